What follows belongs to an exercise in optimizing a design on an open flow for small area; a production flow would make more cautious choices. RTL that was checked went through simulation tests only; none was proved equivalent to the original. Runs are listed by start time; runs that overlapped did not see each other's results, and the first one shown may already differ from the original design. Not every run is shown, and edits may drop behaviour that the tests do not exercise. No functional check of the RTL was part of runs 2 to 7. Power figures rest on the tool's default switching activity, not on a simulated workload.

File: design/flow/run.sh
#!/bin/bash
# synth_recipe.tcl (not shown) runs the flow's synth.tcl, then flattens the netlist and writes it again
# the make line also repeats each setting of config.mk as NAME=value (left out here)
make -C /OpenROAD-flow-scripts/flow DESIGN_CONFIG=/design/flow/config.mk WORK_HOME=/design/flow/orfs CLKGATE_MAP_FILE= SYNTH_SCRIPT=/design/flow/synth_recipe.tcl finish
File: design/flow/config.mk
export PLATFORM = sky130hd
export DESIGN_NAME = regfile_4r2w
export DESIGN_NICKNAME = regfile_4r2w
export VERILOG_FILES = /design/flow/design.v
export SDC_FILE = /design/flow/constraint.sdc
export NUM_CORES = 4
export LEC_CHECK = 0
export CAP_MARGIN = 20
export CELL_PAD_IN_SITES_DETAIL_PLACEMENT = 1
export CELL_PAD_IN_SITES_GLOBAL_PLACEMENT = 2
export CORE_MARGIN = 2
export CORE_UTILIZATION = 30
export SLEW_MARGIN = 20
File: design/flow/constraint.sdc
create_clock -name core_clock -period 6.0 [get_ports {clk}]
set_input_delay 1.2000 -clock core_clock [delete_from_list [all_inputs] [get_ports {clk}]]
set_output_delay 1.2000 -clock core_clock [all_outputs]
set_load 0.01 [all_outputs]
File: design/flow/design.v
package regfile_pkg;
  typedef enum logic {
    RF_INIT,
    RF_READY
  } rf_state_e;
  function automatic integer rf_aw(input integer nreg);
    rf_aw = $clog2(nreg);
  endfunction
endpackage
module regfile_init_fsm
#(
  parameter int NREG = 32
) (
  input  logic                     clk,
  input  logic                     rst,
  output logic                     busy,
  output logic                     clr_we,
  output logic [$clog2(NREG)-1:0]  clr_addr
);
  localparam int AW = regfile_pkg::rf_aw(NREG);
  regfile_pkg::rf_state_e      state_q, state_d;
  logic [AW-1:0]  cnt_q, cnt_d;
  always_comb begin
    state_d = state_q;
    cnt_d   = cnt_q;
    if (state_q == regfile_pkg::RF_INIT) begin
      if (cnt_q == AW'(NREG - 1)) state_d = regfile_pkg::RF_READY;
      else cnt_d = cnt_q + AW'(1);
    end
  end
  always_ff @(posedge clk or posedge rst) begin
    if (rst) begin
      state_q <= regfile_pkg::RF_INIT;
      cnt_q   <= '0;
    end else begin
      state_q <= state_d;
      cnt_q   <= cnt_d;
    end
  end
  assign busy     = (state_q == regfile_pkg::RF_INIT);
  assign clr_we   = busy;
  assign clr_addr = cnt_q;
endmodule
module regfile_mp
#(
  parameter int XLEN     = 32,
  parameter int NREG     = 32,
  parameter int NRD      = 2,
  parameter int NWR      = 1,
  parameter int ZERO_REG = 1
) (
  input  logic                          clk,
  input  logic                          rst,
  input  logic [NWR-1:0]                wen,
  input  logic [NWR*$clog2(NREG)-1:0]   waddr,
  input  logic [NWR*XLEN-1:0]           wdata,
  input  logic [NRD*$clog2(NREG)-1:0]   raddr,
  output logic [NRD*XLEN-1:0]           rdata,
  output logic                          init_busy
);
  localparam int AW = regfile_pkg::rf_aw(NREG);
  logic            clr_we;
  logic [AW-1:0]   clr_addr;
  logic [NWR-1:0]  wr_ok;
  logic [NREG-1:0][XLEN-1:0] mem_q;
  logic [NREG-1:0][XLEN-1:0] mem_d;
  regfile_init_fsm #(
    .NREG (NREG)
  ) u_init (
    .clk      (clk),
    .rst      (rst),
    .busy     (init_busy),
    .clr_we   (clr_we),
    .clr_addr (clr_addr)
  );
  always_comb begin
    wr_ok = '0;
    for (int i = 0; i < NWR; i++) begin
      wr_ok[i] = wen[i] && !init_busy &&
                 (ZERO_REG == 0 || waddr[i*AW +: AW] != '0);
    end
  end
  always_comb begin
    mem_d = mem_q;
    if (clr_we) begin
      mem_d[clr_addr] = '0;
    end else begin
      for (int i = 0; i < NWR; i++) begin
        if (wr_ok[i]) mem_d[waddr[i*AW +: AW]] = wdata[i*XLEN +: XLEN];
      end
    end
  end
  always_ff @(posedge clk) begin
    mem_q <= mem_d;
  end
  for (genvar j = 0; j < NRD; j++) begin : g_rd
    logic [AW-1:0]   ra;
    logic [XLEN-1:0] rd;
    assign ra = raddr[j*AW +: AW];
    always_comb begin
      rd = mem_q[ra];
      for (int i = 0; i < NWR; i++) begin
        if (wr_ok[i] && waddr[i*AW +: AW] == ra) rd = wdata[i*XLEN +: XLEN];
      end
      if (init_busy || (ZERO_REG != 0 && ra == '0)) rd = '0;
    end
    assign rdata[j*XLEN +: XLEN] = rd;
  end
endmodule
module regfile_4r2w (
  input  logic          clk,
  input  logic          rst,
  input  logic [1:0]    wen,
  input  logic [9:0]    waddr,
  input  logic [63:0]   wdata,
  input  logic [19:0]   raddr,
  output logic [127:0]  rdata,
  output logic          init_busy
);
  regfile_mp #(
    .XLEN     (32),
    .NREG     (32),
    .NRD      (4),
    .NWR      (2),
    .ZERO_REG (1)
  ) u_rf (
    .clk       (clk),
    .rst       (rst),
    .wen       (wen),
    .waddr     (waddr),
    .wdata     (wdata),
    .raddr     (raddr),
    .rdata     (rdata),
    .init_busy (init_busy)
  );
endmodule
==> results.sh, run 1 <==
export IMPL_run_status="timing/DRC/antenna clean"
export IMPL_drv_slew=0
export IMPL_path_max_fanout=13
export IMPL_global_route_congestion_overflow_total=0
export IMPL_power_frac_comb_pct=33.8
export IMPL_worst_endpoint_arrival_ps=4740
export IMPL_rr_endpoint="u_rf.mem_q[257]$_DFF_P_"
export IMPL_synth_area_leaders="sky130_fd_sc_hd__mux4_2 25%, sky130_fd_sc_hd__dfxtp_1 24%, sky130_fd_sc_hd__o21ai_0 9.5%"
export IMPL_dr_first_iter_drc_count=15800
export IMPL_routed_via_density=7.51
export IMPL_drv_cap=0
export IMPL_via_total_after_detailed_routing=96300
export IMPL_floorplan_io_pins=227
export IMPL_place_congestion=1.02
export IMPL_grt_start_max_net_pins=91
export IMPL_cp_data_required_time_ps=4800
export IMPL_synth_top_area_share_pct=24.6
export IMPL_yosysMostFrequentCell="sky130_fd_sc_hd__o21ai_0"
export IMPL_antenna_found_initial=98
export IMPL_critPathLaunchType="input port"
export IMPL_syn_inst=9082
export IMPL_synthesis_yosys_warnings=2
export IMPL_synth_top_cells_by_count="1610 x sky130_fd_sc_hd__o21ai_0, 1024 x sky130_fd_sc_hd__dfxtp_1, 986 x sky130_fd_sc_hd__clkbuf_1, 925 x sky130_fd_sc_hd__mux4_2, 903 x sky130_fd_sc_hd__a21oi_1"
export IMPL_power_leakage_uw=0.0372
export IMPL_p_sw_uw=11700
export IMPL_reg2reg_slack_ps=1450
export IMPL_finalHoldViolations=0
export IMPL_core_box_area_um2=282000
export IMPL_final_setup_skew_ps=61.1
export IMPL_worstMarginPinSlew_ps=1280
export IMPL_p_per_area_nw_per_um2=314
export IMPL_hold_path_class="reg -> reg"
export IMPL_grt_total_usage_pct=41.8
export IMPL_start_util_pct=30.1
export IMPL_relSlewSlack_pct=15.0
export IMPL_buffer_ports_inserted=226
export IMPL_path_class="in -> out"
export IMPL_grt_pass1_wl_mm=827
export IMPL_row_count=195
export IMPL_cts_buffer_depth=4
export IMPL_num_fill_cells=31300
export IMPL_hold_path_startpoint="u_rf.mem_q[449]$_DFF_P_"
export IMPL_flow_area_growth_from_synthesis_pct=17.6
export IMPL_async_flop_share_pct=0.583
export IMPL_cts_reportedPaths_clkPinSlew_ps=60
export IMPL_timing_final_crit_period_ps=5940
export IMPL_synth_sequential_area_ratio_pct=24.4
export IMPL_worstHoldEndpoint="u_rf.mem_q[449]$_DFF_P_"
export IMPL_drt_wl_total_mm=621
export IMPL_critical_path_endpoint_type="output pin"
export IMPL_die_width_um=535
export IMPL_worst_hold_path_num_cells=1
export IMPL_post_dp_hpwl_mm=396
export IMPL_ant_nets=0
export IMPL_tritoncts_num_sinks=1030
export IMPL_yosys_area_top_type="sky130_fd_sc_hd__mux4_2"
export IMPL_p_sw_share_pct=37.4
export IMPL_ctsRootBufferMaster="sky130_fd_sc_hd__clkbuf_16"
export IMPL_grt_pass1_vias=91100
export IMPL_avgSynthCellArea_um2=9.33
export IMPL_r2r_worst_path_cells=9
export IMPL_setup_violations_final=0
export IMPL_layout_core_utilization_pct=35.4
export IMPL_die_height_um=535
export IMPL_drive_gt1_share_pct=23.6
export IMPL_htree_num_levels=4
export IMPL_first_pass_iters=7
export IMPL_syn_nets=9188
export IMPL_overall_die_area_um2=287000
export IMPL_cts_buffers=152
export IMPL_seq_power_share_pct=35.7
export IMPL_num_nets_final=8992
export IMPL_power_ir_vdd_worst_v=0.000195
export IMPL_yosysUniqueCellTypes=78
export IMPL_drt_drc_violations_left=0
export IMPL_worst_skew_pair_late_latency_ps=900
export IMPL_final_period_utilization_pct=99.1
export IMPL_crit_reg2reg_launch="u_rf.u_init.state_q$_DFF_PP0_"
export IMPL_total_power_of_the_final_layout_uw=31300
export IMPL_synth_enable_flop_cells=0
export IMPL_max_freq_ghz=0.168
export IMPL_routedWlPerCell_um=48.4
export IMPL_ys_seq_elements=1030
export IMPL_synth_flop_cell="sky130_fd_sc_hd__dfxtp_1"
export IMPL_netlist_area_um2=84700
export IMPL_power_clock_fraction_pct=30.6
export IMPL_p_int_uw=19600
export IMPL_cts_tree="built"
[kinds of logic (layout without fill, tap and decap cells)]
family	after synthesis	after routing	share of synthesized area, %
other	0	86	0
muxes	1539	1539	32.0
DFF	1030	1030	24.4
adders and majority gates	8	8	0.118
AOI/OAI and AO/OA	4267	4267	31.7
xor gates and xnor gates	46	46	0.476
buffers and inverters	1288	1202	5.99
and+or+nand+nor	904	905	5.42
[per-stage QoR]
step	worst slack [ps]	area [um^2]	hold slack [ps]	TNS, ps	std cells
2_1_floorplan	893	84700	470	0	9082
3_3_place_gp	-633	94000	483	-23660	12500
3_5_place_dp	-496	94000	499	-19110	12500
4_1_cts	-73.1	99100	509	-137	12700
5_1_grt	-2.52	99400	525	-4.40	12800
6_report	56.5	99600	508	0	12800
[repair_timing]
action,CTS,global route
resized for setup,5,63
pin swaps,2,5
endpoints found under the setup margin,86,65
hold buffers,0,0
gates cloned,1,2
setup buffers,6,2
endpoints found under the hold margin,0,0
[worst max-delay path: stages]
cell and delay (ps):
sky130_fd_sc_hd__clkdlybuf4s50_1 480, sky130_fd_sc_hd__inv_1 50, sky130_fd_sc_hd__ha_1 180, sky130_fd_sc_hd__nor3b_2 170
sky130_fd_sc_hd__ha_1 190, sky130_fd_sc_hd__nand3b_1 160, sky130_fd_sc_hd__buf_4 200, sky130_fd_sc_hd__nor4_1 290
sky130_fd_sc_hd__buf_4 160, sky130_fd_sc_hd__a31oi_1 90, sky130_fd_sc_hd__buf_4 210, sky130_fd_sc_hd__inv_1 110
sky130_fd_sc_hd__nor2_4 60, sky130_fd_sc_hd__buf_12 180, sky130_fd_sc_hd__buf_12 170, sky130_fd_sc_hd__a221o_1 300
sky130_fd_sc_hd__clkdlybuf4s50_1 510
[layout by cell type, fill, tap and decap left out, drive strengths merged, types with 40 or more instances in the layout]
cell type	netlist	layout
a21o	326	326
a21oi	903	903
a221o	79	79
a22o	90	90
a22oi	202	202
and2	72	73
buf	251	702
clkbuf	988	229
clkdlybuf4s50	0	133
dfxtp	1024	1024
diode	0	86
dlymetal6s2s	0	49
inv	49	51
mux2	72	72
mux2i	542	542
mux4	925	925
nand2	400	400
nand3	89	89
nor2	67	67
nor3	66	66
o21ai	1659	1659
o21bai	96	96
o221ai	97	97
o22ai	84	84
o2bb2ai	574	574
o31ai	75	75
or2	40	40
[power by group through the flow]
stage | clock network (uW) | registers, uW | logic [uW]
final | 9560 | 11200 | 10600
after global routing | 9840 | 11300 | 10800
after CTS | 9570 | 10900 | 10200
after detailed placement | 0 | 11100 | 10200
after global placement | 0 | 10900 | 10000
after floorplan | 0 | 9990 | 6510
[area by class of cell]
type                       count  area, um^2  share of cell area (%)
antenna                       86         215                   0.216
sequential                  1030       20700                    20.7
clock inverter                39         439                   0.441
tap                         3743        4680                    4.70
timing repair buffer         888        9070                    9.10
clock buffer                 226        4560                    4.57
inverter                      49         185                   0.186
multi-input combinational   6765       59800                    60.0
[how the worst max path moves through the flow]
stage / start / endpoint / slack (ps) / depth (start not counted)
CTS: waddr[6] / rdata[113] / -70 / 15
global placement: waddr[0] / rdata[78] / -630 / 14
finish: waddr[6] / rdata[4] / 60 / 17
floorplan: waddr[0] / rdata[18] / 890 / 15
detailed placement: waddr[0] / rdata[113] / -500 / 14
global route: waddr[1] / rdata[10] / -3 / 15
[layer usage]
metal | track usage (%) | wire length [um] | part of all wire, % | up-vias
met4 | 38.0 | 66300 | 11 | 34
met2 | 58.8 | 254000 | 41 | 8380
met1 | 50.3 | 223000 | 36 | 49700
met3 | 13.9 | 77300 | 12 | 2437
met5 | 0.233 | 328 | 0.053 | -
li1 | - | - | - | 35700
[flip-flops by register name, indices dropped and copies added, names as in the netlist]
| register | flops |
|---|---|
| u_rf.u_init.state_q | 1 |
| u_rf.u_init.cnt_q | 5 |
| u_rf.mem_q | 1024 |
==> run 2: changes to the inputs <==
==> design/flow/design.v (replaced) <==
package regfile_pkg;
  function automatic integer rf_aw(input integer nreg);
    rf_aw = $clog2(nreg);
  endfunction
endpackage
module regfile_init_fsm
#(
  parameter int NREG = 32
) (
  input  logic clk,
  input  logic rst,
  output logic busy
);
  localparam int CW = $clog2(NREG) + 1;
  logic [CW-1:0] cnt_q;
  always_ff @(posedge clk or posedge rst) begin
    if (rst)       cnt_q <= '0;
    else if (busy) cnt_q <= cnt_q + CW'(1);
  end
  assign busy = !cnt_q[CW-1];
endmodule
module regfile_aoi222 (
  input  logic a1, a2, b1, b2, c1, c2,
  output logic y
);
  assign y = ~((a1 & a2) | (b1 & b2) | (c1 & c2));
endmodule
module regfile_rdcomb #(
  parameter int N = 11
) (
  input  logic [N-1:0] n,
  input  logic         p,
  output logic         y
);
  assign y = ~(&n) ^ p;
endmodule
module regfile_mp
#(
  parameter int XLEN     = 32,
  parameter int NREG     = 32,
  parameter int NRD      = 2,
  parameter int NWR      = 1,
  parameter int ZERO_REG = 1
) (
  input  logic                          clk,
  input  logic                          rst,
  input  logic [NWR-1:0]                wen,
  input  logic [NWR*$clog2(NREG)-1:0]   waddr,
  input  logic [NWR*XLEN-1:0]           wdata,
  input  logic [NRD*$clog2(NREG)-1:0]   raddr,
  output logic [NRD*XLEN-1:0]           rdata,
  output logic                          init_busy
);
  localparam int AW = regfile_pkg::rf_aw(NREG);
  localparam int E0 = (ZERO_REG != 0) ? 1 : 0;    
  localparam int NS = NREG - E0;                  
  localparam int NIN = NS + 2;                    
  localparam int NG = (NIN + 2) / 3;              
  logic busy;
  logic par_q;
  regfile_init_fsm #(
    .NREG (NREG)
  ) u_init (
    .clk  (clk),
    .rst  (rst),
    .busy (busy)
  );
  assign init_busy = busy;
  always_ff @(posedge clk or posedge rst) begin
    if (rst) par_q <= 1'b0;
    else      par_q <= !par_q;
  end
  logic [AW-1:0] wa0, wa1;
  assign wa0 = waddr[0 +: AW];
  assign wa1 = waddr[AW +: AW];
  logic [XLEN-1:0] wx0, wx1;
  assign wx0 = wdata[0 +: XLEN] ^ {XLEN{par_q}};
  assign wx1 = (wdata[XLEN +: XLEN] & {XLEN{!busy}}) ^ {XLEN{par_q}};
  logic [NREG-1:0] m0, m1, hold, we0, we1;
  always_comb begin
    m0 = '0; m1 = '0; hold = '0; we0 = '0; we1 = '0;
    for (int e = E0; e < NREG; e++) begin
      m0[e]   = wen[0] && wa0 == AW'(e);
      m1[e]   = wen[1] && wa1 == AW'(e);
      we1[e]  = busy || m1[e];
      we0[e]  = !busy && m0[e] && !m1[e];
      hold[e] = !busy && !m0[e] && !m1[e];
    end
  end
  logic [NREG-1:0][XLEN-1:0] mem_q;
  logic [NREG-1:0][XLEN-1:0] mem_d;
  for (genvar e = 0; e < NREG; e++) begin : g_ent
    if (e < E0) begin : g_zero
      assign mem_d[e] = '0;
      assign mem_q[e] = '0;
    end else begin : g_st
      for (genvar b = 0; b < XLEN; b++) begin : g_bit
        regfile_aoi222 u_nx (
          .a1 (hold[e]), .a2 (mem_q[e][b]),
          .b1 (we0[e]),  .b2 (wx0[b]),
          .c1 (we1[e]),  .c2 (wx1[b]),
          .y  (mem_d[e][b])
        );
      end
      always_ff @(posedge clk) begin
        mem_q[e] <= mem_d[e];
      end
    end
  end
  for (genvar j = 0; j < NRD; j++) begin : g_rd
    logic [AW-1:0] ra;
    logic          act, hit0, hit1;
    logic [NREG-1:0] sel;
    logic          pz;
    assign ra   = raddr[j*AW +: AW];
    assign act  = !busy && (ZERO_REG == 0 || ra != '0);
    assign hit1 = act && wen[1] && wa1 == ra;
    assign hit0 = act && wen[0] && wa0 == ra && !(wen[1] && wa1 == ra);
    assign pz   = par_q && act;
    always_comb begin
      sel = '0;
      for (int e = E0; e < NREG; e++)
        sel[e] = hold[e] && ra == AW'(e);
    end
    for (genvar b = 0; b < XLEN; b++) begin : g_bit
      logic [3*NG-1:0] s, d;
      logic [NG-1:0]   n;
      for (genvar k = 0; k < 3*NG; k++) begin : g_in
        if (k < NS) begin : g_m
          assign s[k] = sel[k+E0];
          assign d[k] = mem_q[k+E0][b];
        end else if (k == NS) begin : g_b0
          assign s[k] = hit0;
          assign d[k] = wx0[b];
        end else if (k == NS + 1) begin : g_b1
          assign s[k] = hit1;
          assign d[k] = wx1[b];
        end else begin : g_pad
          assign s[k] = 1'b0;
          assign d[k] = 1'b0;
        end
      end
      for (genvar g = 0; g < NG; g++) begin : g_grp
        regfile_aoi222 u_ao (
          .a1 (s[3*g]),   .a2 (d[3*g]),
          .b1 (s[3*g+1]), .b2 (d[3*g+1]),
          .c1 (s[3*g+2]), .c2 (d[3*g+2]),
          .y  (n[g])
        );
      end
      regfile_rdcomb #(.N(NG)) u_cb (
        .n (n),
        .p (pz),
        .y (rdata[j*XLEN + b])
      );
    end
  end
endmodule
module regfile_4r2w (
  input  logic          clk,
  input  logic          rst,
  input  logic [1:0]    wen,
  input  logic [9:0]    waddr,
  input  logic [63:0]   wdata,
  input  logic [19:0]   raddr,
  output logic [127:0]  rdata,
  output logic          init_busy
);
  regfile_mp #(
    .XLEN     (32),
    .NREG     (32),
    .NRD      (4),
    .NWR      (2),
    .ZERO_REG (1)
  ) u_rf (
    .clk       (clk),
    .rst       (rst),
    .wen       (wen),
    .waddr     (waddr),
    .wdata     (wdata),
    .raddr     (raddr),
    .rdata     (rdata),
    .init_busy (init_busy)
  );
endmodule
==> design/flow/flow/run.sh (new file) <==
#!/bin/bash
# Standard ORFS layout with two changes: ports are buffered with a plain
# buffer instead of a delay cell, and CTS inserts no dummy loads.
set -euo pipefail
export BUFFER_PORTS_ARGS="-buffer_cell sky130_fd_sc_hd__buf_2"
export CTS_ARGS="-sink_clustering_enable -repair_clock_nets -dont_use_dummy_load"
bash standard.sh > make_flow.log 2>&1
==> design/flow/standard.sh (new file) <==
#!/bin/bash
# synth_recipe.tcl (not shown) runs the flow's synth.tcl, then flattens the netlist and writes it again
# the make line also repeats each setting of config.mk as NAME=value (left out here)
make -C /OpenROAD-flow-scripts/flow DESIGN_CONFIG=/design/flow/config.mk WORK_HOME=/design/flow/orfs CLKGATE_MAP_FILE= SYNTH_SCRIPT=/design/flow/synth_recipe.tcl "${@:-finish}"
==> design/flow/config.mk (replaced) <==
export PLATFORM = sky130hd
export DESIGN_NAME = regfile_4r2w
export DESIGN_NICKNAME = regfile_4r2w
export VERILOG_FILES = /design/flow/design.v
export SDC_FILE = /design/flow/constraint.sdc
export NUM_CORES = 4
export LEC_CHECK = 0
export CAP_MARGIN = 20
export CELL_PAD_IN_SITES_DETAIL_PLACEMENT = 0
export CELL_PAD_IN_SITES_GLOBAL_PLACEMENT = 1
export CORE_MARGIN = 2
export CORE_UTILIZATION = 50
export GPL_TIMING_DRIVEN = 0
export SLEW_MARGIN = 20
export SYNTH_HIERARCHICAL = 1
export SYNTH_MINIMUM_KEEP_SIZE = 0
removed: design/flow/run.sh
==> run 2 against run 1 <==
The flow now stops in global routing. Synthesized cell count is 49% lower. Synthesized area is 37% lower.
==> results.sh, run 2 <==
export IMPL_run_status="did not finish"
export IMPL_failing_step="global routing"
export IMPL_toolErrorMsg="[ERROR GRT-0116] Global routing finished with congestion. Check the congestion regions in the DRC Viewer."
export IMPL_post_dp_hpwl_mm=292
export IMPL_die_height_um=330
export IMPL_synth_enable_flop_cells=0
export IMPL_grt_pass1_vias=81900
export IMPL_grt_total_usage_pct=85.6
export IMPL_buffer_ports_inserted=221
export IMPL_ys_seq_elements=999
export IMPL_start_util_pct=50.4
export IMPL_ctsRootBufferMaster="sky130_fd_sc_hd__clkbuf_16"
export IMPL_grt_start_max_net_pins=34
export IMPL_global_route_congestion_overflow_total=460
export IMPL_htree_num_levels=3
export IMPL_synth_top_area_share_pct=45.2
export IMPL_yosys_area_top_type="sky130_fd_sc_hd__a222oi_1"
export IMPL_floorplan_io_pins=227
export IMPL_avgSynthCellArea_um2=11.4
export IMPL_synth_sequential_area_ratio_pct=37.7
export IMPL_cts_buffer_depth=3
export IMPL_syn_inst=4651
export IMPL_yosysUniqueCellTypes=58
export IMPL_synthesis_yosys_warnings=8
export IMPL_yosysMostFrequentCell="sky130_fd_sc_hd__a222oi_1"
export IMPL_synth_area_leaders="sky130_fd_sc_hd__a222oi_1 45%, sky130_fd_sc_hd__dfxtp_1 37%, sky130_fd_sc_hd__xnor2_1 3.1%"
export IMPL_netlist_area_um2=53100
export IMPL_cts_buffers=110
export IMPL_synth_top_cells_by_count="2400 x sky130_fd_sc_hd__a222oi_1, 992 x sky130_fd_sc_hd__dfxtp_1, 261 x sky130_fd_sc_hd__nand4_1, 188 x sky130_fd_sc_hd__xnor2_1, 139 x sky130_fd_sc_hd__nand3_1"
export IMPL_place_congestion=1.03
export IMPL_die_width_um=330
export IMPL_row_count=119
export IMPL_async_flop_share_pct=0.701
export IMPL_syn_nets=4750
export IMPL_postPlaceCellArea_um2=67500
export IMPL_grt_pass1_wl_mm=679
export IMPL_dp_worst_setup_slack_ps=-1010
export IMPL_tritoncts_num_sinks=999
export IMPL_synth_flop_cell="sky130_fd_sc_hd__dfxtp_1"
-- run 2: kinds of logic after synthesis --
kind of cell               Yosys count  synth area share [%]
adders and majority gates            1                0.0236
DFF                                999                  37.7
buffers and inverters               98                  1.23
xor gates and xnor gates           236                  3.89
and+or+nand+nor                    832                  10.4
AOI/OAI and AO/OA                 2484                  46.7
muxes                                1                0.0212
-- run 2: worst max-delay path by stage --
stage	startpoint	to	slack [ps]	cells past startpoint
after floorplan	waddr[9]	rdata[100]	-20	10
after global placement	waddr[9]	rdata[36]	-6460	12
after detailed placement	waddr[7]	rdata[9]	-1010	17
after CTS	waddr[9]	rdata[92]	-4	15
-- run 2: metrics by stage --
| stage | utilization [%] | std cells |
|---|---|---|
| after CTS | 67.3 | 7225 |
| after detailed placement | 64.1 | 7071 |
| after global placement | 53.3 | 6263 |
| after floorplan | - | 4651 |
-- run 2: per-layer routing --
metal	overflow	track usage (%)
met2	152	92.6
met3	77	79.8
met1	58	89.0
met4	159	76.7
met5	14	62.0
-- run 2: power by group through the flow --
stage / clock network [uW] / logic, uW / registers, uW
2_1_floorplan: 0 / 2850 / 9160
3_5_place_dp: 0 / 4770 / 9560
4_1_cts: 5840 / 4820 / 9420
3_3_place_gp: 0 / 4320 / 9450
-- run 2: what timing repair did --
action                                  CTS
setup buffers                            31
pin swaps                                47
hold buffers                              0
gates resized for setup                  58
gates cloned                             14
endpoints found under the setup margin  128
endpoints found under the hold margin     0
==> run 3: changes to the inputs <==
--- a/design/flow/design.v
+++ b/design/flow/design.v
@@ -25,14 +25,29 @@
 );
   assign y = ~((a1 & a2) | (b1 & b2) | (c1 & c2));
 endmodule
-module regfile_rdcomb #(
-  parameter int N = 11
-) (
-  input  logic [N-1:0] n,
-  input  logic         p,
-  output logic         y
-);
-  assign y = ~(&n) ^ p;
+module regfile_nand4 (
+  input  logic a, b, c, d,
+  output logic y
+);
+  assign y = ~(a & b & c & d);
+endmodule
+module regfile_nand3 (
+  input  logic a, b, c,
+  output logic y
+);
+  assign y = ~(a & b & c);
+endmodule
+module regfile_or3 (
+  input  logic a, b, c,
+  output logic y
+);
+  assign y = a | b | c;
+endmodule
+module regfile_xor2 (
+  input  logic a, b,
+  output logic y
+);
+  assign y = a ^ b;
 endmodule
 module regfile_mp
 #(
@@ -148,11 +163,13 @@
           .y  (n[g])
         );
       end
-      regfile_rdcomb #(.N(NG)) u_cb (
-        .n (n),
-        .p (pz),
-        .y (rdata[j*XLEN + b])
-      );
+      logic [2:0] t;
+      logic       z;
+      regfile_nand4 u_c0 (.a(n[0]), .b(n[1]), .c(n[2]),  .d(n[3]), .y(t[0]));
+      regfile_nand4 u_c1 (.a(n[4]), .b(n[5]), .c(n[6]),  .d(n[7]), .y(t[1]));
+      regfile_nand3 u_c2 (.a(n[8]), .b(n[9]), .c(n[10]),           .y(t[2]));
+      regfile_or3   u_c3 (.a(t[0]), .b(t[1]), .c(t[2]),            .y(z));
+      regfile_xor2  u_c4 (.a(z),    .b(pz),                        .y(rdata[j*XLEN + b]));
     end
   end
 endmodule
==> design/flow/flow/run.sh (replaced) <==
#!/bin/bash
# The standard ORFS layout (standard.sh) with these changes:
#  - the register array is placed in bit columns by flow/place_array.tcl
#    before global placement, and released after detailed placement
#    (flow/unfix.tcl);
#  - ports are buffered with a plain buffer instead of a delay cell;
#  - CTS inserts no dummy loads.
# make's output goes to make_flow.log; each ORFS step logs to orfs/logs.
set -euo pipefail
F=$(pwd)/flow
export PRE_GLOBAL_PLACE_SKIP_IO_TCL=$F/place_array.tcl
export POST_DETAIL_PLACE_TCL=$F/unfix.tcl
export ARRAY_COL_SITES=24
export ARRAY_CHAN_SITES=60
export BUFFER_PORTS_ARGS="-buffer_cell sky130_fd_sc_hd__buf_2"
export CTS_ARGS="-sink_clustering_enable -repair_clock_nets -dont_use_dummy_load"
bash standard.sh > make_flow.log 2>&1
==> design/flow/flow/place_array.tcl (new file) <==
# Structured placement of the register array, run before the first global
# placement. Every stored bit, the and-or-invert cells of the read ports and
# the read combine gates are placed in bit columns: bit b's cells sit in a
# vertical strip, entry k's flip-flop in row pair k, each read group next to
# the entries it selects, and the combine gates below. The cells are placed
# legally and marked FIRM so that global placement puts the remaining logic
# (decoders, write-data encoders, port buffers) around them; unfix.tcl
# releases them after detailed placement.
#
# Layout (rows counted from the top of the core):
#   row 0                 spare
#   rows 1 .. 2*NE        entry rows (entry k in rows 1+2k and 2+2k)
#   rows 2*NE+1 ..        read combine rows
# Columns: 16 bit columns, a channel for the decoders, 16 bit columns.

set NB 32
set NE 31
set NJ 4
set CW $::env(ARRAY_COL_SITES)
set CH $::env(ARRAY_CHAN_SITES)

set block [ord::get_db_block]
set rows [lsort -command {apply {{a b} {
  expr {[lindex [$b getOrigin] 1] - [lindex [$a getOrigin] 1]}
}}} [$block getRows]]
set nrows [llength $rows]
set r0 [lindex $rows 0]
set sitew [[$r0 getSite] getWidth]
set x0 [lindex [$r0 getOrigin] 0]
set nsites [$r0 getSiteCount]
puts "place_array: $nrows rows, $nsites sites per row, column $CW sites, channel $CH sites"

# Occupancy of each row: a string of 0 (free) and 1 (taken).
set occ {}
foreach r $rows { lappend occ [string repeat 0 [$r getSiteCount]] }
proc row_of_y {y} {
  global rows
  set i 0
  foreach r $rows {
    if {[lindex [$r getOrigin] 1] == $y} { return $i }
    incr i
  }
  return -1
}
foreach inst [$block getInsts] {
  set st [$inst getPlacementStatus]
  if {$st ne "FIRM" && $st ne "LOCKED" && $st ne "COVER"} continue
  set loc [$inst getLocation]
  set ri [row_of_y [lindex $loc 1]]
  if {$ri < 0} continue
  set s [expr {([lindex $loc 0] - $x0) / $sitew}]
  set w [expr {[[$inst getMaster] getWidth] / $sitew}]
  set o [lindex $occ $ri]
  lset occ $ri [string replace $o $s [expr {$s + $w - 1}] [string repeat 1 $w]]
}

proc col_start {b} {
  global CW CH NB
  set h [expr {$NB / 2}]
  if {$b < $h} { return [expr {$b * $CW}] }
  return [expr {$h * $CW + $CH + ($b - $h) * $CW}]
}

# Place inst in column b, as near row want as possible (rows lo..hi).
proc put {inst b want lo hi} {
  global occ rows sitew x0 CW
  set w [expr {[[$inst getMaster] getWidth] / $sitew}]
  set xs [col_start $b]
  set xe [expr {$xs + $CW}]
  set pat [string repeat 0 $w]
  for {set d 0} {$d <= $hi - $lo} {incr d} {
    foreach ri [list [expr {$want + $d}] [expr {$want - $d}]] {
      if {$ri < $lo || $ri > $hi} continue
      if {$d == 0 && $ri != $want} continue
      set o [lindex $occ $ri]
      set s [string first $pat $o $xs]
      if {$s < 0 || $s + $w > $xe} continue
      set r [lindex $rows $ri]
      lset occ $ri [string replace $o $s [expr {$s + $w - 1}] [string repeat 1 $w]]
      $inst setOrient [$r getOrient]
      $inst setLocation [expr {$x0 + $s * $sitew}] [lindex [$r getOrigin] 1]
      $inst setPlacementStatus FIRM
      return 1
    }
  }
  puts "place_array: no room for [$inst getName] in column $b near row $want"
  return 0
}

proc out_net {inst} {
  foreach it [$inst getITerms] {
    if {[$it isOutputSignal] && [$it getNet] ne "NULL"} { return [[$it getNet] getName] }
  }
  return ""
}

# Classify the cells.
set flops {}
set saoi {}
set raoi {}
set comb {}
set done [dict create]
foreach inst [$block getInsts] {
  set name [$inst getName]
  set net [out_net $inst]
  if {[regexp {mem_q\\\[(\d+)\\\]} $name -> n]} {
    lappend flops [list [expr {$n / $NB}] [expr {$n % $NB}] $inst]
  } elseif {[regexp {g_ent\\\[(\d+)\\\]\.g_st\.g_bit\\\[(\d+)\\\]\.u_nx\.y$} $net -> e b]} {
    lappend saoi [list $e $b $inst]
  } elseif {[regexp {g_rd\\\[(\d+)\\\]\.g_bit\\\[(\d+)\\\]\.g_grp\\\[(\d+)\\\]\.u_ao\.y$} $net -> j b g]} {
    lappend raoi [list $j $b $g $inst]
  } elseif {[regexp {g_rd\\\[(\d+)\\\]\.g_bit\\\[(\d+)\\\]\.(?:u_c|t\\\[)(\d)(?:\.y|\\\])$} $net -> j b c]} {
    lappend comb [list $j $b $c $inst]
    dict set done $name 1
  }
}
# The final xor of each read bit is the load of its or3.
foreach inst [$block getInsts] {
  if {[dict exists $done [$inst getName]]} continue
  foreach it [$inst getITerms] {
    if {![$it isInputSignal]} continue
    set n [$it getNet]
    if {$n eq "NULL"} continue
    if {[regexp {g_rd\\\[(\d+)\\\]\.g_bit\\\[(\d+)\\\]\.u_c3\.y$} [$n getName] -> j b]} {
      lappend comb [list $j $b 4 $inst]
      break
    }
  }
}
puts "place_array: [llength $flops] flops, [llength $saoi] storage aoi, [llength $raoi] read aoi, [llength $comb] combine"

set top 1
set ebot [expr {$top + 2 * $NE - 1}]
set cbot [expr {$nrows - 1}]

# Stored bits: flop and its next-state gate side by side.
set fl [dict create]
foreach f $flops { dict set fl [lindex $f 0],[lindex $f 1] [lindex $f 2] }
set sa [dict create]
foreach f $saoi { dict set sa [lindex $f 0],[lindex $f 1] [lindex $f 2] }
for {set e 1} {$e <= $NE} {incr e} {
  set row [expr {$top + 2 * ($e - 1)}]
  for {set b 0} {$b < $NB} {incr b} {
    put [dict get $fl $e,$b] $b $row $top $ebot
    put [dict get $sa $e,$b] $b $row $top $ebot
  }
}
# Read groups: group g selects entries 3g+1 .. 3g+3.
foreach f [lsort -integer -index 2 $raoi] {
  lassign $f j b g inst
  set want [expr {$top + 6 * $g + 1 + $j}]
  if {$want > $ebot} { set want $ebot }
  put $inst $b $want $top $ebot
}
# Combine: c0..c2 merge groups 0-3, 4-7, 8-10; c3, c4 below the entries.
foreach f [lsort -integer -index 2 $comb] {
  lassign $f j b c inst
  switch $c {
    0 { put $inst $b [expr {$top + 11}] $top $ebot }
    1 { put $inst $b [expr {$top + 35}] $top $ebot }
    2 { put $inst $b [expr {$top + 55}] $top $ebot }
    default { put $inst $b [expr {$ebot + 1}] [expr {$ebot + 1}] $cbot }
  }
}
==> design/flow/flow/unfix.tcl (new file) <==
# Release the cells place_array.tcl fixed, once detailed placement is done.
set n 0
foreach inst [[ord::get_db_block] getInsts] {
  if {[$inst getPlacementStatus] eq "FIRM"} {
    $inst setPlacementStatus PLACED
    incr n
  }
}
puts "unfix: released $n cells"
--- a/design/flow/config.mk
+++ b/design/flow/config.mk
@@ -7,9 +7,9 @@
 export LEC_CHECK = 0
 export CAP_MARGIN = 20
 export CELL_PAD_IN_SITES_DETAIL_PLACEMENT = 0
-export CELL_PAD_IN_SITES_GLOBAL_PLACEMENT = 1
-export CORE_MARGIN = 2
-export CORE_UTILIZATION = 50
+export CELL_PAD_IN_SITES_GLOBAL_PLACEMENT = 0
+export CORE_AREA = 2.3 2.72 383.18 190.4
+export DIE_AREA = 0 0 385.48 193.12
 export GPL_TIMING_DRIVEN = 0
 export SLEW_MARGIN = 20
 export SYNTH_HIERARCHICAL = 1
==> run 3 against run 2 <==
The flow stops in global placement without I/O. Synthesized cell count increased by 0.24%. Synthesized area fell by 1.4%.
==> results.sh, run 3 <==
export IMPL_synth_adder_area_share_pct=0.0239
export IMPL_syn_inst=4662
export IMPL_yosys_area_share_xor_xnor_pct=3.95
export IMPL_synthesis_yosys_warnings=8
export IMPL_synth_compound_area_share_pct=47.2
export IMPL_combinational_family_with_the_most_area_after_synthesis="compound AO/OA/AOI/OAI gates"
export IMPL_synth_sequential_area_ratio_pct=38.3
export IMPL_synth_flop_cell="sky130_fd_sc_hd__dfxtp_1"
export IMPL_row_count=69
export IMPL_yosysMostFrequentCell="sky130_fd_sc_hd__a222oi_1"
export IMPL_toolErrorMsg="Error: global_place_skip_io.tcl, 4 can't read \"rows\": no such variable"
export IMPL_failing_step="global placement without I/O"
export IMPL_synth_top_area_share_pct=45.9
export IMPL_die_width_um=385
export IMPL_run_status="did not finish"
export IMPL_yosys_area_top_type="sky130_fd_sc_hd__a222oi_1"
export IMPL_die_height_um=193
export IMPL_yosysUniqueCellTypes=58
export IMPL_syn_nets=4761
export IMPL_share_of_synthesized_area_spent_on_multiplexers_pct=0.0215
export IMPL_synth_enable_flop_cells=0
export IMPL_avgSynthCellArea_um2=11.2
export IMPL_async_flop_share_pct=0.701
export IMPL_synth_area_leaders="sky130_fd_sc_hd__a222oi_1 46%, sky130_fd_sc_hd__dfxtp_1 38%, sky130_fd_sc_hd__nand4_1 3.1%"
export IMPL_netlist_area_um2=52400
export IMPL_start_util_pct=73.3
export IMPL_synthSimpleGateAreaFrac_pct=9.55
export IMPL_synth_top_cells_by_count="2400 x sky130_fd_sc_hd__a222oi_1, 992 x sky130_fd_sc_hd__dfxtp_1, 262 x sky130_fd_sc_hd__nand4_1, 176 x sky130_fd_sc_hd__xor2_1, 142 x sky130_fd_sc_hd__nand3_1"
export IMPL_ys_seq_elements=999
-- run 3: cell types whose count changed after synthesis, moves of 18 or more --
cell / previous run / this run
sky130_fd_sc_hd__or3_1: 5 / 134
sky130_fd_sc_hd__clkbuf_8: 18 / 0
sky130_fd_sc_hd__xnor2_1: 188 / 60
sky130_fd_sc_hd__xor2_1: 48 / 176
sky130_fd_sc_hd__nor3_2: 128 / 0
sky130_fd_sc_hd__buf_2: 10 / 30
-- run 3: kinds of logic after synthesis --
kind of cell,Yosys count
xor+xnor,236
fa+ha+maj,1
simple gates,836
flops,999
buf+inv,111
mux,1
compound gates,2478
-- run 3: modules after synthesis (local to each module, per instance), a selection --
module / area [um^2] / times used
regfile_xor2: 8.76 / 128
regfile_nand3: 5.00 / 128
regfile_nand4: 6.26 / 256
regfile_aoi222: 10.0 / 2400
regfile_or3: 6.26 / 128
==> run 4: changes to the inputs <==
--- a/design/flow/flow/place_array.tcl
+++ b/design/flow/flow/place_array.tcl
@@ -12,6 +12,10 @@
 #   rows 1 .. 2*NE        entry rows (entry k in rows 1+2k and 2+2k)
 #   rows 2*NE+1 ..        read combine rows
 # Columns: 16 bit columns, a channel for the decoders, 16 bit columns.
+
+# ORFS sources this file inside a procedure; the procedures below share
+# these variables as globals.
+global NB NE NJ CW CH rows sitew x0 occ
 
 set NB 32
 set NE 31
==> run 4 against run 3 <==
The flow stops in global placement. Synthesized area is the same. Synthesized cell count did not move.
==> results.sh, run 4 <==
export IMPL_syn_nets=4761
export IMPL_netlist_area_um2=52400
export IMPL_synth_top_area_share_pct=45.9
export IMPL_start_util_pct=73.3
export IMPL_run_status="did not finish"
export IMPL_synth_enable_flop_cells=0
export IMPL_syn_inst=4662
export IMPL_avgSynthCellArea_um2=11.2
export IMPL_buffer_ports_inserted=211
export IMPL_ys_seq_elements=999
export IMPL_synth_top_cells_by_count="2400 x sky130_fd_sc_hd__a222oi_1, 992 x sky130_fd_sc_hd__dfxtp_1, 262 x sky130_fd_sc_hd__nand4_1, 176 x sky130_fd_sc_hd__xor2_1, 142 x sky130_fd_sc_hd__nand3_1"
export IMPL_synth_flop_cell="sky130_fd_sc_hd__dfxtp_1"
export IMPL_synth_area_leaders="sky130_fd_sc_hd__a222oi_1 46%, sky130_fd_sc_hd__dfxtp_1 38%, sky130_fd_sc_hd__nand4_1 3.1%"
export IMPL_row_count=69
export IMPL_yosysMostFrequentCell="sky130_fd_sc_hd__a222oi_1"
export IMPL_yosysUniqueCellTypes=58
export IMPL_die_width_um=385
export IMPL_yosys_area_top_type="sky130_fd_sc_hd__a222oi_1"
export IMPL_die_height_um=193
export IMPL_floorplan_io_pins=227
export IMPL_failing_step="global placement"
export IMPL_synthesis_yosys_warnings=8
export IMPL_synth_sequential_area_ratio_pct=38.3
export IMPL_async_flop_share_pct=0.701
export IMPL_toolErrorMsg="[ERROR GPL-0305] RePlAce diverged during gradient descent calculation, resulting in an invalid step length (Inf or NaN). This is often caused by numerical instability ..."
run 4: cell counts after synthesis:
No cell type changed its count.
run 4: cells by family after synthesis:
kind of cell	count (synthesis)	share of synthesized area (%)
AO/OA/AOI/OAI	2478	47.2
XOR/XNOR	236	3.95
adder cells (fa/ha/maj)	1	0.0239
buffers and inverters	111	0.987
flip-flops	999	38.3
multiplexers	1	0.0215
AND/OR/NAND/NOR	836	9.55
run 4: Yosys stat by module, one instance, submodules excluded, a selection:
| module | cells inside | times used | cell area, um^2 | flops+latches |
|---|---|---|---|---|
| regfile_nand3 | 1 | 128 | 5.00 | 0 |
| regfile_nand4 | 1 | 256 | 6.26 | 0 |
| regfile_aoi222 | 1 | 2400 | 10.0 | 0 |
| regfile_or3 | 1 | 128 | 6.26 | 0 |
| regfile_xor2 | 1 | 128 | 8.76 | 0 |
==> run 5: changes to the inputs <==
--- a/design/flow/config.mk
+++ b/design/flow/config.mk
@@ -10,7 +10,9 @@
 export CELL_PAD_IN_SITES_GLOBAL_PLACEMENT = 0
 export CORE_AREA = 2.3 2.72 383.18 190.4
 export DIE_AREA = 0 0 385.48 193.12
+export GPL_ROUTABILITY_DRIVEN = 0
 export GPL_TIMING_DRIVEN = 0
+export PLACE_DENSITY = 0.95
 export SLEW_MARGIN = 20
 export SYNTH_HIERARCHICAL = 1
 export SYNTH_MINIMUM_KEEP_SIZE = 0
==> run 5 against run 4 <==
Synthesized area is the same. Synthesized cell count is the same. The run fails in global routing.
==> results.sh, run 5 <==
export IMPL_global_route_congestion_overflow_total=2928
export IMPL_tritoncts_num_sinks=999
export IMPL_avgSynthCellArea_um2=11.2
export IMPL_row_count=69
export IMPL_grt_start_max_net_pins=37
export IMPL_grt_pass1_wl_mm=542
export IMPL_synth_area_leaders="sky130_fd_sc_hd__a222oi_1 46%, sky130_fd_sc_hd__dfxtp_1 38%, sky130_fd_sc_hd__nand4_1 3.1%"
export IMPL_synth_top_area_share_pct=45.9
export IMPL_cts_buffers=82
export IMPL_synth_compound_area_share_pct=47.2
export IMPL_share_of_synthesized_area_spent_on_multiplexers_pct=0.0215
export IMPL_yosys_area_share_xor_xnor_pct=3.95
export IMPL_ctsRootBufferMaster="sky130_fd_sc_hd__clkbuf_16"
export IMPL_syn_nets=4761
export IMPL_synth_top_cells_by_count="2400 x sky130_fd_sc_hd__a222oi_1, 992 x sky130_fd_sc_hd__dfxtp_1, 262 x sky130_fd_sc_hd__nand4_1, 176 x sky130_fd_sc_hd__xor2_1, 142 x sky130_fd_sc_hd__nand3_1"
export IMPL_post_dp_hpwl_mm=220
export IMPL_die_height_um=193
export IMPL_combinational_family_with_the_most_area_after_synthesis="compound AO/OA/AOI/OAI gates"
export IMPL_run_status="did not finish"
export IMPL_start_util_pct=73.3
export IMPL_yosys_area_top_type="sky130_fd_sc_hd__a222oi_1"
export IMPL_yosysUniqueCellTypes=58
export IMPL_synth_flop_cell="sky130_fd_sc_hd__dfxtp_1"
export IMPL_synth_adder_area_share_pct=0.0239
export IMPL_netlist_area_um2=52400
export IMPL_die_width_um=385
export IMPL_toolErrorMsg="[ERROR GRT-0116] Global routing finished with congestion. Check the congestion regions in the DRC Viewer."
export IMPL_grt_total_usage_pct=96.5
export IMPL_floorplan_io_pins=227
export IMPL_syn_inst=4662
export IMPL_ys_seq_elements=999
export IMPL_buffer_ports_inserted=211
export IMPL_place_detailed_instances=6306
export IMPL_synthSimpleGateAreaFrac_pct=9.55
export IMPL_grt_pass1_vias=78200
export IMPL_htree_num_levels=3
export IMPL_synth_sequential_area_ratio_pct=38.3
export IMPL_failing_step="global routing"
export IMPL_synth_enable_flop_cells=0
export IMPL_async_flop_share_pct=0.701
export IMPL_cts_buffer_depth=3
export IMPL_synthesis_yosys_warnings=8
export IMPL_yosysMostFrequentCell="sky130_fd_sc_hd__a222oi_1"
run 5: cell counts after synthesis:
Identical to the previous run, type by type.
run 5: what timing repair did:
item,CTS
gates cloned,17
gates resized for setup,68
setup endpoints to repair,128
setup buffers,12
hold buffers,0
hold endpoints to repair,0
pin swaps,17
run 5: power by group through the flow:
| stage | clock [uW] | combinational [uW] | sequential [uW] |
|---|---|---|---|
| 2_1_floorplan | 0 | 2650 | 9160 |
| 3_3_place_gp | 0 | 3840 | 9510 |
| 3_5_place_dp | 0 | 4130 | 9500 |
| 4_1_cts | 4720 | 4280 | 9450 |
run 5: cell families after synthesis:
family / count (synthesis)
AO/OA/AOI/OAI: 2478
XOR/XNOR: 236
adder cells (fa/ha/maj): 1
buffers and inverters: 111
flip-flops: 999
multiplexers: 1
AND/OR/NAND/NOR: 836
run 5: metal layers:
metal  overflow  track usage [%]
met1        353             95.4
met2       1296              104
met3        469             91.9
met4        726             96.1
met5         84             78.4
run 5: per-module statistics from Yosys (local to each module, per instance), excerpt:
module,flip-flops and latches,copies in the design,area (um^2)
regfile_aoi222,0,2400,10.0
regfile_nand3,0,128,5.00
regfile_nand4,0,256,6.26
regfile_or3,0,128,6.26
regfile_xor2,0,128,8.76
run 5: through the flow:
step	utilization [%]	total power, uW	instance area, um^2	setup slack [ps]
after floorplan	-	11800	52500	-91.8
after detailed placement	85.7	13600	61200	-861
after global placement	76.6	13300	54800	-2670
after CTS	89.3	18400	63800	-8.25
run 5: worst min-delay path by stage:
stage                                                 from                                to  slack [ps]
after floorplan           u_rf.u_init.cnt_q[4]$_DFFE_PP0N_  u_rf.u_init.cnt_q[4]$_DFFE_PP0N_         450
after detailed placement           u_rf.mem_q[844]$_DFF_P_           u_rf.mem_q[844]$_DFF_P_         540
after global placement    u_rf.u_init.cnt_q[4]$_DFFE_PP0N_  u_rf.u_init.cnt_q[4]$_DFFE_PP0N_         480
after CTS                                              rst              u_rf.par_q$_DFF_PP0_         500
==> run 6: changes to the inputs <==
--- a/design/flow/flow/run.sh
+++ b/design/flow/flow/run.sh
@@ -10,8 +10,9 @@
 F=$(pwd)/flow
 export PRE_GLOBAL_PLACE_SKIP_IO_TCL=$F/place_array.tcl
 export POST_DETAIL_PLACE_TCL=$F/unfix.tcl
-export ARRAY_COL_SITES=24
-export ARRAY_CHAN_SITES=60
+export ARRAY_COL_SITES=${ARRAY_COL_SITES:-32}
+export ARRAY_CHAN_SITES=${ARRAY_CHAN_SITES:-80}
+export ARRAY_ROWS_PER_ENTRY=${ARRAY_ROWS_PER_ENTRY:-3}
 export BUFFER_PORTS_ARGS="-buffer_cell sky130_fd_sc_hd__buf_2"
 export CTS_ARGS="-sink_clustering_enable -repair_clock_nets -dont_use_dummy_load"
 bash standard.sh > make_flow.log 2>&1
--- a/design/flow/flow/place_array.tcl
+++ b/design/flow/flow/place_array.tcl
@@ -9,19 +9,20 @@
 #
 # Layout (rows counted from the top of the core):
 #   row 0                 spare
-#   rows 1 .. 2*NE        entry rows (entry k in rows 1+2k and 2+2k)
+#   rows 1 .. RPE*NE      entry rows (entry k from row 1+RPE*k)
 #   rows 2*NE+1 ..        read combine rows
 # Columns: 16 bit columns, a channel for the decoders, 16 bit columns.
 
 # ORFS sources this file inside a procedure; the procedures below share
 # these variables as globals.
-global NB NE NJ CW CH rows sitew x0 occ
+global NB NE NJ CW CH RPE rows sitew x0 occ
 
 set NB 32
 set NE 31
 set NJ 4
 set CW $::env(ARRAY_COL_SITES)
 set CH $::env(ARRAY_CHAN_SITES)
+set RPE $::env(ARRAY_ROWS_PER_ENTRY)
 
 set block [ord::get_db_block]
 set rows [lsort -command {apply {{a b} {
@@ -133,9 +134,15 @@
 }
 puts "place_array: [llength $flops] flops, [llength $saoi] storage aoi, [llength $raoi] read aoi, [llength $comb] combine"
 
+# Row of entry position k (0 .. NE-1, fractional in between).
+proc erow {k} {
+  global RPE
+  return [expr {1 + int(floor($k * $RPE))}]
+}
 set top 1
-set ebot [expr {$top + 2 * $NE - 1}]
+set ebot [expr {[erow $NE] - 1}]
 set cbot [expr {$nrows - 1}]
+puts "place_array: entry rows $top .. $ebot, combine rows [expr {$ebot + 1}] .. $cbot"
 
 # Stored bits: flop and its next-state gate side by side.
 set fl [dict create]
@@ -143,16 +150,17 @@
 set sa [dict create]
 foreach f $saoi { dict set sa [lindex $f 0],[lindex $f 1] [lindex $f 2] }
 for {set e 1} {$e <= $NE} {incr e} {
-  set row [expr {$top + 2 * ($e - 1)}]
+  set row [erow [expr {$e - 1}]]
   for {set b 0} {$b < $NB} {incr b} {
     put [dict get $fl $e,$b] $b $row $top $ebot
     put [dict get $sa $e,$b] $b $row $top $ebot
   }
 }
-# Read groups: group g selects entries 3g+1 .. 3g+3.
+# Read groups: group g selects entries 3g+1 .. 3g+3; port j's cell goes
+# to a different row of the group's span.
 foreach f [lsort -integer -index 2 $raoi] {
   lassign $f j b g inst
-  set want [expr {$top + 6 * $g + 1 + $j}]
+  set want [erow [expr {3 * $g + 0.5 + 0.6 * $j}]]
   if {$want > $ebot} { set want $ebot }
   put $inst $b $want $top $ebot
 }
@@ -160,9 +168,9 @@
 foreach f [lsort -integer -index 2 $comb] {
   lassign $f j b c inst
   switch $c {
-    0 { put $inst $b [expr {$top + 11}] $top $ebot }
-    1 { put $inst $b [expr {$top + 35}] $top $ebot }
-    2 { put $inst $b [expr {$top + 55}] $top $ebot }
+    0 { put $inst $b [erow 6] $top $ebot }
+    1 { put $inst $b [erow 18] $top $ebot }
+    2 { put $inst $b [erow 27.5] $top $ebot }
     default { put $inst $b [expr {$ebot + 1}] [expr {$ebot + 1}] $cbot }
   }
 }
--- a/design/flow/config.mk
+++ b/design/flow/config.mk
@@ -8,8 +8,8 @@
 export CAP_MARGIN = 20
 export CELL_PAD_IN_SITES_DETAIL_PLACEMENT = 0
 export CELL_PAD_IN_SITES_GLOBAL_PLACEMENT = 0
-export CORE_AREA = 2.3 2.72 383.18 190.4
-export DIE_AREA = 0 0 385.48 193.12
+export CORE_AREA = 2.3 2.72 510.14 269.28
+export DIE_AREA = 0 0 512.44 272.0
 export GPL_ROUTABILITY_DRIVEN = 0
 export GPL_TIMING_DRIVEN = 0
 export PLACE_DENSITY = 0.95
==> run 6 against run 5 <==
The flow again stops in global routing. Synthesized cell count unchanged. Synthesized area unchanged.
==> results.sh, run 6 <==
export IMPL_run_status="did not finish"
export IMPL_failing_step="global routing"
export IMPL_toolErrorMsg="[ERROR GRT-0232] Routing congestion too high. Check the congestion heatmap in the GUI."
export IMPL_synth_flop_cell="sky130_fd_sc_hd__dfxtp_1"
export IMPL_start_util_pct=38.7
export IMPL_async_flop_share_pct=0.701
export IMPL_cts_buffer_depth=3
export IMPL_post_dp_hpwl_mm=279
export IMPL_ys_seq_elements=999
export IMPL_floorplan_io_pins=227
export IMPL_die_width_um=512
export IMPL_die_height_um=272
export IMPL_row_count=98
export IMPL_global_route_congestion_overflow_total=51
export IMPL_synth_area_leaders="sky130_fd_sc_hd__a222oi_1 46%, sky130_fd_sc_hd__dfxtp_1 38%, sky130_fd_sc_hd__nand4_1 3.1%"
export IMPL_tritoncts_num_sinks=999
export IMPL_yosys_area_top_type="sky130_fd_sc_hd__a222oi_1"
export IMPL_grt_total_usage_pct=55.7
export IMPL_synth_top_area_share_pct=45.9
export IMPL_postPlaceCellArea_um2=63000
export IMPL_syn_nets=4761
export IMPL_avgSynthCellArea_um2=11.2
export IMPL_syn_inst=4662
export IMPL_grt_start_max_net_pins=34
export IMPL_globalroute_repair_timing_worst_endpoint="rdata[123]"
export IMPL_buffer_ports_inserted=211
export IMPL_place_detailed_instances=7200
export IMPL_netlist_area_um2=52400
export IMPL_synth_top_cells_by_count="2400 x sky130_fd_sc_hd__a222oi_1, 992 x sky130_fd_sc_hd__dfxtp_1, 262 x sky130_fd_sc_hd__nand4_1, 176 x sky130_fd_sc_hd__xor2_1, 142 x sky130_fd_sc_hd__nand3_1"
export IMPL_yosysUniqueCellTypes=58
export IMPL_synthesis_yosys_warnings=8
export IMPL_yosysMostFrequentCell="sky130_fd_sc_hd__a222oi_1"
export IMPL_cts_buffers=98
export IMPL_htree_num_levels=3
export IMPL_synth_sequential_area_ratio_pct=38.3
export IMPL_ctsRootBufferMaster="sky130_fd_sc_hd__clkbuf_16"
export IMPL_synth_enable_flop_cells=0
export IMPL_timing_worst_endpoint_kind="primary output"
[run 6: cell counts after synthesis]
Identical to the previous run, type by type.
[run 6: worst max path at each step]
| stage | startpoint | to | slack (ps) | depth (start not counted) |
|---|---|---|---|---|
| after detailed placement | waddr[6] | rdata[6] | -1030 | 13 |
| after global placement | waddr[7] | rdata[33] | -3520 | 12 |
| after CTS | raddr[18] | rdata[96] | 3 | 12 |
| after floorplan | waddr[6] | rdata[0] | -90 | 10 |
[run 6: metrics by stage]
stage | setup slack, ps | TNS [ps] | util, % | power [uW]
after global placement | -3520 | -832890 | 41.2 | 13900
after CTS | 2.58 | 0 | 48.9 | 19600
after detailed placement | -1030 | -95750 | 46.5 | 14100
after floorplan | -91.8 | -11760 | - | 11800
[run 6: kinds of logic after synthesis]
kind of cell,Yosys count,share of synthesized area (%)
fa+ha+maj,1,0.0239
mux,1,0.0215
buf+inv,111,0.987
xor+xnor,236,3.95
compound gates,2478,47.2
flops,999,38.3
simple gates,836,9.55
[run 6: power groups by stage]
stage / combinational [uW] / clock, uW / sequential [uW]
detailed placement: 4460 / 0 / 9660
global placement: 4190 / 0 / 9670
floorplan: 2650 / 0 / 9160
CTS: 4510 / 5620 / 9510
[run 6: per-module statistics from Yosys, one instance, submodules excluded, excerpt]
module / area (um^2) / cells inside
regfile_aoi222: 10.0 / 1
regfile_nand3: 5.00 / 1
regfile_nand4: 6.26 / 1
regfile_or3: 6.26 / 1
regfile_xor2: 8.76 / 1
[run 6: routing by layer]
layer,track usage [%],overflow
met3,31.8,9
met2,61.2,15
met5,22.0,1
met4,43.8,17
met1,73.4,9
[run 6: what timing repair did]
item	CTS
hold buffers	0
setup buffers	29
gates resized for setup	93
gates cloned	16
setup endpoints to repair	128
pin swaps	149
==> run 7: changes to the inputs <==
--- a/design/flow/design.v
+++ b/design/flow/design.v
@@ -24,6 +24,12 @@
   output logic y
 );
   assign y = ~((a1 & a2) | (b1 & b2) | (c1 & c2));
+endmodule
+module regfile_rsel (
+  input  logic a, b, c,
+  output logic y
+);
+  assign y = ~(a | b | c);
 endmodule
 module regfile_nand4 (
   input  logic a, b, c, d,
@@ -132,10 +138,18 @@
     assign hit1 = act && wen[1] && wa1 == ra;
     assign hit0 = act && wen[0] && wa0 == ra && !(wen[1] && wa1 == ra);
     assign pz   = par_q && act;
+    logic [NREG-1:0] rdec_n;
     always_comb begin
-      sel = '0;
+      rdec_n = '1;
       for (int e = E0; e < NREG; e++)
-        sel[e] = hold[e] && ra == AW'(e);
+        rdec_n[e] = busy || ra != AW'(e);
+    end
+    for (genvar e = 0; e < NREG; e++) begin : g_sel
+      if (e < E0) begin : g_zero
+        assign sel[e] = 1'b0;
+      end else begin : g_st
+        regfile_rsel u_s (.a(rdec_n[e]), .b(m0[e]), .c(m1[e]), .y(sel[e]));
+      end
     end
     for (genvar b = 0; b < XLEN; b++) begin : g_bit
       logic [3*NG-1:0] s, d;
==> design/flow/flow/run.sh (replaced) <==
#!/bin/bash
# The standard ORFS layout (standard.sh) with these changes:
#  - the register array is placed in bit columns by flow/place_array.tcl
#    before global placement, and released after detailed placement
#    (flow/unfix.tcl);
#  - ports are buffered with a plain buffer instead of a delay cell;
#  - CTS inserts no dummy loads and builds the tree from clkbuf_8.
# make's output goes to make_flow.log; each ORFS step logs to orfs/logs.
set -euo pipefail
F=$(pwd)/flow
export PRE_GLOBAL_PLACE_SKIP_IO_TCL=$F/place_array.tcl
export POST_DETAIL_PLACE_TCL=$F/unfix.tcl
export ARRAY_COL_SITES=${ARRAY_COL_SITES:-28}
export ARRAY_CHAN_SITES=${ARRAY_CHAN_SITES:-70}
export ARRAY_ROWS_PER_ENTRY=${ARRAY_ROWS_PER_ENTRY:-2.5}
export ARRAY_GAP_SITES=${ARRAY_GAP_SITES:-1}
export BUFFER_PORTS_ARGS="-buffer_cell sky130_fd_sc_hd__buf_2"
export CTS_ARGS="-sink_clustering_enable -repair_clock_nets -dont_use_dummy_load -buf_list sky130_fd_sc_hd__clkbuf_8"
bash standard.sh > make_flow.log 2>&1
--- a/design/flow/flow/place_array.tcl
+++ b/design/flow/flow/place_array.tcl
@@ -1,8 +1,8 @@
 # Structured placement of the register array, run before the first global
 # placement. Every stored bit, the and-or-invert cells of the read ports and
 # the read combine gates are placed in bit columns: bit b's cells sit in a
-# vertical strip, entry k's flip-flop in row pair k, each read group next to
-# the entries it selects, and the combine gates below. The cells are placed
+# vertical strip, entry k's flip-flop in row 1+RPE*k, each read group next
+# to the entries it selects, and the combine gates near the column's middle. The cells are placed
 # legally and marked FIRM so that global placement puts the remaining logic
 # (decoders, write-data encoders, port buffers) around them; unfix.tcl
 # releases them after detailed placement.
@@ -10,12 +10,12 @@
 # Layout (rows counted from the top of the core):
 #   row 0                 spare
 #   rows 1 .. RPE*NE      entry rows (entry k from row 1+RPE*k)
-#   rows 2*NE+1 ..        read combine rows
+#   rows below            spare
 # Columns: 16 bit columns, a channel for the decoders, 16 bit columns.
 
 # ORFS sources this file inside a procedure; the procedures below share
 # these variables as globals.
-global NB NE NJ CW CH RPE rows sitew x0 occ
+global NB NE NJ CW CH RPE GAP rows sitew x0 occ
 
 set NB 32
 set NE 31
@@ -23,6 +23,7 @@
 set CW $::env(ARRAY_COL_SITES)
 set CH $::env(ARRAY_CHAN_SITES)
 set RPE $::env(ARRAY_ROWS_PER_ENTRY)
+set GAP $::env(ARRAY_GAP_SITES)
 
 set block [ord::get_db_block]
 set rows [lsort -command {apply {{a b} {
@@ -66,10 +67,11 @@
   return [expr {$h * $CW + $CH + ($b - $h) * $CW}]
 }
 
-# Place inst in column b, as near row want as possible (rows lo..hi).
+# Place inst in column b, as near row want as possible (rows lo..hi),
+# keeping GAP free sites after it for pin access.
 proc put {inst b want lo hi} {
-  global occ rows sitew x0 CW
-  set w [expr {[[$inst getMaster] getWidth] / $sitew}]
+  global occ rows sitew x0 CW GAP
+  set w [expr {[[$inst getMaster] getWidth] / $sitew + $GAP}]
   set xs [col_start $b]
   set xe [expr {$xs + $CW}]
   set pat [string repeat 0 $w]
@@ -83,7 +85,7 @@
       set r [lindex $rows $ri]
       lset occ $ri [string replace $o $s [expr {$s + $w - 1}] [string repeat 1 $w]]
       $inst setOrient [$r getOrient]
-      $inst setLocation [expr {$x0 + $s * $sitew}] [lindex [$r getOrigin] 1]
+      $inst setLocation [expr {$x0 + ($s + $GAP) * $sitew}] [lindex [$r getOrigin] 1]
       $inst setPlacementStatus FIRM
       return 1
     }
@@ -164,13 +166,14 @@
   if {$want > $ebot} { set want $ebot }
   put $inst $b $want $top $ebot
 }
-# Combine: c0..c2 merge groups 0-3, 4-7, 8-10; c3, c4 below the entries.
+# Combine: c0..c2 merge groups 0-3, 4-7, 8-10 and sit near their groups,
+# toward the middle of the column, where c3 and c4 (the output gates) sit.
 foreach f [lsort -integer -index 2 $comb] {
   lassign $f j b c inst
   switch $c {
-    0 { put $inst $b [erow 6] $top $ebot }
+    0 { put $inst $b [erow 9] $top $ebot }
     1 { put $inst $b [erow 18] $top $ebot }
-    2 { put $inst $b [erow 27.5] $top $ebot }
-    default { put $inst $b [expr {$ebot + 1}] [expr {$ebot + 1}] $cbot }
+    2 { put $inst $b [erow 25] $top $ebot }
+    default { put $inst $b [erow 17] $top $ebot }
   }
 }
==> design/flow/config.mk (replaced) <==
export PLATFORM = sky130hd
export DESIGN_NAME = regfile_4r2w
export DESIGN_NICKNAME = regfile_4r2w
export VERILOG_FILES = /design/flow/design.v
export SDC_FILE = /design/flow/constraint.sdc
export NUM_CORES = 4
export LEC_CHECK = 0
export CAP_MARGIN = 20
export CELL_PAD_IN_SITES_DETAIL_PLACEMENT = 1
export CELL_PAD_IN_SITES_GLOBAL_PLACEMENT = 0
export CORE_AREA = 2.3 2.72 446.66 228.48
export DIE_AREA = 0 0 448.96 231.2
export GPL_ROUTABILITY_DRIVEN = 0
export GPL_TIMING_DRIVEN = 0
export PLACE_DENSITY = 0.8
export SLEW_MARGIN = 20
export SYNTH_HIERARCHICAL = 1
export SYNTH_MINIMUM_KEEP_SIZE = 0
==> run 7 against run 6 <==
The flow stops in detailed placement. Synthesized area is 1.5% higher. Synthesized cell count rose by 2.7%.
==> results.sh, run 7 <==
export IMPL_failing_step="detailed placement"
export IMPL_post_dp_hpwl_mm=289
export IMPL_yosys_area_top_type="sky130_fd_sc_hd__a222oi_1"
export IMPL_synthesis_yosys_warnings=8
export IMPL_syn_inst=4787
export IMPL_die_height_um=231
export IMPL_yosysMostFrequentCell="sky130_fd_sc_hd__a222oi_1"
export IMPL_synth_adder_area_share_pct=0.0235
export IMPL_synth_area_leaders="sky130_fd_sc_hd__a222oi_1 45%, sky130_fd_sc_hd__dfxtp_1 37%, sky130_fd_sc_hd__nand4_1 3.1%"
export IMPL_synth_top_cells_by_count="2400 x sky130_fd_sc_hd__a222oi_1, 992 x sky130_fd_sc_hd__dfxtp_1, 261 x sky130_fd_sc_hd__nand4_1, 176 x sky130_fd_sc_hd__xor2_1, 152 x sky130_fd_sc_hd__nand3_1"
export IMPL_buffer_ports_inserted=209
export IMPL_syn_nets=4886
export IMPL_synthSimpleGateAreaFrac_pct=12.2
export IMPL_async_flop_share_pct=0.701
export IMPL_start_util_pct=53.0
export IMPL_die_width_um=449
export IMPL_row_count=83
export IMPL_synth_compound_area_share_pct=45.4
export IMPL_synth_sequential_area_ratio_pct=37.7
export IMPL_run_status="did not finish"
export IMPL_toolErrorMsg="[ERROR DPL-0033] detailed placement checks failed during check placement."
export IMPL_netlist_area_um2=53200
export IMPL_combinational_family_with_the_most_area_after_synthesis="compound AO/OA/AOI/OAI gates"
export IMPL_avgSynthCellArea_um2=11.1
export IMPL_synth_top_area_share_pct=45.2
export IMPL_yosys_area_share_xor_xnor_pct=3.89
export IMPL_synth_flop_cell="sky130_fd_sc_hd__dfxtp_1"
export IMPL_synth_enable_flop_cells=0
export IMPL_yosysUniqueCellTypes=47
export IMPL_ys_seq_elements=999
export IMPL_floorplan_io_pins=227
export IMPL_share_of_synthesized_area_spent_on_multiplexers_pct=0.0212
## run 7: cell types whose count changed after synthesis, moves of 12 or more
cell,before,now
sky130_fd_sc_hd__nor3_2,0,132
sky130_fd_sc_hd__a211oi_1,14,0
sky130_fd_sc_hd__nand2_1,15,125
sky130_fd_sc_hd__inv_1,43,3
sky130_fd_sc_hd__a21o_1,14,0
sky130_fd_sc_hd__nor2_1,29,113
sky130_fd_sc_hd__nor3_1,107,37
sky130_fd_sc_hd__nor4_1,28,8
sky130_fd_sc_hd__or2_1,1,13
## run 7: modules after synthesis (local to each module, per instance), excerpt
module	cells inside	cell area [um^2]	flip-flops and latches	copies in the design
regfile_nand3	1	5.00	0	128
regfile_or3	1	6.26	0	128
regfile_xor2	1	8.76	0	128
regfile_rsel	1	10.0	0	124
regfile_nand4	1	6.26	0	256
regfile_aoi222	1	10.0	0	2400
## run 7: worst min path at each step
stage	startpoint	to	slack, ps	cells past startpoint
after floorplan	u_rf.u_init.cnt_q[4]$_DFFE_PP0N_	u_rf.u_init.cnt_q[4]$_DFFE_PP0N_	450	1
after global placement	u_rf.u_init.cnt_q[3]$_DFFE_PP0N_	u_rf.u_init.cnt_q[3]$_DFFE_PP0N_	490	1
## run 7: power groups by stage
stage	logic [uW]	registers, uW	clock network, uW
2_1_floorplan	2640	9160	0
3_3_place_gp	4000	9580	0
## run 7: through the flow
step	worst slack, ps	hold slack, ps	total power, uW
2_1_floorplan	940	445	11800
3_3_place_gp	-1510	487	13600
## run 7: cell families after synthesis
logic type / count (synthesis)
compound gates: 2416
xor+xnor: 236
fa+ha+maj: 1
buf+inv: 65
flops: 999
mux: 1
simple gates: 1069
==> run 8: changes to the inputs <==
--- a/design/flow/design.v
+++ b/design/flow/design.v
@@ -25,11 +25,17 @@
 );
   assign y = ~((a1 & a2) | (b1 & b2) | (c1 & c2));
 endmodule
-module regfile_rsel (
+module regfile_drv (
+  input  logic a,
+  output logic y
+);
+  assign y = ~a;
+endmodule
+module regfile_rseln (
   input  logic a, b, c,
   output logic y
 );
-  assign y = ~(a | b | c);
+  assign y = a | b | c;
 endmodule
 module regfile_nand4 (
   input  logic a, b, c, d,
@@ -94,18 +100,33 @@
   logic [AW-1:0] wa0, wa1;
   assign wa0 = waddr[0 +: AW];
   assign wa1 = waddr[AW +: AW];
-  logic [XLEN-1:0] wx0, wx1;
-  assign wx0 = wdata[0 +: XLEN] ^ {XLEN{par_q}};
-  assign wx1 = (wdata[XLEN +: XLEN] & {XLEN{!busy}}) ^ {XLEN{par_q}};
-  logic [NREG-1:0] m0, m1, hold, we0, we1;
+  logic [XLEN-1:0] wx0, wx1, wx0_n, wx1_n;
+  assign wx0_n = ~(wdata[0 +: XLEN] ^ {XLEN{par_q}});
+  assign wx1_n = ~((wdata[XLEN +: XLEN] & {XLEN{!busy}}) ^ {XLEN{par_q}});
+  for (genvar b = 0; b < XLEN; b++) begin : g_wx
+    regfile_drv u_d0 (.a(wx0_n[b]), .y(wx0[b]));
+    regfile_drv u_d1 (.a(wx1_n[b]), .y(wx1[b]));
+  end
+  logic [NREG-1:0] m0, m1, hold, we0, we1, hold_n, we0_n, we1_n;
   always_comb begin
-    m0 = '0; m1 = '0; hold = '0; we0 = '0; we1 = '0;
+    m0 = '0; m1 = '0; hold_n = '1; we0_n = '1; we1_n = '1;
     for (int e = E0; e < NREG; e++) begin
-      m0[e]   = wen[0] && wa0 == AW'(e);
-      m1[e]   = wen[1] && wa1 == AW'(e);
-      we1[e]  = busy || m1[e];
-      we0[e]  = !busy && m0[e] && !m1[e];
-      hold[e] = !busy && !m0[e] && !m1[e];
+      m0[e]     = wen[0] && wa0 == AW'(e);
+      m1[e]     = wen[1] && wa1 == AW'(e);
+      we1_n[e]  = !(busy || m1[e]);
+      we0_n[e]  = !(!busy && m0[e] && !m1[e]);
+      hold_n[e] = !(!busy && !m0[e] && !m1[e]);
+    end
+  end
+  for (genvar e = 0; e < NREG; e++) begin : g_wc
+    if (e < E0) begin : g_zero
+      assign hold[e] = 1'b0;
+      assign we0[e]  = 1'b0;
+      assign we1[e]  = 1'b0;
+    end else begin : g_st
+      regfile_drv u_h (.a(hold_n[e]), .y(hold[e]));
+      regfile_drv u_0 (.a(we0_n[e]),  .y(we0[e]));
+      regfile_drv u_1 (.a(we1_n[e]),  .y(we1[e]));
     end
   end
   logic [NREG-1:0][XLEN-1:0] mem_q;
@@ -134,11 +155,15 @@
     logic [NREG-1:0] sel;
     logic          pz;
     assign ra   = raddr[j*AW +: AW];
-    assign act  = !busy && (ZERO_REG == 0 || ra != '0);
-    assign hit1 = act && wen[1] && wa1 == ra;
-    assign hit0 = act && wen[0] && wa0 == ra && !(wen[1] && wa1 == ra);
-    assign pz   = par_q && act;
-    logic [NREG-1:0] rdec_n;
+    logic hit0_n, hit1_n, pz_n;
+    assign act    = !busy && (ZERO_REG == 0 || ra != '0);
+    assign hit1_n = !(act && wen[1] && wa1 == ra);
+    assign hit0_n = !(act && wen[0] && wa0 == ra && !(wen[1] && wa1 == ra));
+    assign pz_n   = !(par_q && act);
+    regfile_drv u_h1 (.a(hit1_n), .y(hit1));
+    regfile_drv u_h0 (.a(hit0_n), .y(hit0));
+    regfile_drv u_pz (.a(pz_n),   .y(pz));
+    logic [NREG-1:0] rdec_n, sel_n;
     always_comb begin
       rdec_n = '1;
       for (int e = E0; e < NREG; e++)
@@ -148,7 +173,8 @@
       if (e < E0) begin : g_zero
         assign sel[e] = 1'b0;
       end else begin : g_st
-        regfile_rsel u_s (.a(rdec_n[e]), .b(m0[e]), .c(m1[e]), .y(sel[e]));
+        regfile_rseln u_s (.a(rdec_n[e]), .b(m0[e]), .c(m1[e]), .y(sel_n[e]));
+        regfile_drv   u_d (.a(sel_n[e]), .y(sel[e]));
       end
     end
     for (genvar b = 0; b < XLEN; b++) begin : g_bit
--- a/design/flow/flow/run.sh
+++ b/design/flow/flow/run.sh
@@ -13,7 +13,7 @@
 export ARRAY_COL_SITES=${ARRAY_COL_SITES:-28}
 export ARRAY_CHAN_SITES=${ARRAY_CHAN_SITES:-70}
 export ARRAY_ROWS_PER_ENTRY=${ARRAY_ROWS_PER_ENTRY:-2.5}
-export ARRAY_GAP_SITES=${ARRAY_GAP_SITES:-1}
+export ARRAY_GAP_SITES=${ARRAY_GAP_SITES:-2}
 export BUFFER_PORTS_ARGS="-buffer_cell sky130_fd_sc_hd__buf_2"
 export CTS_ARGS="-sink_clustering_enable -repair_clock_nets -dont_use_dummy_load -buf_list sky130_fd_sc_hd__clkbuf_8"
 bash standard.sh > make_flow.log 2>&1
--- a/design/flow/config.mk
+++ b/design/flow/config.mk
@@ -7,12 +7,12 @@
 export LEC_CHECK = 0
 export CAP_MARGIN = 20
 export CELL_PAD_IN_SITES_DETAIL_PLACEMENT = 1
-export CELL_PAD_IN_SITES_GLOBAL_PLACEMENT = 0
+export CELL_PAD_IN_SITES_GLOBAL_PLACEMENT = 2
 export CORE_AREA = 2.3 2.72 446.66 228.48
 export DIE_AREA = 0 0 448.96 231.2
 export GPL_ROUTABILITY_DRIVEN = 0
 export GPL_TIMING_DRIVEN = 0
-export PLACE_DENSITY = 0.8
+export PLACE_DENSITY = 0.7
 export SLEW_MARGIN = 20
 export SYNTH_HIERARCHICAL = 1
 export SYNTH_MINIMUM_KEEP_SIZE = 0
==> run 8 against run 7 <==
The run again fails in detailed placement. Synthesized cell count grew 6.0%. Synthesized area grew 0.50%.
==> results.sh, run 8 <==
export IMPL_yosysUniqueCellTypes=34
export IMPL_run_status="did not finish"
export IMPL_synth_area_leaders="sky130_fd_sc_hd__a222oi_1 45%, sky130_fd_sc_hd__dfxtp_1 37%, sky130_fd_sc_hd__nand4_1 3.1%"
export IMPL_synth_top_cells_by_count="2400 x sky130_fd_sc_hd__a222oi_1, 992 x sky130_fd_sc_hd__dfxtp_1, 297 x sky130_fd_sc_hd__inv_1, 262 x sky130_fd_sc_hd__nand4_1, 252 x sky130_fd_sc_hd__or3_1"
export IMPL_syn_inst=5073
export IMPL_synth_sequential_area_ratio_pct=37.5
export IMPL_syn_nets=5172
export IMPL_yosysMostFrequentCell="sky130_fd_sc_hd__a222oi_1"
export IMPL_yosys_area_top_type="sky130_fd_sc_hd__a222oi_1"
export IMPL_netlist_area_um2=53400
export IMPL_start_util_pct=53.3
export IMPL_synth_top_area_share_pct=45.0
export IMPL_post_dp_hpwl_mm=241
export IMPL_failing_step="detailed placement"
export IMPL_avgSynthCellArea_um2=10.5
export IMPL_synth_flop_cell="sky130_fd_sc_hd__dfxtp_1"
export IMPL_synth_enable_flop_cells=0
export IMPL_row_count=83
export IMPL_synthesis_yosys_warnings=8
export IMPL_async_flop_share_pct=0.701
export IMPL_floorplan_io_pins=227
export IMPL_ys_seq_elements=999
export IMPL_die_width_um=449
export IMPL_toolErrorMsg="[ERROR DPL-0033] detailed placement checks failed during check placement."
export IMPL_die_height_um=231
export IMPL_buffer_ports_inserted=211
## run 8: cell count changes after synthesis, moves of 15 or more
cell	change
sky130_fd_sc_hd__or3_1	+124
sky130_fd_sc_hd__inv_1	+294
sky130_fd_sc_hd__o21bai_1	-15
sky130_fd_sc_hd__nand2_1	+32
sky130_fd_sc_hd__clkbuf_1	+22
sky130_fd_sc_hd__nor3_1	-23
sky130_fd_sc_hd__nor3_2	-132
sky130_fd_sc_hd__o21ai_0	+28
## run 8: worst max-delay path by stage
stage,endpoint,from,slack [ps]
global placement,rdata[81],u_rf.u_init.cnt_q[5]$_DFF_PP0_,-1360
floorplan,rdata[0],raddr[0],1240
## run 8: kinds of logic after synthesis
| kind of cell | after synthesis | share of synthesized area (%) |
|---|---|---|
| AO/OA/AOI/OAI | 2432 | 45.3 |
| AND/OR/NAND/NOR | 1051 | 10.8 |
| flip-flops | 999 | 37.5 |
| buffers and inverters | 353 | 2.56 |
| XOR/XNOR | 236 | 3.87 |
| multiplexers | 1 | 0.0211 |
| adder cells (fa/ha/maj) | 1 | 0.0234 |
## run 8: per-module statistics from Yosys (local to each module, per instance), excerpt
module | times used | area, um^2 | flops+latches | cells inside
regfile_aoi222 | 2400 | 10.0 | 0 | 1
regfile_drv | 293 | 3.75 | 0 | 1
regfile_nand3 | 128 | 5.00 | 0 | 1
regfile_nand4 | 256 | 6.26 | 0 | 1
regfile_or3 | 128 | 6.26 | 0 | 1
regfile_rseln | 124 | 6.26 | 0 | 1
regfile_xor2 | 128 | 8.76 | 0 | 1
## run 8: power groups by stage
stage / clock network, uW / registers [uW] / logic (uW)
floorplan: 0 / 9160 / 2630
global placement: 0 / 9580 / 4010
## run 8: through the flow
stage	TNS, ps	instance area [um^2]	setup WS [ps]
2_1_floorplan	0	53400	1240
3_3_place_gp	-117270	56200	-1360
==> run 9: changes to the inputs <==
==> design/flow/design.v (replaced) <==
package regfile_pkg;
  typedef enum logic {
    RF_INIT,
    RF_READY
  } rf_state_e;
  function automatic integer rf_aw(input integer nreg);
    rf_aw = $clog2(nreg);
  endfunction
endpackage
module regfile_init_fsm
#(
  parameter int NREG = 32
) (
  input  logic                     clk,
  input  logic                     rst,
  output logic                     busy,
  output logic                     clr_we,
  output logic [$clog2(NREG)-1:0]  clr_addr
);
  localparam int AW = regfile_pkg::rf_aw(NREG);
  regfile_pkg::rf_state_e      state_q, state_d;
  logic [AW-1:0]  cnt_q, cnt_d;
  always_comb begin
    state_d = state_q;
    cnt_d   = cnt_q;
    if (state_q == regfile_pkg::RF_INIT) begin
      if (cnt_q == AW'(NREG - 1)) state_d = regfile_pkg::RF_READY;
      else cnt_d = cnt_q + AW'(1);
    end
  end
  always_ff @(posedge clk or posedge rst) begin
    if (rst) begin
      state_q <= regfile_pkg::RF_INIT;
      cnt_q   <= '0;
    end else begin
      state_q <= state_d;
      cnt_q   <= cnt_d;
    end
  end
  assign busy     = (state_q == regfile_pkg::RF_INIT);
  assign clr_we   = busy;
  assign clr_addr = cnt_q;
endmodule
module regfile_mp
#(
  parameter int XLEN     = 32,
  parameter int NREG     = 32,
  parameter int NRD      = 2,
  parameter int NWR      = 1,
  parameter int ZERO_REG = 1
) (
  input  logic                          clk,
  input  logic                          rst,
  input  logic [NWR-1:0]                wen,
  input  logic [NWR*$clog2(NREG)-1:0]   waddr,
  input  logic [NWR*XLEN-1:0]           wdata,
  input  logic [NRD*$clog2(NREG)-1:0]   raddr,
  output logic [NRD*XLEN-1:0]           rdata,
  output logic                          init_busy
);
  localparam int AW = regfile_pkg::rf_aw(NREG);
  logic            clr_we;
  logic [AW-1:0]   clr_addr;
  logic [NWR-1:0]  wr_ok;
  logic [NREG-1:0][XLEN-1:0] mem_q;
  logic [NREG-1:0][XLEN-1:0] mem_d;
  logic [NREG-1:0][XLEN-1:0] mem_s;    
  regfile_init_fsm #(
    .NREG (NREG)
  ) u_init (
    .clk      (clk),
    .rst      (rst),
    .busy     (init_busy),
    .clr_we   (clr_we),
    .clr_addr (clr_addr)
  );
  always_comb begin
    wr_ok = '0;
    for (int i = 0; i < NWR; i++) begin
      wr_ok[i] = wen[i] && !init_busy &&
                 (ZERO_REG == 0 || waddr[i*AW +: AW] != '0);
    end
  end
  always_comb begin
    mem_d = mem_q;
    if (clr_we) begin
      mem_d = '0;
    end else begin
      for (int i = 0; i < NWR; i++) begin
        if (wr_ok[i]) mem_d[waddr[i*AW +: AW]] = wdata[i*XLEN +: XLEN];
      end
    end
  end
  always_ff @(posedge clk) begin
    mem_s <= mem_d;
  end
  always_comb begin
    mem_q = mem_s;
    if (ZERO_REG != 0) mem_q[0] = '0;
  end
  for (genvar j = 0; j < NRD; j++) begin : g_rd
    logic [AW-1:0]   ra;
    logic [XLEN-1:0] rd;
    assign ra = raddr[j*AW +: AW];
    always_comb begin
      rd = mem_q[ra];
      for (int i = 0; i < NWR; i++) begin
        if (wr_ok[i] && waddr[i*AW +: AW] == ra) rd = wdata[i*XLEN +: XLEN];
      end
      if (init_busy || (ZERO_REG != 0 && ra == '0)) rd = '0;
    end
    assign rdata[j*XLEN +: XLEN] = rd;
  end
endmodule
module regfile_4r2w (
  input  logic          clk,
  input  logic          rst,
  input  logic [1:0]    wen,
  input  logic [9:0]    waddr,
  input  logic [63:0]   wdata,
  input  logic [19:0]   raddr,
  output logic [127:0]  rdata,
  output logic          init_busy
);
  regfile_mp #(
    .XLEN     (32),
    .NREG     (32),
    .NRD      (4),
    .NWR      (2),
    .ZERO_REG (1)
  ) u_rf (
    .clk       (clk),
    .rst       (rst),
    .wen       (wen),
    .waddr     (waddr),
    .wdata     (wdata),
    .raddr     (raddr),
    .rdata     (rdata),
    .init_busy (init_busy)
  );
endmodule
==> design/flow/run.sh (new file) <==
#!/bin/bash
# synth_recipe.tcl (not shown) runs the flow's synth.tcl, then flattens the netlist and writes it again
# the make line also repeats each setting of config.mk as NAME=value (left out here)
make -C /OpenROAD-flow-scripts/flow DESIGN_CONFIG=/design/flow/config.mk WORK_HOME=/design/flow/orfs CLKGATE_MAP_FILE= SYNTH_SCRIPT=/design/flow/synth_recipe.tcl finish
==> design/flow/config.mk (replaced) <==
export PLATFORM = sky130hd
export DESIGN_NAME = regfile_4r2w
export DESIGN_NICKNAME = regfile_4r2w
export VERILOG_FILES = /design/flow/design.v
export SDC_FILE = /design/flow/constraint.sdc
export NUM_CORES = 4
export LEC_CHECK = 0
export CAP_MARGIN = 20
export CELL_PAD_IN_SITES_DETAIL_PLACEMENT = 1
export CELL_PAD_IN_SITES_GLOBAL_PLACEMENT = 2
export CORE_MARGIN = 2
export CORE_UTILIZATION = 30
export SETUP_SLACK_MARGIN = 0.03
export SLEW_MARGIN = 20
removed: design/flow/flow/run.sh
removed: design/flow/flow/place_array.tcl
removed: design/flow/flow/unfix.tcl
removed: design/flow/standard.sh
==> run 9 against run 8 <==
The layout now fails its checks (max-capacitance violations, max-slew violations, negative setup slack). Synthesized area increased by 46%. Synthesized cell count increased by 75%.
==> results.sh, run 9 <==
export IMPL_cts_buffers=139
export IMPL_final_period_utilization_pct=101
export IMPL_max_freq_ghz=0.165
export IMPL_path_class="in -> out"
export IMPL_check_fault_list="max-capacitance violations, max-slew violations, negative setup slack"
export IMPL_cts_reportedPaths_clkPinSlew_ps=50
export IMPL_ys_seq_elements=998
export IMPL_reg_largest_list="u_rf.mem_s (992), u_rf.u_init.cnt_q (5), u_rf.u_init.state_q (1)"
export IMPL_syn_nets=8973
export IMPL_run_status="failed layout checks"
export IMPL_start_util_pct=30.1
export IMPL_buffer_ports_inserted=226
export IMPL_drt_wl_total_mm=505
export IMPL_grt_start_max_net_pins=220
export IMPL_finalHoldViolations=0
export IMPL_tritoncts_num_sinks=998
export IMPL_first_pass_iters=9
export IMPL_power_leakage_uw=0.0368
export IMPL_htree_num_levels=4
export IMPL_syn_inst=8869
export IMPL_cts_tree="built"
export IMPL_num_fill_cells=29100
export IMPL_synth_top_cells_by_count="1406 x sky130_fd_sc_hd__nand2_1, 1124 x sky130_fd_sc_hd__o21ai_0, 992 x sky130_fd_sc_hd__dfxtp_1, 934 x sky130_fd_sc_hd__mux2i_1, 861 x sky130_fd_sc_hd__clkbuf_1"
export IMPL_avgSynthCellArea_um2=8.79
export IMPL_hold_ws_ps=474
export IMPL_relSlewSlack_pct=-2.57
export IMPL_yosys_area_top_type="sky130_fd_sc_hd__dfxtp_1"
export IMPL_routedWlPerCell_um=41.1
export IMPL_via_total_after_detailed_routing=82400
export IMPL_worst_endpoint_arrival_ps=4870
export IMPL_largest_register_ff_count=992
export IMPL_final_setup_skew_ps=33.2
export IMPL_row_count=187
export IMPL_final_setup_worst_slack_ps=-66.4
export IMPL_most_common_layout_cells="1352 x sky130_fd_sc_hd__nand2_1, 1114 x sky130_fd_sc_hd__o21ai_0, 992 x sky130_fd_sc_hd__dfxtp_1"
export IMPL_synth_top_area_share_pct=25.5
export IMPL_post_dp_hpwl_mm=325
export IMPL_final_common_cell="sky130_fd_sc_hd__nand2_1"
export IMPL_hold_path_class="reg -> reg"
export IMPL_synth_enable_flop_cells=0
export IMPL_critical_path_endpoint_type="output pin"
export IMPL_floorplan_io_pins=227
export IMPL_drv_cap=1
export IMPL_cts_buffer_depth=3
export IMPL_die_width_um=514
export IMPL_ctsRootBufferMaster="sky130_fd_sc_hd__clkbuf_16"
export IMPL_core_box_area_um2=259000
export IMPL_grt_total_usage_pct=36.9
export IMPL_flow_area_growth_from_synthesis_pct=18.3
export IMPL_drv_slew=4
export IMPL_dr_first_iter_drc_count=10100
export IMPL_synth_sequential_area_ratio_pct=25.7
export IMPL_power_ir_vdd_worst_v=0.000332
export IMPL_synth_area_leaders="sky130_fd_sc_hd__dfxtp_1 25%, sky130_fd_sc_hd__mux4_2 21%, sky130_fd_sc_hd__mux2i_1 12%"
export IMPL_overall_die_area_um2=264000
export IMPL_worstMarginPinSlew_ps=1520
export IMPL_synth_flop_cell="sky130_fd_sc_hd__dfxtp_1"
export IMPL_global_route_congestion_overflow_total=0
export IMPL_yosysMostFrequentCell="sky130_fd_sc_hd__nand2_1"
export IMPL_die_height_um=514
export IMPL_regMostFlops="u_rf.mem_s"
export IMPL_worst_skew_pair_late_latency_ps=830
export IMPL_path_max_fanout=28
export IMPL_antenna_found_initial=52
export IMPL_p_per_area_nw_per_um2=328
export IMPL_num_nets_final=8893
export IMPL_critPathLaunchType="input port"
export IMPL_cp_data_required_time_ps=4800
export IMPL_synthesis_yosys_warnings=2
export IMPL_grt_pass1_vias=79800
export IMPL_rsz0062_at_grt="false"
export IMPL_yosysUniqueCellTypes=66
export IMPL_timing_final_crit_period_ps=6070
export IMPL_drt_drc_violations_left=0
export IMPL_place_congestion=0.977
export IMPL_totalNegativeSetupSlack_ps=-404
export IMPL_grt_pass1_wl_mm=684
export IMPL_ant_nets=0
export IMPL_routed_via_density=6.70
export IMPL_async_flop_share_pct=0.601
export IMPL_netlist_area_um2=77900
export IMPL_drive_gt1_share_pct=22.9
export IMPL_setup_violations_final=7
[run 9: where the power goes]
| part | internal [uW] | switching (uW) | total, uW |
|---|---|---|---|
| registers | 8470 | 2340 | 10800 |
| clock network | 4820 | 3610 | 8430 |
| logic | 5470 | 5570 | 11000 |
| total | 18800 | 11500 | 30300 |
[run 9: logic make-up (layout without fill, tap and decap cells)]
family	Yosys count	after routing	share of synthesized area [%]
AO/OA/AOI/OAI	2886	2886	22.0
AND/OR/NAND/NOR	1933	1934	10.3
multiplexers	1831	1831	35.3
buffers and inverters	1173	1189	6.17
flip-flops	998	998	25.7
XOR/XNOR	42	42	0.472
adder cells (fa/ha/maj)	6	6	0.0963
other	0	19	0
[run 9: layout make-up]
cell class	instances	area (um^2)	share of cell area (%)
Inverter	18	67.6	0.0733
Multi-Input combinational cell	6699	54000	58.6
Sequential cell	998	20000	21.7
Clock inverter	32	279	0.303
Timing Repair Buffer	933	9440	10.2
Tap cell	3402	4260	4.62
Clock buffer	206	4090	4.43
Antenna cell	19	47.5	0.0516
[run 9: stage by stage]
step / area [um^2] / power, uW / util, % / cells / setup WS, ps
global route: 92200 / 31300 / 35.6 / 12300 / 17.1
CTS: 92000 / 29900 / 35.5 / 12300 / 10.3
global placement: 87400 / 21200 / 33.7 / 12000 / -667
detailed placement: 87400 / 21500 / 33.7 / 12000 / -601
finish: 92200 / 30300 / 35.6 / 12300 / -66.4
floorplan: 77900 / 16700 / - / 8869 / 815
[run 9: timing repair]
| action | 4_1_cts | 5_1_grt |
|---|---|---|
| setup buffers | 5 | 8 |
| hold buffers | 0 | 0 |
| setup endpoints to repair | 51 | 91 |
| gates resized for setup | 49 | 16 |
| pin swaps | 7 | 14 |
| cloned | 0 | 3 |
[run 9: path summary, 6_finish.rpt]
check	start	to	slack, ps	cells past startpoint
max reg2reg	u_rf.u_init.state_q$_DFF_PP0_	u_rf.mem_s[882]$_SDFF_PN0_	1700	6
max	raddr[17]	rdata[106]	-70	9
max in group asynchronous	rst	u_rf.u_init.state_q$_DFF_PP0_	5130	2
min in group asynchronous	rst	u_rf.u_init.state_q$_DFF_PP0_	630	2
min reg2reg	u_rf.u_init.cnt_q[3]$_DFFE_PP0P_	u_rf.u_init.cnt_q[3]$_DFFE_PP0P_	470	1
min	u_rf.u_init.cnt_q[3]$_DFFE_PP0P_	u_rf.u_init.cnt_q[3]$_DFFE_PP0P_	470	1
[run 9: critical path, stage by stage]
cell and delay (ps):
sky130_fd_sc_hd__buf_8 200, sky130_fd_sc_hd__nor2_4 620, sky130_fd_sc_hd__nand3_1 150, sky130_fd_sc_hd__o21ai_0 1180, sky130_fd_sc_hd__nor2b_4 420, sky130_fd_sc_hd__o21ai_0 200
sky130_fd_sc_hd__o21ai_1 90, sky130_fd_sc_hd__buf_4 150, sky130_fd_sc_hd__clkdlybuf4s50_1 480
[run 9: per-layer routing]
metal	share of wire [%]	vias to the layer above	track usage (%)
li1	-	33500	-
met1	40	42700	46.8
met2	44	4824	56.6
met3	9.5	1336	9.45
met4	6.5	26	20.9
met5	0.036	-	0
==> run 10: changes to the inputs <==
==> design/flow/config.mk (replaced) <==
export PLATFORM = sky130hd
export DESIGN_NAME = regfile_4r2w
export DESIGN_NICKNAME = regfile_4r2w
export VERILOG_FILES = /design/flow/design.v
export SDC_FILE = /design/flow/constraint.sdc
export NUM_CORES = 4
export LEC_CHECK = 0
export CAP_MARGIN = 40
export CELL_PAD_IN_SITES_DETAIL_PLACEMENT = 1
export CELL_PAD_IN_SITES_GLOBAL_PLACEMENT = 2
export CORE_MARGIN = 2
export CORE_UTILIZATION = 30
export SETUP_SLACK_MARGIN = 0.3
export SLEW_MARGIN = 40
==> run 10 against run 9 <==
The run now finishes clean. Critical path depth grew 7. Non-clock buffer count grew 30. Synthesized cell count is the same. Count of clock-buffer cells in the layout grew 12. Sequential cell count is the same. Global-route usage grew 0.18 points. Final cell count grew 0.28%. Fmax grew 5.1%. Routed wire length grew 0.39%. Worst setup slack gained 290 ps. Largest power group unchanged.
==> results.sh, run 10 <==
export IMPL_regMostFlops="u_rf.mem_s"
export IMPL_drive_gt1_share_pct=23.5
export IMPL_grt_pass1_wl_mm=687
export IMPL_seq_power_share_pct=35.6
export IMPL_buffer_ports_inserted=226
export IMPL_grt_pass1_vias=80200
export IMPL_start_util_pct=30.1
export IMPL_final_common_cell="sky130_fd_sc_hd__nand2_1"
export IMPL_timing_final_crit_period_ps=5770
export IMPL_finalHoldViolations=0
export IMPL_drv_cap=0
export IMPL_crit_path_max_incr_delay_ps=530
export IMPL_p_sw_share_pct=38.2
export IMPL_power_clock_fraction_pct=28.2
export IMPL_overall_die_area_um2=264000
export IMPL_yosysMostFrequentCell="sky130_fd_sc_hd__nand2_1"
export IMPL_post_dp_hpwl_mm=326
export IMPL_worstMarginPinSlew_ps=971
export IMPL_p_int_uw=18800
export IMPL_yosys_area_share_xor_xnor_pct=0.472
export IMPL_first_pass_iters=8
export IMPL_r2r_worst_path_cells=6
export IMPL_drt_drc_violations_left=0
export IMPL_rsz0062_at_grt="true"
export IMPL_critical_path_cell_chain="clkdlybuf4s50_1 -> inv_1 -> ha_1 -> nand2b_1 -> nor2_1 -> ha_2 -> buf_4 -> and3b_2 -> nand2_1 -> nor4_4 -> buf_4 -> buf_8 -> nor3_1 -> o21ai_0 -> buf_4 -> clkdlybuf4s50_1"
export IMPL_place_congestion=0.977
export IMPL_count_of_hold_fix_buffers_inserted_at_cts=0
export IMPL_synth_sequential_area_ratio_pct=25.7
export IMPL_worstHoldEndpoint="u_rf.u_init.cnt_q[3]$_DFFE_PP0P_"
export IMPL_cp_data_required_time_ps=4800
export IMPL_hold_path_startpoint="u_rf.u_init.cnt_q[3]$_DFFE_PP0P_"
export IMPL_p_sw_uw=11600
export IMPL_synth_top_cells_by_count="1406 x sky130_fd_sc_hd__nand2_1, 1124 x sky130_fd_sc_hd__o21ai_0, 992 x sky130_fd_sc_hd__dfxtp_1, 934 x sky130_fd_sc_hd__mux2i_1, 861 x sky130_fd_sc_hd__clkbuf_1"
export IMPL_num_nets_final=8923
export IMPL_setup_violations_final=0
export IMPL_global_route_congestion_overflow_total=0
export IMPL_via_total_after_detailed_routing=82400
export IMPL_final_period_utilization_pct=96.2
export IMPL_final_setup_worst_slack_ps=228
export IMPL_drv_slew=0
export IMPL_path_class="in -> out"
export IMPL_grt_start_max_net_pins=193
export IMPL_tritoncts_num_sinks=998
export IMPL_timing_critical_path_slowest_stage_cell="sky130_fd_sc_hd__clkdlybuf4s50_1"
export IMPL_cp_common_cell="sky130_fd_sc_hd__buf_4"
export IMPL_dr_first_iter_drc_count=10200
export IMPL_worst_hold_path_num_cells=1
export IMPL_ys_seq_elements=998
export IMPL_worst_endpoint_arrival_ps=4570
export IMPL_place_detailed_instances=12000
export IMPL_postPlaceCellArea_um2=87500
export IMPL_critical_path_endpoint_type="output pin"
export IMPL_synth_flop_cell="sky130_fd_sc_hd__dfxtp_1"
export IMPL_core_box_area_um2=259000
export IMPL_combinational_family_with_the_most_area_after_synthesis="multiplexers"
export IMPL_reg_largest_list="u_rf.mem_s (992), u_rf.u_init.cnt_q (5), u_rf.u_init.state_q (1)"
export IMPL_hold_ws_ps=470
export IMPL_synth_adder_area_share_pct=0.0963
export IMPL_share_of_synthesized_area_spent_on_multiplexers_pct=35.3
export IMPL_yosysUniqueCellTypes=66
export IMPL_p_per_area_nw_per_um2=327
export IMPL_ctsRootBufferMaster="sky130_fd_sc_hd__clkbuf_16"
export IMPL_drt_wl_total_mm=507
export IMPL_avgSynthCellArea_um2=8.79
export IMPL_synth_enable_flop_cells=0
export IMPL_path_max_fanout=18
export IMPL_finalInstanceArea_um2=93000
export IMPL_grt_total_usage_pct=37.0
export IMPL_cts_reportedPaths_clkPinSlew_ps=50
export IMPL_synthesis_yosys_warnings=2
export IMPL_run_status="timing/DRC/antenna clean"
export IMPL_netlist_area_um2=77900
export IMPL_syn_nets=8973
export IMPL_synth_area_leaders="sky130_fd_sc_hd__dfxtp_1 25%, sky130_fd_sc_hd__mux4_2 21%, sky130_fd_sc_hd__mux2i_1 12%"
export IMPL_row_count=187
export IMPL_synthSimpleGateAreaFrac_pct=10.3
export IMPL_totalNegativeSetupSlack_ps=0
export IMPL_most_common_layout_cells="1351 x sky130_fd_sc_hd__nand2_1, 1104 x sky130_fd_sc_hd__o21ai_0, 992 x sky130_fd_sc_hd__dfxtp_1"
export IMPL_syn_inst=8869
export IMPL_routed_via_density=6.68
export IMPL_power_leakage_uw=0.0378
export IMPL_yosys_area_top_type="sky130_fd_sc_hd__dfxtp_1"
export IMPL_ant_nets=0
export IMPL_hold_path_class="reg -> reg"
export IMPL_critPathLaunchType="input port"
export IMPL_final_cells=12300
export IMPL_power_ir_vdd_worst_v=0.000300
export IMPL_worst_skew_pair_late_latency_ps=850
export IMPL_reg2reg_slack_ps=1710
export IMPL_rr_endpoint="u_rf.mem_s[882]$_SDFF_PN0_"
export IMPL_async_flop_share_pct=0.601
export IMPL_dp_worst_setup_slack_ps=-238
export IMPL_die_width_um=514
export IMPL_routedWlPerCell_um=41.1
export IMPL_num_fill_cells=29000
export IMPL_cts_tree="built"
export IMPL_largest_register_ff_count=992
export IMPL_synth_compound_area_share_pct=22.0
export IMPL_final_setup_skew_ps=30.9
export IMPL_flow_area_growth_from_synthesis_pct=19.3
export IMPL_antenna_found_initial=45
export IMPL_relSlewSlack_pct=35.3
export IMPL_max_freq_ghz=0.173
export IMPL_cts_buffers=140
export IMPL_htree_num_levels=4
export IMPL_synth_top_area_share_pct=25.5
export IMPL_floorplan_io_pins=227
export IMPL_die_height_um=514
export IMPL_power_frac_comb_pct=36.2
export IMPL_crit_reg2reg_launch="u_rf.u_init.state_q$_DFF_PP0_"
export IMPL_cts_buffer_depth=3
## run 10: power by group through the flow
stage | clock network, uW | logic, uW | registers [uW]
final | 8590 | 11000 | 10800
after CTS | 8670 | 10800 | 10700
after global routing | 8900 | 11500 | 11100
after floorplan | 0 | 6750 | 9990
after detailed placement | 0 | 10700 | 10800
after global placement | 0 | 10500 | 10600
## run 10: cell type report
class / instances / area [um^2] / share of cell area (%)
Antenna cell: 17 / 42.5 / 0.0458
Clock buffer: 218 / 4160 / 4.47
Clock inverter: 27 / 325 / 0.350
Inverter: 18 / 67.6 / 0.0727
Multi-Input combinational cell: 6698 / 54100 / 58.2
Sequential cell: 998 / 20000 / 21.5
Tap cell: 3402 / 4260 / 4.58
Timing Repair Buffer: 963 / 9980 / 10.7
## run 10: cell families (layout without fill, tap and decap cells)
family / Yosys count / in the layout
fa+ha+maj: 6 / 6
buf+inv: 1173 / 1226
other cells: 0 / 17
compound gates: 2886 / 2886
mux: 1831 / 1831
flops: 998 / 998
simple gates: 1933 / 1933
xor+xnor: 42 / 42
## run 10: metal layers
metal  GRT usage [%]  routed length (um)  vias up
met5               0                 237        -
met4            21.9               35200       36
met3            9.18               46500     1412
met2            56.9              224000     4683
met1            46.9              201000    42600
li1                -                   -    33600
## run 10: worst max path at each step
stage,cells after the start,endpoint,start,slack (ps)
floorplan,12,rdata[12],waddr[5],810
global placement,14,rdata[25],waddr[6],-670
detailed placement,15,rdata[126],waddr[0],-240
CTS,18,rdata[33],waddr[5],170
global route,15,rdata[102],waddr[0],110
finish,16,rdata[102],waddr[0],230
## run 10: through the flow
| stage | power [uW] | util, % |
|---|---|---|
| final | 30400 | 35.9 |
| after global routing | 31500 | 35.9 |
| after CTS | 30100 | 35.7 |
| after detailed placement | 21500 | 33.8 |
| after global placement | 21200 | 33.7 |
| after floorplan | 16700 | - |
## run 10: worst max-delay path: cells and delay by family
kind / cells / cell delay (ps)
fa+ha+maj: 2 / 410
compound gates: 1 / 160
buf+inv: 7 / 1730
simple gates: 6 / 1020
## run 10: repair_timing
item | CTS | global route
pin swaps | 15 | 32
cloned | 2 | 4
endpoints found under the setup margin | 128 | 96
setup buffers | 20 | 12
gates resized for setup | 115 | 101
==> run 11: changes to the inputs <==
==> design/flow/config.mk (replaced) <==
export PLATFORM = sky130hd
export DESIGN_NAME = regfile_4r2w
export DESIGN_NICKNAME = regfile_4r2w
export VERILOG_FILES = /design/flow/design.v
export SDC_FILE = /design/flow/constraint.sdc
export NUM_CORES = 4
export LEC_CHECK = 0
export CAP_MARGIN = 30
export CELL_PAD_IN_SITES_DETAIL_PLACEMENT = 1
export CELL_PAD_IN_SITES_GLOBAL_PLACEMENT = 2
export CORE_MARGIN = 2
export CORE_UTILIZATION = 30
export SETUP_SLACK_MARGIN = 0.2
export SLEW_MARGIN = 30
==> run 11 against run 10 <==
Still clean on timing, DRC and antenna. Sequential share of layout area about the same. Cell area is essentially flat. Register-to-register slack improved by 30 ps. Synthesized cell count is the same. Hold slack better by 2.1 ps. Sequential power about the same. Count of clock-buffer cells in the layout down 4. Fmax shrank 1.4%. Non-clock buffer count decreased by 12. Via count grew 0.56%. Largest power group unchanged. Highest routed layer unchanged.
==> results.sh, run 11 <==
export IMPL_num_nets_final=8912
export IMPL_yosys_area_top_type="sky130_fd_sc_hd__dfxtp_1"
export IMPL_drive_gt1_share_pct=23.3
export IMPL_sequential_cell_area_um2=20000
export IMPL_totalNegativeSetupSlack_ps=0
export IMPL_routed_via_density=6.72
export IMPL_synthesis_yosys_warnings=2
export IMPL_p_per_area_nw_per_um2=331
export IMPL_setup_violations_final=0
export IMPL_async_flop_share_pct=0.601
export IMPL_dp_worst_setup_slack_ps=-244
export IMPL_grt_start_max_net_pins=220
export IMPL_buffer_ports_inserted=226
export IMPL_reg_largest_list="u_rf.mem_s (992), u_rf.u_init.cnt_q (5), u_rf.u_init.state_q (1)"
export IMPL_worst_skew_pair_late_latency_ps=840
export IMPL_tritoncts_num_sinks=998
export IMPL_total_power_of_the_final_layout_uw=30800
export IMPL_rsz0062_at_grt="true"
export IMPL_area_occupied_by_multi_input_gates_um2=54100
export IMPL_synth_sequential_area_ratio_pct=25.7
export IMPL_netlist_area_um2=77900
export IMPL_critical_path_endpoint_type="output pin"
export IMPL_finalInstanceArea_um2=92900
export IMPL_num_fill_cells=29100
export IMPL_most_common_layout_cells="1352 x sky130_fd_sc_hd__nand2_1, 1102 x sky130_fd_sc_hd__o21ai_0, 992 x sky130_fd_sc_hd__dfxtp_1"
export IMPL_rr_endpoint="u_rf.mem_s[882]$_SDFF_PN0_"
export IMPL_antenna_found_initial=47
export IMPL_ys_seq_elements=998
export IMPL_grt_pass1_vias=80100
export IMPL_power_frac_comb_pct=35.9
export IMPL_place_congestion=0.977
export IMPL_reg2reg_slack_ps=1740
export IMPL_worst_endpoint_arrival_ps=4660
export IMPL_grt_pass1_wl_mm=687
export IMPL_timing_final_crit_period_ps=5860
export IMPL_cts_reportedPaths_clkPinSlew_ps=50
export IMPL_layout_core_utilization_pct=35.9
export IMPL_synth_top_area_share_pct=25.5
export IMPL_first_pass_iters=6
export IMPL_syn_inst=8869
export IMPL_p_sw_uw=11600
export IMPL_final_setup_skew_ps=27.6
export IMPL_power_ir_vdd_worst_v=0.000341
export IMPL_power_leakage_uw=0.0377
export IMPL_p_sw_share_pct=37.8
export IMPL_core_box_area_um2=259000
export IMPL_drv_slew=0
export IMPL_via_total_after_detailed_routing=82900
export IMPL_htree_num_levels=4
export IMPL_synth_flop_cell="sky130_fd_sc_hd__dfxtp_1"
export IMPL_die_width_um=514
export IMPL_drv_cap=0
export IMPL_cp_data_required_time_ps=4800
export IMPL_regMostFlops="u_rf.mem_s"
export IMPL_row_count=187
export IMPL_synth_top_cells_by_count="1406 x sky130_fd_sc_hd__nand2_1, 1124 x sky130_fd_sc_hd__o21ai_0, 992 x sky130_fd_sc_hd__dfxtp_1, 934 x sky130_fd_sc_hd__mux2i_1, 861 x sky130_fd_sc_hd__clkbuf_1"
export IMPL_post_dp_hpwl_mm=325
export IMPL_cts_buffers=140
export IMPL_final_period_utilization_pct=97.6
export IMPL_path_max_fanout=11
export IMPL_r2r_worst_path_cells=6
export IMPL_cts_buffer_depth=3
export IMPL_die_height_um=514
export IMPL_drt_wl_total_mm=507
export IMPL_max_freq_ghz=0.171
export IMPL_yosysMostFrequentCell="sky130_fd_sc_hd__nand2_1"
export IMPL_seq_power_share_pct=35.2
export IMPL_grt_total_usage_pct=37.0
export IMPL_run_status="timing/DRC/antenna clean"
export IMPL_worstMarginPinSlew_ps=1230
export IMPL_p_int_uw=19100
export IMPL_hold_path_class="reg -> reg"
export IMPL_relSlewSlack_pct=17.3
export IMPL_worst_setup_path_endpoint="rdata[66]"
export IMPL_path_class="in -> out"
export IMPL_global_route_congestion_overflow_total=0
export IMPL_cts_tree="built"
export IMPL_routedWlPerCell_um=41.1
export IMPL_final_setup_worst_slack_ps=144
export IMPL_ant_nets=0
export IMPL_yosysUniqueCellTypes=66
export IMPL_largest_register_ff_count=992
export IMPL_flow_area_growth_from_synthesis_pct=19.2
export IMPL_power_clock_fraction_pct=29.0
export IMPL_critPathLaunchType="input port"
export IMPL_crit_reg2reg_launch="u_rf.u_init.state_q$_DFF_PP0_"
export IMPL_synth_enable_flop_cells=0
export IMPL_drt_drc_violations_left=0
export IMPL_startpoint_of_the_worst_setup_timing_path="waddr[5]"
export IMPL_dr_first_iter_drc_count=10100
export IMPL_syn_nets=8973
export IMPL_synth_area_leaders="sky130_fd_sc_hd__dfxtp_1 25%, sky130_fd_sc_hd__mux4_2 21%, sky130_fd_sc_hd__mux2i_1 12%"
export IMPL_floorplan_io_pins=227
export IMPL_start_util_pct=30.1
export IMPL_overall_die_area_um2=264000
export IMPL_final_common_cell="sky130_fd_sc_hd__nand2_1"
export IMPL_postPlaceCellArea_um2=87400
export IMPL_avgSynthCellArea_um2=8.79
export IMPL_finalHoldViolations=0
export IMPL_hold_path_startpoint="u_rf.u_init.cnt_q[3]$_DFFE_PP0P_"
export IMPL_ctsRootBufferMaster="sky130_fd_sc_hd__clkbuf_16"
## run 11: through the flow
stage	hold slack [ps]	std cells
6_report	472	12300
4_1_cts	474	12300
5_1_grt	493	12300
3_5_place_dp	466	12000
3_3_place_gp	452	12000
2_1_floorplan	438	8869
## run 11: how the worst min path moves through the flow
stage	end	depth (start not counted)
floorplan	u_rf.u_init.cnt_q[3]$_DFFE_PP0P_	1
global placement	u_rf.u_init.cnt_q[3]$_DFFE_PP0P_	1
detailed placement	u_rf.u_init.cnt_q[3]$_DFFE_PP0P_	1
CTS	u_rf.u_init.cnt_q[3]$_DFFE_PP0P_	1
global route	u_rf.u_init.cnt_q[3]$_DFFE_PP0P_	1
finish	u_rf.u_init.cnt_q[3]$_DFFE_PP0P_	1
## run 11: timing repair
| item | 4_1_cts | 5_1_grt |
|---|---|---|
| gates resized for setup | 82 | 75 |
| setup endpoints to repair | 123 | 98 |
| hold buffers | 0 | 0 |
| pin swaps | 19 | 9 |
| setup buffers | 13 | 15 |
| gates cloned | 1 | 2 |
## run 11: logic make-up (layout without fill, tap and decap cells)
kind of cell	Yosys count	after routing	synth area share, %
AOI/OAI and AO/OA	2886	2886	22.0
other	0	17	0
adders and majority gates	6	6	0.0963
and+or+nand+nor	1933	1934	10.3
DFF	998	998	25.7
xor gates and xnor gates	42	42	0.472
muxes	1831	1831	35.3
buffers and inverters	1173	1216	6.17
## run 11: power groups by stage
| stage | Clock (uW) | Combinational [uW] | Sequential [uW] |
|---|---|---|---|
| after global routing | 9240 | 11500 | 11100 |
| final | 8920 | 11000 | 10800 |
| after global placement | 0 | 10500 | 10600 |
| after CTS | 8990 | 10800 | 10700 |
| after detailed placement | 0 | 10700 | 10800 |
| after floorplan | 0 | 6750 | 9990 |
## run 11: worst max-delay path, stage by stage
cell and delay [ps]:
sky130_fd_sc_hd__clkdlybuf4s50_1 490, sky130_fd_sc_hd__inv_1 70, sky130_fd_sc_hd__ha_1 200, sky130_fd_sc_hd__nor3b_1 140
sky130_fd_sc_hd__ha_1 180, sky130_fd_sc_hd__nand3b_1 220, sky130_fd_sc_hd__buf_4 210, sky130_fd_sc_hd__or4_4 560
sky130_fd_sc_hd__buf_4 160, sky130_fd_sc_hd__o21bai_4 160, sky130_fd_sc_hd__buf_4 170, sky130_fd_sc_hd__clkbuf_16 190
sky130_fd_sc_hd__a211oi_1 70, sky130_fd_sc_hd__a21o_1 280, sky130_fd_sc_hd__dlygate4sd2_1 330
## run 11: layout make-up
type | count | area share (%)
flip-flops and latches | 998 | 21.5
well taps | 3402 | 4.58
inverters | 18 | 0.0727
repair buffers | 951 | 10.5
clock inverters | 33 | 0.544
multi-input cells | 6699 | 58.2
clock buffers | 214 | 4.54
diodes | 17 | 0.0458
## run 11: layer usage
metal	vias to the layer above	wire [um]	track usage, %
met1	43100	201000	47.1
li1	33600	-	-
met4	26	34600	22.0
met2	4805	223000	56.4
met3	1410	48000	9.24
met5	-	173	0
==> run 12: changes to the inputs <==
==> design/flow/config.mk (replaced) <==
export PLATFORM = sky130hd
export DESIGN_NAME = regfile_4r2w
export DESIGN_NICKNAME = regfile_4r2w
export VERILOG_FILES = /design/flow/design.v
export SDC_FILE = /design/flow/constraint.sdc
export NUM_CORES = 4
export LEC_CHECK = 0
export CAP_MARGIN = 40
export CELL_PAD_IN_SITES_DETAIL_PLACEMENT = 1
export CELL_PAD_IN_SITES_GLOBAL_PLACEMENT = 2
export CORE_MARGIN = 2
export CORE_UTILIZATION = 25
export SETUP_SLACK_MARGIN = 0.3
export SLEW_MARGIN = 40
==> run 12 against run 11 <==
Count of clock-buffer cells in the layout fell by 10. Die area is 20% higher. First-iteration DRC count shrank 0.83%. Cell area hardly changed. Sequential cell count is the same. Fmax up 0.78%. Final cell count increased by 5.7%. Highest routed layer unchanged.
==> results.sh, run 12 <==
export IMPL_drv_slew=0
export IMPL_yosys_area_top_type="sky130_fd_sc_hd__dfxtp_1"
export IMPL_grt_pass1_wl_mm=692
export IMPL_critical_path_depth=15
export IMPL_yosysUniqueCellTypes=66
export IMPL_path_class="in -> out"
export IMPL_cts_reportedPaths_clkPinSlew_ps=60
export IMPL_async_flop_share_pct=0.601
export IMPL_p_per_area_nw_per_um2=327
export IMPL_place_congestion=0.964
export IMPL_hold_path_class="reg -> reg"
export IMPL_row_count=205
export IMPL_worst_hold_path_num_cells=1
export IMPL_cts_buffer_depth=4
export IMPL_cts_buffers=141
export IMPL_drt_drc_violations_left=0
export IMPL_layout_core_utilization_pct=29.9
export IMPL_ys_seq_elements=998
export IMPL_worst_skew_pair_late_latency_ps=870
export IMPL_die_width_um=562
export IMPL_cp_data_required_time_ps=4800
export IMPL_timing_final_crit_period_ps=5810
export IMPL_rsz0062_at_grt="true"
export IMPL_most_common_layout_cells="1353 x sky130_fd_sc_hd__nand2_1, 1109 x sky130_fd_sc_hd__o21ai_0, 992 x sky130_fd_sc_hd__dfxtp_1"
export IMPL_synth_sequential_area_ratio_pct=25.7
export IMPL_ant_nets=0
export IMPL_overall_die_area_um2=316000
export IMPL_final_setup_skew_ps=31.3
export IMPL_global_route_usage_met3_pct=7.47
export IMPL_start_util_pct=25.0
export IMPL_dr_first_iter_drc_count=9974
export IMPL_num_nets_final=8870
export IMPL_cp_num_buf_inv=6
export IMPL_num_fill_cells=35400
export IMPL_regMostFlops="u_rf.mem_s"
export IMPL_floorplan_io_pins=227
export IMPL_drv_cap=0
export IMPL_grtUsageMet2_pct=48.7
export IMPL_via_total_after_detailed_routing=82800
export IMPL_grt_total_usage_pct=31.0
export IMPL_grt_start_max_net_pins=192
export IMPL_critPathLaunchType="input port"
export IMPL_syn_inst=8869
export IMPL_routedWlPerCell_um=39.3
export IMPL_power_leakage_uw=0.0374
export IMPL_cts_tree="built"
export IMPL_hold_ws_ps=482
export IMPL_finalHoldViolations=0
export IMPL_reg_largest_list="u_rf.mem_s (992), u_rf.u_init.cnt_q (5), u_rf.u_init.state_q (1)"
export IMPL_setup_violations_final=0
export IMPL_ctsRootBufferMaster="sky130_fd_sc_hd__clkbuf_16"
export IMPL_core_box_area_um2=311000
export IMPL_synth_top_cells_by_count="1406 x sky130_fd_sc_hd__nand2_1, 1124 x sky130_fd_sc_hd__o21ai_0, 992 x sky130_fd_sc_hd__dfxtp_1, 934 x sky130_fd_sc_hd__mux2i_1, 861 x sky130_fd_sc_hd__clkbuf_1"
export IMPL_post_dp_hpwl_mm=333
export IMPL_crit_path_max_incr_delay_ps=570
export IMPL_max_freq_ghz=0.172
export IMPL_timing_critical_path_slowest_stage_cell="sky130_fd_sc_hd__clkdlybuf4s50_1"
export IMPL_drt_wl_total_mm=511
export IMPL_synthesis_yosys_warnings=2
export IMPL_antenna_found_initial=77
export IMPL_drive_gt1_share_pct=22.9
export IMPL_critical_path_endpoint_type="output pin"
export IMPL_routed_via_density=6.35
export IMPL_power_ir_vdd_worst_v=0.000229
export IMPL_cp_common_cell="sky130_fd_sc_hd__clkdlybuf4s50_1"
export IMPL_synth_enable_flop_cells=0
export IMPL_global_route_congestion_overflow_total=0
export IMPL_netlist_area_um2=77900
export IMPL_grt_pass1_vias=80400
export IMPL_buffer_ports_inserted=226
export IMPL_synth_flop_cell="sky130_fd_sc_hd__dfxtp_1"
export IMPL_relSlewSlack_pct=33.9
export IMPL_yosysMostFrequentCell="sky130_fd_sc_hd__nand2_1"
export IMPL_run_status="timing/DRC/antenna clean"
export IMPL_total_power_of_the_final_layout_uw=30400
export IMPL_tritoncts_num_sinks=998
export IMPL_syn_nets=8973
export IMPL_critical_path_cell_chain="clkdlybuf4s50_1 -> inv_1 -> ha_1 -> nor3b_2 -> ha_2 -> nand3b_1 -> buf_6 -> nor4_2 -> nand3_2 -> nor2_4 -> buf_12 -> nand2_1 -> o21ai_0 -> buf_4 -> clkdlybuf4s50_1"
export IMPL_final_common_cell="sky130_fd_sc_hd__nand2_1"
export IMPL_met1_layer_usage_reported_by_global_route_pct=38.4
export IMPL_htree_num_levels=4
export IMPL_flow_area_growth_from_synthesis_pct=19.2
export IMPL_first_pass_iters=6
export IMPL_worst_endpoint_arrival_ps=4610
export IMPL_final_period_utilization_pct=96.8
export IMPL_path_delay_family="buffers and inverters"
export IMPL_path_max_fanout=12
export IMPL_synth_top_area_share_pct=25.5
export IMPL_synth_area_leaders="sky130_fd_sc_hd__dfxtp_1 25%, sky130_fd_sc_hd__mux4_2 21%, sky130_fd_sc_hd__mux2i_1 12%"
export IMPL_r2r_worst_path_cells=6
export IMPL_die_height_um=562
export IMPL_worstMarginPinSlew_ps=989
export IMPL_largest_register_ff_count=992
export IMPL_most_congested_layer_reported_by_global_routing="met2"
export IMPL_avgSynthCellArea_um2=8.79
run 12: cell types whose count changed in the layout (fill, tap and decap cells not counted), sizes merged, moves of 2 or more:
cell           previous run  this run
buf                     768       742
bufbuf                    0         2
bufinv                    9         7
clkbuf                  221       214
clkdlybuf4s15             1         3
clkdlybuf4s50           103        51
diode                    17        33
dlygate4sd2              25        40
dlymetal6s2s             47        61
inv                      24        21
run 12: layer usage:
layer,vias to the layer above,wire length [um]
met5,-,246
met4,38,37000
met2,4855,229000
met1,43000,200000
li1,33500,-
met3,1418,45200
run 12: power breakdown:
group / total (uW) / switching, uW / internal (uW)
Combinational: 11000 / 5640 / 5340
Clock: 8590 / 3590 / 5000
Sequential: 10800 / 2360 / 8470
Total: 30400 / 11600 / 18800
run 12: worst paths after layout:
check,startpoint,slack (ps),end
hold / removal,u_rf.u_init.cnt_q[3]$_DFFE_PP0P_,480,u_rf.u_init.cnt_q[3]$_DFFE_PP0P_
setup reg to reg,u_rf.u_init.state_q$_DFF_PP0_,1920,u_rf.mem_s[526]$_SDFF_PN0_
hold reg to reg,u_rf.u_init.cnt_q[3]$_DFFE_PP0P_,480,u_rf.u_init.cnt_q[3]$_DFFE_PP0P_
max in group asynchronous,rst,5220,u_rf.u_init.state_q$_DFF_PP0_
min in group asynchronous,rst,570,u_rf.u_init.state_q$_DFF_PP0_
setup / recovery,waddr[5],190,rdata[36]
run 12: area by class of cell:
cell class / instances / area [um^2] / share of cell area (%)
antenna: 33 / 82.6 / 0.0889
clock buffer: 204 / 4080 / 4.39
clock inverter: 29 / 340 / 0.366
inverter: 18 / 67.6 / 0.0727
multi-input combinational: 6698 / 54000 / 58.2
sequential: 998 / 20000 / 21.5
tap: 4140 / 5180 / 5.57
timing repair buffer: 909 / 9130 / 9.82
run 12: cells by family after synthesis:
| family | count (synthesis) | share of synthesized area [%] |
|---|---|---|
| AO/OA/AOI/OAI | 2886 | 22.0 |
| buffers and inverters | 1173 | 6.17 |
| XOR/XNOR | 42 | 0.472 |
| AND/OR/NAND/NOR | 1933 | 10.3 |
| multiplexers | 1831 | 35.3 |
| adder cells (fa/ha/maj) | 6 | 0.0963 |
| flip-flops | 998 | 25.7 |
run 12: stage by stage:
stage,setup slack [ps],instance area [um^2],instances,TNS [ps]
2_1_floorplan,815,77900,8869,0
3_3_place_gp,-78.1,87600,12700,-187
3_5_place_dp,18.8,87700,12700,0
4_1_cts,180,92400,13000,0
5_1_grt,68.2,92900,13000,0
6_report,190,92900,13000,0
run 12: repair_timing:
action	in CTS	in global routing
setup buffers	14	14
setup endpoints to repair	69	94
resized for setup	67	99
gates cloned	2	3
hold buffers	0	0
pin swaps	15	15

## what the ideal ports hide
No port has a modelled driver above. Below, the same layouts with a new extraction and two added sets of constraints. Step 1 (the two cells are an assumption about what drives the block):
set clk [get_ports {clk}]
set_driving_cell -lib_cell sky130_fd_sc_hd__clkbuf_16 $clk
set_driving_cell -lib_cell sky130_fd_sc_hd__buf_2 [delete_from_list [all_inputs] $clk]
Step 2 times the ports against the registers' clock, not the clock port: input delays grow and output delays shrink by t, the midpoint of the rising clock arrivals with the driver on. Slacks: ideal / step 1 / step 2; pairs: ideal / step 1.
run | shift t [ns] | slack for setup (ns) | hold WS [ns] | clock arrival spread, ns | worst slew at a driven data input, ns
run 1 | 0.974 | 0.057 / -0.126 / -0.126 | 0.508 / 0.508 / 0.508 | 0.070 / 0.069 | 0.36
run 9 | 0.925 | -0.066 / -0.112 / -0.112 | 0.474 / 0.474 / 0.474 | 0.038 / 0.037 | 0.12
run 10 | 0.930 | 0.228 / 0.198 / 0.198 | 0.470 / 0.470 / 0.470 | 0.034 / 0.034 | 0.12
run 11 | 0.920 | 0.144 / 0.120 / 0.120 | 0.472 / 0.472 / 0.472 | 0.035 / 0.035 | 0.15
run 12 | 0.938 | 0.190 / 0.137 / 0.137 | 0.482 / 0.482 / 0.482 | 0.051 / 0.051 | 0.20
With both steps, setup timing fails in run 1, where it was met with ideal ports. For run 1, which loses most, drivers alone change the setup slack by -0.183 ns; drivers and shift together by -0.183 ns.
